From an optimization exercise on the open Yosys and OpenROAD flow, aimed at small area; shortcuts taken in it are not production practice. The RTL was checked by simulation tests, not by an equivalence proof against the original design. The runs stand in the order in which they began. Some may have run side by side, so a run need not build on the results above it, and the first need not be the original design. Some runs may be left out. An edit can pass the tests and still lose a function that they never use. Power and IR drop assume default switching activity.

### design/flow/config.mk
export PLATFORM = sky130hd
export DESIGN_NAME = writeback_regfile
export DESIGN_NICKNAME = writeback_regfile
export VERILOG_FILES = /design/flow/design.v
export SDC_FILE = /design/flow/constraint.sdc
export NUM_CORES = 4
export LEC_CHECK = 0
export CAP_MARGIN = 20
export CORE_MARGIN = 2
export CORE_UTILIZATION = 40
export SLEW_MARGIN = 20
### design/flow/run.sh
#!/bin/bash
# synth_recipe.tcl (not shown) runs the flow's synth.tcl, then flattens the netlist and writes it again
# the make line also repeats each setting of config.mk as NAME=value (left out here)
make -C /OpenROAD-flow-scripts/flow DESIGN_CONFIG=/design/flow/config.mk WORK_HOME=/design/flow/orfs CLKGATE_MAP_FILE= SYNTH_SCRIPT=/design/flow/synth_recipe.tcl finish
### design/flow/constraint.sdc
create_clock -name core_clock -period 7.0 [get_ports {clk}]
set_input_delay 1.4000 -clock core_clock [delete_from_list [all_inputs] [get_ports {clk}]]
set_output_delay 1.4000 -clock core_clock [all_outputs]
set_load 0.01 [all_outputs]
### design/flow/design.v
package riscv_pkg;
    localparam int XLEN  = 32;
    localparam int NREGS = 32;
    localparam int REGW  = $clog2(NREGS);
    typedef enum logic [1:0] {
        RES_ALU  = 2'b00,
        RES_MEM  = 2'b01,
        RES_PC4  = 2'b10,
        RES_RSVD = 2'b11
    } resultsrc_t;
    localparam logic [REGW-1:0] REG_ZERO = 5'd0;
endpackage
module wb_result_mux #(
    parameter int XLEN = riscv_pkg::XLEN
) (
    input  logic [1:0]      resultsrc,
    input  logic [XLEN-1:0] aluresult,
    input  logic [XLEN-1:0] readdata,
    input  logic [XLEN-1:0] pcplus4,
    output logic [XLEN-1:0] result
);
    logic [XLEN-1:0] result_s;
    always_comb begin
        result_s = {XLEN{1'b0}};
        case (resultsrc)
            riscv_pkg::RES_ALU:  result_s = aluresult;
            riscv_pkg::RES_MEM:  result_s = readdata;
            riscv_pkg::RES_PC4:  result_s = pcplus4;
            riscv_pkg::RES_RSVD: result_s = {XLEN{1'b0}};
            default:  result_s = {XLEN{1'b0}};
        endcase
    end
    assign result = result_s;
endmodule
module writeback_regfile #(
    parameter int  XLEN  = riscv_pkg::XLEN,
    parameter int  NREGS = riscv_pkg::NREGS,
    parameter int  CNTW  = 16,
    localparam int REGW  = $clog2(NREGS)
) (
    input  logic            clk,
    input  logic            reset,
    input  logic            regwriteW,
    input  logic [1:0]      resultsrcW,
    input  logic [XLEN-1:0] aluresultW,
    input  logic [XLEN-1:0] readdataW,
    input  logic [REGW-1:0] rdW,
    input  logic [XLEN-1:0] pcplus4W,
    input  logic [REGW-1:0] rs1D,
    input  logic [REGW-1:0] rs2D,
    output logic [XLEN-1:0] rd1D,
    output logic [XLEN-1:0] rd2D,
    output logic [XLEN-1:0] resultW,
    output logic [CNTW-1:0] wrcount
);
    logic [XLEN-1:0] regs_r [1:NREGS-1];
    logic [CNTW-1:0] wrcount_r;
    logic [XLEN-1:0] result_s;
    logic            commit_s;
    logic [XLEN-1:0] rd1_s;
    logic [XLEN-1:0] rd2_s;
    wb_result_mux #(
        .XLEN (XLEN)
    ) u_result_mux (
        .resultsrc (resultsrcW),
        .aluresult (aluresultW),
        .readdata  (readdataW),
        .pcplus4   (pcplus4W),
        .result    (result_s)
    );
    assign commit_s = regwriteW && (rdW != riscv_pkg::REG_ZERO) && !reset;
    always_ff @(posedge clk) begin
        if (reset) begin
            for (int i = 1; i < NREGS; i++) begin
                regs_r[i] <= {XLEN{1'b0}};
            end
            wrcount_r <= {CNTW{1'b0}};
        end else if (commit_s) begin
            regs_r[rdW] <= result_s;
            wrcount_r   <= wrcount_r + {{(CNTW-1){1'b0}}, 1'b1};
        end else begin
            wrcount_r <= wrcount_r;
        end
    end
    always_comb begin
        rd1_s = {XLEN{1'b0}};
        if (rs1D == riscv_pkg::REG_ZERO) begin
            rd1_s = {XLEN{1'b0}};
        end else begin
            rd1_s = regs_r[rs1D];
        end
    end
    always_comb begin
        rd2_s = {XLEN{1'b0}};
        if (rs2D == riscv_pkg::REG_ZERO) begin
            rd2_s = {XLEN{1'b0}};
        end else begin
            rd2_s = regs_r[rs2D];
        end
    end
    assign rd1D    = rd1_s;
    assign rd2D    = rd2_s;
    assign resultW = result_s;
    assign wrcount = wrcount_r;
endmodule
==> run notes, run 1 <==
Logic synthesis:
- The share of synthesized flip-flops with an asynchronous set or reset is 0.
- After synthesis, the mean cell area works out to approximately 14 um2.
- The count of state elements after synthesis is around 1000.
- The count of mapped cells out of synthesis is ~3800.
- The share of synthesized area in the top cell type comes to 0.569.
- The number of synthesized flops with an enable pin is 1024.
- The largest total area in the synthesized netlist belongs to edfxtp_1.
- The number of warnings printed during yosys synthesis is 2.
- The cell area that synthesis handed to floorplanning was about 0.054 mm2.
- By area the synthesized netlist is led by edfxtp_1 (57%), mux4_2 (19%), nor2_1 (7.2%), mux2i_1 (3.0%), buf_2 (1.7%).
- In the synthesized netlist the dominant register cell turns out to be edfxtp_1.
- Synthesis instantiated 52 different standard cells from the library.
- The sequential-to-total area share from yosys stat is 0.574.

Critical path:
- The critical path capture point type is an output pin.
- The critical path class is in -> out.
- STA puts the critical path data arrival time at approximately 5.0 ns.
- Along the worst path, the maximum fanout reaches 78.
- The nature of the critical path startpoint is a primary input.
- STA puts the critical path data required time at about 5.6 ns.

Clock tree:
- Buffers inserted during clock tree synthesis total roughly 110.
- The number of sinks on the clock net is approximately 1000.
- The number of buffers between clock root and the deepest sink is 3.
- The TritonCTS clock tree is built.
- Buffers added to address setup during post-CTS repair amount to 0.
- The root buffer cell is clkbuf_16.
- Once the clock tree was built, the resizer swapped 0 gates to a different size.
- The H-tree depth is 3.
- The clock transition at the registers of the reported paths is ~0.060 ns.
- The clock reaches the later pin of the worst-skew pair after between 0.7 and 0.8 ns.
- The number of buffers inserted for hold repair after clock tree synthesis is 0.

Drt:
- The iteration-0 DRC count of the detailed router is 5199.
- The final layout contains routed wiring with a total length of around 190 mm.
- The total number of vias is around 37000.
- The number of iterations in the first detailed-routing pass is 5.
- Once detail routing completed, the nets flagged for antenna violations numbered 0.
- The detailed-route DRC error count is 0.
- The detailed-route vias per instance is roughly 6.4.
- The average routed wire per standard cell is 32.6 um.

Finish:
- The number of antenna diodes in the final layout is 0.
- The top cell types in the final layout, fill and taps aside, are nor2_1 (1039), edfxtp_1 (1024), mux4_2 (448).
- The library cell used most frequently in the layout, excluding fill and tap cells, is nor2_1.
- The multi-input combinational cell area is between 0.02 and 0.025 mm2.
- The area added between synthesis and finish is 14.1%.
- The number of fill cells in the layout is ~12000.
- In the final layout, the share of cells above drive strength 1 is 0.242.
- Summing all flip-flop and latch instances after layout gives 0.0311 mm2.
- In the final design database the tool counted 4098 nets.
- The final standard cell area without fillers is about 0.06 mm2.

Floorplanning:
- The die is around 370 um tall.
- The initial utilization of the core area, before any placement, comes to 0.404.
- The region available for standard cell placement spans 0.134 mm2.
- The die covers 0.138 mm2.
- The number of top-level pins is 228.
- The die boundary width is about 370 um.
- The total number of placement rows is roughly 130.

Timing:
- Timing would allow up to approximately 160 MHz.
- The number of max-slew violations in the final report is 0.
- Adding up every negative setup slack in the final design gives 0 ns.
- The count of endpoints failing setup in the final report is 0.
- Across the routed clock network, the largest skew measured is between 0.015 and 0.02 ns.
- Headroom to the max-slew limit came out at 0.0601.
- The hold violation count in the final report was 0.
- Setup repair after global routing left no endpoint under its margin.
- In the finished design, the share of the clock period the worst path needs comes to 0.908.
- Subtracting the final worst setup slack from the clock period gives 6.36 ns.
- The slew at the pin with the worst max-slew slack is ~1.4 ns.

Global routing:
- The pin count of the biggest net entering global routing is between 80 and 90.
- Across every metal layer, demand over resource in global routing totals 0.274.
- The number of antenna violations at the first check in global routing is 5.
- The via count of the first global-routing pass is between 30000 and 40000.
- The total congestion overflow is 0.
- The first global-routing pass estimated between 200 and 300 mm of wire.

Place:
- In this run the cell area measured after placement is about 0.06 mm2.
- The placed wire-length estimate is 118 mm.
- During placement, the flow inserted port buffers numbering ~230.
- Routability-driven placement finished with a final weighted congestion of ~0.9.

Power and ir drop:
- The overall power consumption is approximately 15000 uW.
- The maximum ir drop on the vdd rail is ~180 uV.
- The cell area power density is 248 mW/mm2.
- The analysis attributes to cell leakage a power of slightly above 0.02 uW.

Min path:
- In this run the worst hold path is classified as reg -> reg.

Job:
- Across the run, the number of max-cap violations was 0.

Status:
- The flow ran to the end and the layout has no timing, DRC or antenna violations.
==> where the power goes <==
| group | internal [uW] | switching (uW) |
|---|---|---|
| Combinational | 900 | 1270 |
| Clock | 3260 | 2510 |
| Sequential | 7180 | 175 |
| Total | 11300 | 3960 |
==> area by class of cell <==
| class | count | share of cell area |
|---|---|---|
| flip-flops and latches | 1040 | 0.503 |
| multi-input cells | 2385 | 0.341 |
| repair buffers | 411 | 0.0620 |
| clock buffers | 128 | 0.0463 |
| well taps | 1768 | 0.0358 |
| clock inverters | 66 | 0.00918 |
| inverters | 36 | 0.00223 |
==> registers in the layout (all words and copies together) (netlist names) <==
name,flops
wrcount_r,16
regs_r,1024
==> metal layers <==
layer	wire, um	up-vias	GRT usage
met4	9770	8	0.127
met2	88400	2574	0.429
li1	-	14977	-
met5	52	-	0
met3	21300	481	0.0647
met1	71000	19156	0.361
==> Yosys cell counts, types with 3 or more instances <==
library cell     n
a211oi_1        64
a21oi_1         41
a221oi_1        47
a22oi_1         64
a311oi_1        64
and2_1           4
and3_1           4
buf_2          189
buf_4           43
buf_6           42
clkbuf_1       141
dfxtp_1         16
edfxtp_1      1024
inv_1            4
inv_2           32
mux2_2          64
mux2i_1        161
mux4_2         448
nand2_1         59
nand2b_1        34
nand3_1          7
nand3b_1         4
nor2_1        1040
nor2b_1         67
o2111ai_1       17
o211ai_1         3
o21ai_0         22
o21ai_1         98
or2_1            3
or3_1            8
xor2_1           5
==> per-stage QoR <==
step | worst slack (ns) | instances | util | hold WS [ns]
3_5_place_dp | 0.806 | 5640 | 0.436 | 0.470
4_1_cts | 0.807 | 5834 | 0.461 | 0.489
5_1_grt | 0.629 | 5834 | 0.461 | 0.535
6_report | 0.643 | 5834 | 0.461 | 0.486
3_3_place_gp | 0.827 | 5640 | 0.436 | 0.466
2_1_floorplan | 2.84 | 3879 | - | 0.496
==> worst max-delay path, cell delays in order <==
cell and delay, ns:
buf_8 0.56, buf_4 0.43, mux4_2 0.24, nor2b_1 0.13, a211oi_1 0.07, buf_4 0.19
a311oi_1 1.08, clkdlybuf4s50_1 0.74
==> cell families after synthesis <==
group | after synthesis | synth area share
other | 1 | 0.0000693
AO/OA/AOI/OAI | 425 | 0.0551
XOR/XNOR | 6 | 0.000972
adder cells (fa/ha/maj) | 1 | 0.000231
flip-flops | 1040 | 0.574
buffers and inverters | 454 | 0.0450
multiplexers | 673 | 0.230
AND/OR/NAND/NOR | 1248 | 0.0945
==> final timing paths <==
kind,slack (ns),endpoint,from,cells past startpoint
worst max register to register,5.27,wrcount_r[14]$_SDFFE_PP0P_,wrcount_r[0]$_SDFFE_PP0P_,5
worst max-delay path,0.64,rd2D[9],rs2D[1],8
worst min-delay path,0.49,wrcount_r[15]$_SDFFE_PP0P_,wrcount_r[15]$_SDFFE_PP0P_,2
worst min register to register,0.49,wrcount_r[15]$_SDFFE_PP0P_,wrcount_r[15]$_SDFFE_PP0P_,2
==> run 2: changes to the inputs <==
--- a/design/flow/design.v
+++ b/design/flow/design.v
@@ -33,4 +33,39 @@
     assign result = result_s;
 endmodule
+module rf_oai22 (
+    input  logic a1, a2, b1, b2,
+    output logic y
+);
+    assign y = ~((a1 | a2) & (b1 | b2));
+endmodule
+module rf_oai21 (
+    input  logic a1, a2, b1,
+    output logic y
+);
+    assign y = ~((a1 | a2) & b1);
+endmodule
+module rf_nor16 (
+    input  logic [15:0] p,
+    output logic        y
+);
+    assign y = ~(p[0]  | p[1]  | p[2]  | p[3])  & ~(p[4]  | p[5]  | p[6]  | p[7]) &
+               ~(p[8]  | p[9]  | p[10] | p[11]) & ~(p[12] | p[13] | p[14] | p[15]);
+endmodule
+module rf_rdbit (
+    input  logic [31:1] sel_n,
+    input  logic        nz,
+    input  logic [31:1] d,
+    output logic        y
+);
+    logic [15:0] p;    
+    genvar j;
+    generate
+        for (j = 0; j < 15; j++) begin : g_pair
+            rf_oai22 u_oai (.a1(sel_n[2*j+1]), .a2(d[2*j+1]), .b1(sel_n[2*j+2]), .b2(d[2*j+2]), .y(p[j]));
+        end
+    endgenerate
+    rf_oai21 u_last (.a1(sel_n[31]), .a2(d[31]), .b1(nz), .y(p[15]));
+    rf_nor16 u_nor  (.p(p), .y(y));
+endmodule
 module writeback_regfile #(
     parameter int  XLEN  = riscv_pkg::XLEN,
@@ -54,10 +89,15 @@
     output logic [CNTW-1:0] wrcount
 );
-    logic [XLEN-1:0] regs_r [1:NREGS-1];
-    logic [CNTW-1:0] wrcount_r;
-    logic [XLEN-1:0] result_s;
-    logic            commit_s;
-    logic [XLEN-1:0] rd1_s;
-    logic [XLEN-1:0] rd2_s;
+    logic [NREGS-1:1][XLEN-1:0] regs_r;
+    logic [XLEN-1:0][NREGS-1:1] cols_s;    
+    logic [CNTW-1:0]            wrcount_r;
+    logic [XLEN-1:0]            result_s;
+    logic [XLEN-1:0]            wdata_s;
+    logic                       commit_s;
+    logic [NREGS-1:1]           we_s;
+    logic [NREGS-1:1]           sel1_n;
+    logic [NREGS-1:1]           sel2_n;
+    logic                       nz1_s;
+    logic                       nz2_s;
     wb_result_mux #(
         .XLEN (XLEN)
@@ -70,35 +110,29 @@
     );
     assign commit_s = regwriteW && (rdW != riscv_pkg::REG_ZERO) && !reset;
+    assign wdata_s = result_s & {XLEN{~reset}};
+    assign nz1_s = (rs1D != riscv_pkg::REG_ZERO);
+    assign nz2_s = (rs2D != riscv_pkg::REG_ZERO);
+    genvar k, b;
+    generate
+        for (k = 1; k < NREGS; k++) begin : g_reg
+            assign we_s[k]   = reset | (regwriteW && (rdW == REGW'(k)));
+            assign sel1_n[k] = (rs1D != REGW'(k));
+            assign sel2_n[k] = (rs2D != REGW'(k));
+            always_ff @(posedge clk) begin
+                if (we_s[k]) regs_r[k] <= wdata_s;
+            end
+            for (b = 0; b < XLEN; b++) begin : g_col
+                assign cols_s[b][k] = regs_r[k][b];
+            end
+        end
+        for (b = 0; b < XLEN; b++) begin : g_rd
+            rf_rdbit u_rd1 (.sel_n(sel1_n), .nz(nz1_s), .d(cols_s[b]), .y(rd1D[b]));
+            rf_rdbit u_rd2 (.sel_n(sel2_n), .nz(nz2_s), .d(cols_s[b]), .y(rd2D[b]));
+        end
+    endgenerate
     always_ff @(posedge clk) begin
-        if (reset) begin
-            for (int i = 1; i < NREGS; i++) begin
-                regs_r[i] <= {XLEN{1'b0}};
-            end
-            wrcount_r <= {CNTW{1'b0}};
-        end else if (commit_s) begin
-            regs_r[rdW] <= result_s;
-            wrcount_r   <= wrcount_r + {{(CNTW-1){1'b0}}, 1'b1};
-        end else begin
-            wrcount_r <= wrcount_r;
-        end
+        if (reset)         wrcount_r <= {CNTW{1'b0}};
+        else if (commit_s) wrcount_r <= wrcount_r + {{(CNTW-1){1'b0}}, 1'b1};
     end
-    always_comb begin
-        rd1_s = {XLEN{1'b0}};
-        if (rs1D == riscv_pkg::REG_ZERO) begin
-            rd1_s = {XLEN{1'b0}};
-        end else begin
-            rd1_s = regs_r[rs1D];
-        end
-    end
-    always_comb begin
-        rd2_s = {XLEN{1'b0}};
-        if (rs2D == riscv_pkg::REG_ZERO) begin
-            rd2_s = {XLEN{1'b0}};
-        end else begin
-            rd2_s = regs_r[rs2D];
-        end
-    end
-    assign rd1D    = rd1_s;
-    assign rd2D    = rd2_s;
     assign resultW = result_s;
     assign wrcount = wrcount_r;
--- a/design/flow/config.mk
+++ b/design/flow/config.mk
@@ -10,2 +10,3 @@
 export CORE_UTILIZATION = 40
 export SLEW_MARGIN = 20
+export SYNTH_HIERARCHICAL = 1
==> run 2 against run 1 <==
- largest power group unchanged
- critical path type unchanged
- first-iteration DRC count up 21%
- sequential share of layout area up 9.8 points
- clock skew down 0.014 ns
- combinational power down 38%
- flip-flop and latch count down 32
- still clean on timing, DRC and antenna
- fmax down 3.4%
==> run notes, run 2 <==
Global routing:
- For met2 alone, demand over resource in global routing was 0.479.
- The first-pass GRT wire length is approximately 240 mm.
- Across every metal layer, demand over resource in global routing totals 0.325.
- The via count of the first global-routing pass is 31956.
- The layer with the highest usage after global routing is met2.
- In the global route stage, met1 resource usage came out at 0.414.
- Entering global routing, the biggest net connects 46 pins.
- The number of antenna violations at the first check in global routing is 7.
- For this run the aggregate overflow at the end of global routing stands at 0.
- The met3 layer usage reported by global route is 0.114.

Place:
- The count of input and output buffers is 227.
- The wire-length estimate of the detail-placed layout is ~110 mm.
- The final weighted congestion of routability-driven global placement is 0.980.

Drt:
- In this run, the number of DRC markers left after iteration 0 of detailed routing was 6280.
- The detailed-route DRC error count is 0.
- Using the TritonRoute via totals, the vias-per-cell ratio works out to roughly 7.2.
- The post-detailed-routing wire length is between 150 and 200 mm.
- The total number of vias is approximately 33000.
- Once detail routing completed, the nets flagged for antenna violations numbered 0.
- The number of iterations in the first detailed-routing pass is 7.
- After detailed routing, the average wire length per cell comes to around 38 um.

Min path:
- The worst hold-check path type is reg -> reg.
- In this run the most critical hold path is launched from wrcount_r[15]$_SDFFE_PP0P_.

Timing:
- Setup repair after global routing left no endpoint under its margin.
- For the final routed database, the setup TNS stands at 0 ns.
- The minimum hold slack is between 0.4 and 0.5 ns.
- Setup violations remaining at the end of the flow were counted as 0.
- In the finished design, the share of the clock period the worst path needs comes to 0.940.
- The number of max-slew violations in the final report is 0.
- The slew at the pin with the worst max-slew slack is 1.21 ns.
- The final worst clock skew is 0.00570 ns.
- The post-layout minimum cycle time is 6.58 ns.
- The remaining max-slew budget at the tightest pin is 0.189.
- The hold violation count in the final report was 0.
- Derived from the worst setup path, the maximum achievable clock frequency is approximately 150 MHz.

Critical path:
- STA classifies the critical path startpoint as a primary input.
- The most numerous cell type found on the critical path is clkdlybuf4s50_1.
- The maximum single-stage delay on the critical path is approximately 0.73 ns.
- The critical path class is in -> out.
- The critical path goes through clkdlybuf4s50_1, and3_1, nand2_1, buf_4, o21ai_1, nor4_1, and4_1, clkdlybuf4s50_1.
- The required time of the critical path is around 5.6 ns.
- The most critical setup path has its startpoint at rs1D[4].
- The peak fanout along the critical path is 11.
- The critical path capture point type is an output pin.
- The worst register-to-register path begins at wrcount_r[2]$_SDFFE_PP0P_.
- The largest individual stage delay along the critical path comes from the cell nand2_1.
- STA puts the critical path data arrival time at a little over 5 ns.

Floorplanning:
- The core footprint is between 0.1 and 0.15 mm2.
- The floorplan step set the die height to ~320 um.
- The total number of placement rows is 117.
- The initial utilization of the core area, before any placement, comes to 0.402.
- The die boundary width is about 320 um.
- about 230 I/O pins were placed.
- The die covers approximately 0.10 mm2.

Logic synthesis:
- The mapped netlist covers between 0.04 and 0.05 mm2.
- The most common cell in the synthesized netlist is edfxtp_1.
- In the synthesized netlist, the cells that appear most often are edfxtp_1 (992), o22ai_1 (960), nor4_1 (256).
- The cell count after synthesis came out at about 2700.
- The count of state elements after synthesis is roughly 1000.
- The number of warnings printed during yosys synthesis is 8.
- By area the synthesized netlist is led by edfxtp_1 (73%), o22ai_1 (15%), nor4_1 (3.9%), and4_1 (1.4%), o21ai_1 (0.82%).
- A synthesized cell averages about 15 um2.
- The share of synthesized area in the top cell type comes to 0.729.
- For this run, the register share of the synthesized area comes to 0.736.
- The distinct cell type count after synthesis is 45.
- The cell taking the most area after synthesis is edfxtp_1.
- The share of synthesized flip-flops with an asynchronous set or reset is 0.
- Yosys mapped a number of flops with a built-in enable equal to 992.
- The most used flip-flop cell after synthesis is edfxtp_1.

Power and ir drop:
- The completed layout was analyzed and its total power is between 10000 and 15000 uW.
- The maximum ir drop on the vdd rail is approximately 180 uV.
- The leakage component of the power is approximately 0.016 uW.
- The cell area power density is roughly 280 mW/mm2.

Clock tree:
- In this run, post-CTS hold repair placed 0 buffers.
- The number of sinks on the clock net is about 1000.
- The root buffer cell chosen for the clock tree is clkbuf_16.
- The number of buffers between clock root and the deepest sink is 3.
- Once the clock tree was built, the setup fixing pass inserted 0 buffers.
- The clock latency on the worst-skew pair is about 0.67 ns.
- The TritonCTS buffer count is 102.
- Gates resized during post-CTS repair numbered 0.
- The clock transition at the registers of the reported paths is about 0.060 ns.
- The TritonCTS clock tree is built.
- The H-tree depth is 3.

Finish:
- In the final layout, the share of cells above drive strength 1 is 0.122.
- In the final design database the tool counted between 3000 and 4000 nets.
- The register cell area after layout is approximately 0.03 mm2.
- The share of the core filled with cells in the final layout is 0.493.
- The most common cell after layout, fill and taps aside is edfxtp_1.
- In the final layout, the registers with the most flip-flops are regs_r: 992 flops, wrcount_r: 16 flops.
- Compared with the post-synthesis result, the final layout area differs by 22.4%.
- The filler cells instantiated in the layout total approximately 8500.
- The register with the most flip-flops in the layout has slightly below 1000 of them.
- Summing all multi-input logic gate instances after layout gives about 0.011 mm2.
- More flip-flops sit in one register than any other, and that register is regs_r.
- In the layout the commonest cells are edfxtp_1 (992), o22ai_1 (960), nor4_1 (256).

Status:
- The run finished with no timing, DRC or antenna violations.

Job:
- The number of maximum-capacitance violations is 0.
-- run 2: cell types whose count changed after synthesis, moves of 42 or more --
cell / change
mux2i_1: -128
a221oi_1: -47
a22oi_1: -64
a311oi_1: -64
buf_4: -42
nor4_1: +256
mux2_2: -64
nor2_1: -1027
buf_2: -187
clkbuf_1: -123
and4_1: +65
mux4_2: -448
o22ai_1: +960
a211oi_1: -64
-- run 2: stage by stage --
stage,cells,instance area [um2],setup WS [ns]
2_1_floorplan,2689,40900,2.70
3_3_place_gp,4427,46700,0.757
3_5_place_dp,4428,46700,0.737
4_1_cts,4609,49900,0.711
5_1_grt,4609,50000,0.491
6_report,4610,50000,0.418
-- run 2: Yosys stat by module (local to each module, per instance), excerpt --
module | copies in the design | cells inside | area [um2]
rf_nor16 | 64 | 5 | 33.8
rf_oai21 | 64 | 1 | 5.00
rf_oai22 | 960 | 1 | 6.26
writeback_regfile | 1 | 1268 | 31600
-- run 2: report_power, final --
part	internal, uW	leakage [uW]	switching [uW]
logic	481	0.00462	872
clock network	3020	0.00156	2320
registers	7250	0.00968	273
-- run 2: cells by family after synthesis --
kind of cell | after synthesis | share of synthesized area
multiplexers | 33 | 0.00808
adder cells (fa/ha/maj) | 1 | 0.000306
XOR/XNOR | 4 | 0.000857
buffers and inverters | 36 | 0.00548
AO/OA/AOI/OAI | 1113 | 0.174
AND/OR/NAND/NOR | 494 | 0.0752
flip-flops | 1008 | 0.736
-- run 2: path summary, 6_finish.rpt --
| kind | end | slack, ns | cells after the start |
|---|---|---|---|
| setup reg to reg | wrcount_r[9]$_SDFFE_PP0P_ | 5.27 | 4 |
| hold reg to reg | wrcount_r[15]$_SDFFE_PP0P_ | 0.49 | 1 |
| setup / recovery | rd1D[1] | 0.42 | 8 |
| hold / removal | wrcount_r[15]$_SDFFE_PP0P_ | 0.49 | 1 |
-- run 2: routing by layer --
metal / wire length, um / up-vias / share of wire
li1: - / 13019 / -
met1: 60100 / 16216 / 0.35
met2: 74200 / 3272 / 0.43
met3: 27400 / 734 / 0.16
met4: 12000 / 16 / 0.069
met5: 118 / - / 0.00068
-- run 2: cell type report --
| cell class | instances | share of cell area |
|---|---|---|
| Sequential cell | 1008 | 0.602 |
| Multi-Input combinational cell | 1645 | 0.219 |
| Timing Repair Buffer | 403 | 0.0810 |
| Clock buffer | 131 | 0.0540 |
| Tap cell | 1368 | 0.0342 |
| Clock inverter | 50 | 0.0101 |
| Inverter | 4 | 0.000300 |
| Antenna cell | 1 | 0.0000500 |
-- run 2: worst max-delay path, delay by kind of cell --
family | cells | cell delay [ns]
AO/OA/AOI/OAI | 1 | 0.07
buffers and inverters | 3 | 1.47
AND/OR/NAND/NOR | 4 | 2.21
==> run 3: changes to the inputs <==
--- a/design/flow/design.v
+++ b/design/flow/design.v
@@ -11,4 +11,20 @@
     localparam logic [REGW-1:0] REG_ZERO = 5'd0;
 endpackage
+module wb_result_bit (
+    input  logic sel_alu,
+    input  logic sel_mem,
+    input  logic sel_pc4,
+    input  logic aluresult,
+    input  logic readdata,
+    input  logic pcplus4,
+    input  logic clear,
+    output logic result,
+    output logic wdata
+);
+    logic result_n;
+    assign result_n = ~((sel_alu & aluresult) | (sel_mem & readdata) | (sel_pc4 & pcplus4));
+    assign result   = ~result_n;
+    assign wdata    = ~(result_n | clear);
+endmodule
 module wb_result_mux #(
     parameter int XLEN = riscv_pkg::XLEN
@@ -18,18 +34,28 @@
     input  logic [XLEN-1:0] readdata,
     input  logic [XLEN-1:0] pcplus4,
-    output logic [XLEN-1:0] result
+    input  logic            clear,
+    output logic [XLEN-1:0] result,
+    output logic [XLEN-1:0] wdata
 );
-    logic [XLEN-1:0] result_s;
-    always_comb begin
-        result_s = {XLEN{1'b0}};
-        case (resultsrc)
-            riscv_pkg::RES_ALU:  result_s = aluresult;
-            riscv_pkg::RES_MEM:  result_s = readdata;
-            riscv_pkg::RES_PC4:  result_s = pcplus4;
-            riscv_pkg::RES_RSVD: result_s = {XLEN{1'b0}};
-            default:  result_s = {XLEN{1'b0}};
-        endcase
-    end
-    assign result = result_s;
+    logic sel_alu, sel_mem, sel_pc4;
+    assign sel_alu = (resultsrc == riscv_pkg::RES_ALU);
+    assign sel_mem = (resultsrc == riscv_pkg::RES_MEM);
+    assign sel_pc4 = (resultsrc == riscv_pkg::RES_PC4);
+    genvar b;
+    generate
+        for (b = 0; b < XLEN; b++) begin : g_bit
+            wb_result_bit u_bit (
+                .sel_alu   (sel_alu),
+                .sel_mem   (sel_mem),
+                .sel_pc4   (sel_pc4),
+                .aluresult (aluresult[b]),
+                .readdata  (readdata[b]),
+                .pcplus4   (pcplus4[b]),
+                .clear     (clear),
+                .result    (result[b]),
+                .wdata     (wdata[b])
+            );
+        end
+    endgenerate
 endmodule
 module rf_oai22 (
@@ -38,4 +64,13 @@
 );
     assign y = ~((a1 | a2) & (b1 | b2));
+endmodule
+module rf_hold (
+    input  logic load,
+    input  logic load_n,
+    input  logic d,
+    input  logic q,
+    output logic y
+);
+    assign y = (load & d) | (load_n & q);
 endmodule
 module rf_oai21 (
@@ -96,4 +131,6 @@
     logic                       commit_s;
     logic [NREGS-1:1]           we_s;
+    logic [NREGS-1:1]           we_n;
+    logic [NREGS-1:1][XLEN-1:0] next_s;
     logic [NREGS-1:1]           sel1_n;
     logic [NREGS-1:1]           sel2_n;
@@ -107,8 +144,9 @@
         .readdata  (readdataW),
         .pcplus4   (pcplus4W),
-        .result    (result_s)
+        .clear     (reset),
+        .result    (result_s),
+        .wdata     (wdata_s)
     );
     assign commit_s = regwriteW && (rdW != riscv_pkg::REG_ZERO) && !reset;
-    assign wdata_s = result_s & {XLEN{~reset}};
     assign nz1_s = (rs1D != riscv_pkg::REG_ZERO);
     assign nz2_s = (rs2D != riscv_pkg::REG_ZERO);
@@ -119,8 +157,11 @@
             assign sel1_n[k] = (rs1D != REGW'(k));
             assign sel2_n[k] = (rs2D != REGW'(k));
+            assign we_n[k]   = ~we_s[k];
             always_ff @(posedge clk) begin
-                if (we_s[k]) regs_r[k] <= wdata_s;
+                regs_r[k] <= next_s[k];
             end
             for (b = 0; b < XLEN; b++) begin : g_col
+                rf_hold u_hold (.load(we_s[k]), .load_n(we_n[k]), .d(wdata_s[b]), .q(regs_r[k][b]),
+                                .y(next_s[k][b]));
                 assign cols_s[b][k] = regs_r[k][b];
             end
==> design/flow/flow/run.sh (new file) <==
#!/bin/bash
# Standard layout, with clock-tree synthesis told not to add dummy loads.
cp standard.sh standard_copy.txt
export CTS_ARGS="-sink_clustering_enable -repair_clock_nets -dont_use_dummy_load"
bash standard.sh > standard.log 2>&1
==> design/flow/standard.sh (new file) <==
#!/bin/bash
# synth_recipe.tcl (not shown) runs the flow's synth.tcl, then flattens the netlist and writes it again
# the make line also repeats each setting of config.mk as NAME=value (left out here)
make -C /OpenROAD-flow-scripts/flow DESIGN_CONFIG=/design/flow/config.mk WORK_HOME=/design/flow/orfs CLKGATE_MAP_FILE= SYNTH_SCRIPT=/design/flow/synth_recipe.tcl "${@:-finish}"
--- a/design/flow/config.mk
+++ b/design/flow/config.mk
@@ -9,4 +9,5 @@
 export CORE_MARGIN = 2
 export CORE_UTILIZATION = 40
+export CTS_BUF_LIST = sky130_fd_sc_hd__clkbuf_4 sky130_fd_sc_hd__clkbuf_8
 export SLEW_MARGIN = 20
 export SYNTH_HIERARCHICAL = 1
removed: design/flow/run.sh
==> run 3 against run 2 <==
- final cell count is 20% higher
- area after synthesis is 4.1% lower
- wire length increased by 13%
- register-to-register slack better by 0.04 ns
- flip-flop and latch count is the same
- total power shrank 5.3%
- sequential share of layout area decreased by 18 points
- combinational power grew 52%
==> run notes, run 3 <==
Finish:
- The most common cell after layout, fill and taps aside is dfxtp_1.
- Compared with the post-synthesis result, the final layout area differs by 23.0%.
- The proportion of layout cells with a drive suffix above 1 is 0.0943.
- The flip-flop count of the largest register after layout is around 990.
- In the final layout, the registers with the most flip-flops are regs_r: 992 flops, wrcount_r: 16 flops.
- The register name with the most flops is regs_r.
- The final layout contains about 4400 nets.
- The library cells used most frequently in the layout, excluding fill and tap cells, are dfxtp_1 (1008), a22o_1 (992), o22ai_1 (960).
- The count of non-filler cells in the finished layout is 5511.

Min path:
- The instance count along the most critical hold path is 1.
- The worst min-delay path startpoint is regs_r[739]$_DFF_P_.
- The min-delay analysis places its worst path in the category reg -> reg.

Drt:
- The number of iterations in the first detailed-routing pass is 8.
- Dividing the detail-routed wire length by the instance count gives about 36 um.
- The iteration-0 DRC count of the detailed router is roughly 6300.
- In the routed design, unresolved DRC markers number 0.
- In the routed layout, each cell is associated on average with a via count of ~7.5.
- After detailed routing, the total wire length is between 150 and 200 mm.
- The total number of vias is around 41000.
- The number of antenna-violating nets in the routed design is 0.

Critical path:
- At the worst endpoint, the required time is ~5.6 ns.
- STA classifies the critical path endpoint as an output pin.
- The startpoint identified for the worst register-to-register timing path is wrcount_r[2]$_SDFFE_PP0P_.
- The critical path goes through clkdlybuf4s50_1, and3b_1, nand2_1, buf_4, o22ai_1, nor4_1, buf_4, and4_1, clkdlybuf4s50_1.
- Together, buffers and inverters on the worst path number 4.
- Along the worst path, the maximum fanout reaches 12.
- The endpoint of the most critical register-to-register path is wrcount_r[15]$_SDFFE_PP0P_.
- The nature of the critical path startpoint is a primary input.
- In this run the worst setup path terminates at rd1D[27].
- The worst setup path is of the in -> out kind.
- The path length in cells of the critical path is 9.
- The largest individual stage delay along the critical path comes from the cell nor4_1.
- The setup check on the worst reg-to-reg path leaves a slack of about 5.3 ns.
- For this run, the slowest stage of the critical path takes slightly above 0.8 ns.
- At the worst endpoint, the arrival time is 5.13 ns.
- Measured in cells, the most critical reg-to-reg path has a length of 4.
- The most critical setup path has its startpoint at rs1D[2].
- The dominant delay contributor by cell family on the critical path is simple AND/OR/NAND/NOR gates.

Clock tree:
- Clock tree synthesis inserted a total of ~110 buffers.
- The number of sinks on the clock net is between 1000 and 1500.
- The longest clock path from root to sink contains 3 buffers.
- In this run the number of H-tree levels came out at 3.
- The total of cells resized after clock tree synthesis is 0.
- After clock tree synthesis, the clock-pin slew on the worst setup and hold paths is roughly 0.050 ns.
- The post-CTS setup buffer count is 0.
- The tree is rooted in a clkbuf_16.
- The TritonCTS clock tree is built.
- At the later pin of the worst-skew pair, clock insertion delay measures 0.67 ns.
- After clock tree synthesis, the flow added hold-fix buffers numbering 0.

Floorplanning:
- The core region is 0.0970 mm2.
- The initial standard-cell utilization of the core is 0.404.
- The area of the die is around 0.10 mm2.
- Measured along the x axis, the die boundary spans approximately 320 um.
- The vertical die dimension is approximately 320 um.
- The number of top-level pins is between 200 and 250.
- In this run the core area contains 114 standard-cell rows.

Logic synthesis:
- The number of synthesized flops with an enable pin is 0.
- The cell taking the most area after synthesis is dfxtp_1.
- The share of synthesized flip-flops with an asynchronous set or reset is 0.
- The count of state elements after synthesis is 1008.
- In the synthesized netlist, the cells that appear most often are dfxtp_1 (1008), a22o_1 (992), o22ai_1 (960).
- The per-instance average area after synthesis is about 11 um2.
- Of the synthesized area, sequential elements account for 0.515.
- The proportion of netlist area held by the largest area contributor is 0.515.
- In the post-synthesis netlist, the cell with the most instances is dfxtp_1.
- The synthesized netlist occupies a cell area of roughly 0.039 mm2.
- The distinct cell type count after synthesis is 38.
- The count of mapped cells out of synthesis is roughly 3700.
- Yosys attributes the largest share of cell area to dfxtp_1 (51%), a22o_1 (22%), o22ai_1 (15%), nor4_1 (4.1%), and4_1 (1.5%).
- For this run, the number of Yosys warnings is 7.
- In the synthesized netlist the dominant register cell turns out to be dfxtp_1.

Job:
- Across the run, the number of max-cap violations was 0.

Timing:
- The total negative slack is 0 ns.
- The final worst clock skew is just over 0.04 ns.
- The maximum operating frequency is ~150 MHz.
- For the pin with the worst max-slew slack, the measured transition is between 1 and 1.5 ns.
- The post-layout minimum cycle time is 6.53 ns.
- The worst pin sits at a relative slew slack of 0.199.
- Setup repair after global routing left no endpoint under its margin.
- The hold violation count in the final report is 0.
- Setup violations remaining at the end of the flow were counted as 0.
- In the finished design, the share of the clock period the worst path needs comes to 0.932.
- The number of max-slew violations in the final report was 0.

Power and ir drop:
- Across the VDD grid, the largest voltage drop is 222 uV.
- In this run the power density over the cells is around 280 mW/mm2.
- The analysis attributes to cell leakage a power of between 0.015 and 0.02 uW.

Global routing:
- The number of antenna violations at the first check in global routing came to 6.
- Global routing finished with a remaining overflow of 0.
- The first global-routing pass estimated ~280 mm of wire.
- The pin count of the biggest net entering global routing is between 50 and 60.
- The via count of the first global-routing pass is 39004.
- For this run, the total global-route usage over all layers was measured as 0.376.

Place:
- The congestion estimate from routability-driven global placement came to about 0.99.
- The count of buffers added on input and output ports is approximately 230.
- The placed wire-length estimate is roughly 120 mm.
- The instance count after placement with tap cells included is between 5000 and 6000.

Status:
- The flow ran to the end and the layout has no timing, DRC or antenna violations.
-- run 3: cell families after synthesis --
kind of cell	count (synthesis)	share of synthesized area
AOI/OAI and AO/OA	2102	0.399
DFF	1008	0.515
and+or+nand+nor	495	0.0760
buffers and inverters	81	0.00817
xor gates and xnor gates	6	0.00134
muxes	2	0.000542
adders and majority gates	1	0.000319
-- run 3: routing by layer --
layer	GRT usage	up-vias	share of wire
met2	0.534	3730	0.40
met3	0.141	983	0.14
met4	0.233	8	0.076
li1	-	17114	-
met5	0.00142	-	0.00041
met1	0.479	19630	0.38
-- run 3: modules after synthesis (local to each module, per instance), a selection --
module,flops+latches,cells inside
rf_hold,0,1
wb_result_bit,0,3
rf_oai22,0,1
rf_oai21,0,1
rf_nor16,0,5
writeback_regfile,1008,1260
-- run 3: cell type report --
type,count,area [um2]
timing repair buffer,449,4390
inverter,64,240
clock buffer,105,2630
fill,8826,48800
tap,1276,1600
sequential,1008,20200
antenna,3,7.51
multi-input combinational,2606,19200
-- run 3: per-stage QoR --
step / utilization / area [um2] / setup WS [ns] / hold WS, ns / power, uW
2_1_floorplan: - / 39200 / 2.34 / 0.463 / 7630
3_3_place_gp: 0.470 / 45600 / 0.824 / 0.476 / 8670
3_5_place_dp: 0.470 / 45600 / 0.819 / 0.478 / 8690
4_1_cts: 0.497 / 48200 / 0.790 / 0.496 / 13400
5_1_grt: 0.497 / 48200 / 0.495 / 0.507 / 13800
6_report: 0.497 / 48200 / 0.473 / 0.494 / 13500
-- run 3: worst min-delay path by stage --
stage | endpoint
final | regs_r[739]$_DFF_P_
after global routing | regs_r[186]$_DFF_P_
after CTS | regs_r[390]$_DFF_P_
after detailed placement | regs_r[284]$_DFF_P_
after global placement | regs_r[77]$_DFF_P_
after floorplan | regs_r[0]$_DFF_P_
-- run 3: report_power, final --
part / switching (uW) / total [uW] / internal [uW]
sequential: 390 / 6620 / 6230
combinational: 1200 / 2050 / 853
clock: 2190 / 4800 / 2610
==> run 4: changes to the inputs <==
==> design/flow/flow/run.sh (replaced) <==
#!/bin/bash
export BUFFER_PORTS_ARGS="-buffer_cell sky130_fd_sc_hd__buf_1"
export CTS_ARGS="-sink_clustering_enable -repair_clock_nets -dont_use_dummy_load -buf_list {sky130_fd_sc_hd__clkbuf_4 sky130_fd_sc_hd__clkbuf_8} -root_buf sky130_fd_sc_hd__clkbuf_8"
bash standard.sh > standard.log 2>&1
==> design/flow/config.mk (replaced) <==
export PLATFORM = sky130hd
export DESIGN_NAME = writeback_regfile
export DESIGN_NICKNAME = writeback_regfile
export VERILOG_FILES = /design/flow/design.v
export SDC_FILE = /design/flow/constraint.sdc
export NUM_CORES = 4
export LEC_CHECK = 0
export CAP_MARGIN = 0
export CORE_MARGIN = 2
export CORE_UTILIZATION = 40
export GPL_TIMING_DRIVEN = 0
export SLEW_MARGIN = 0
export SYNTH_HIERARCHICAL = 1
==> run 4 against run 3 <==
- now fails the layout checks on max-capacitance violations, max-slew violations
- total power shrank 4.4%
- clock skew shrank 0.016 ns
- combinational power down 2%
- via count up 1.8%
- worst hold slack got worse by 0.0043 ns
- core utilization fell by 0.31 points
- clock-buffer cell count grew 60
- die area is the same
- cell area is 0.63% lower
- register-to-register slack improved by 0.03 ns
- synthesized cell count did not move
==> run notes, run 4 <==
Drt:
- Once detail routing completed, the nets flagged for antenna violations numbered 0.
- For this run, design rule violations remaining after detail routing come to 0.
- The detailed-route vias per instance is 7.64.
- For this block, the via count after detailed routing is about 42000.
- The first TritonRoute pass finished after 8 iterations.
- In this run, the number of DRC markers left after iteration 0 of detailed routing was 7129.
- The average routed wire per standard cell is around 37 um.
- The post-detailed-routing wire length is around 200 mm.

Critical path:
- Along the worst path, the maximum fanout reaches 18.
- Walking the worst path, the cells encountered are buf_1, nor2b_1, clkbuf_1, nand2_2, buf_12, o22ai_1, nor4_1, and4_1, buf_1.
- The worst setup path is launched from a primary input.
- The maximum single-stage delay on the critical path is 1.31 ns.
- The logic depth of the worst register-to-register path is 4.
- The critical path class is in -> out.
- The standard cell with the maximum stage delay on the critical path is nor4_1.
- STA puts the critical path data arrival time at 4.93 ns.
- The cell that appears most often on the critical path is buf_1.
- STA puts the critical path data required time at between 5 and 6 ns.
- The critical path capture point type is an output pin.

Timing:
- Setup repair after global routing left no endpoint under its margin.
- The ratio of final minimum period to clock period is 0.904.
- The worst pin sits at a relative slew slack of -0.0755.
- The worst path in the final design needs a cycle of around 6.3 ns, including I/O delays and setup.
- For the final database, setup skew stands at ~0.024 ns.
- Setup violations remaining at the end of the flow were counted as 0.
- Static timing analysis puts the maximum clock frequency at 158 MHz.
- The number of max-slew violations in the final report is 7.
- The hold violation count in the final report is 0.
- At the pin with the least slew margin, the transition time is about 1.6 ns.
- The minimum hold slack is around 0.5 ns.

Min path:
- In this run the worst hold path is classified as reg -> reg.
- Along the worst hold path, the cell count comes to 1.

Global routing:
- Entering global routing, the biggest net connects 33 pins.
- The first global-routing pass estimated approximately 280 mm of wire.
- The via count of the first global-routing pass is 39553.
- The number of antenna violations at the first check in global routing is 12.
- The total congestion overflow is 0.
- Across every metal layer, demand over resource in global routing totals 0.389.

Clock tree:
- The total of cells resized after clock tree synthesis is 0.
- The number of buffers inserted for hold repair after clock tree synthesis is 0.
- The H-tree depth is 4.
- Clock latency on the worst-skew pair, taken at its later pin, is between 0.8 and 0.9 ns.
- TritonCTS built the clock tree.
- Once the clock tree was built, the setup fixing pass inserted 0 buffers.
- The root buffer cell is clkbuf_8.
- The number of buffers between clock root and the deepest sink is 3.
- The number of sinks on the clock net is 1008.
- The clock transition at the registers of the reported paths is around 0.04 ns.
- Buffers inserted during clock tree synthesis total roughly 170.

Finish:
- The most common cell after layout, fill and taps aside is dfxtp_1.
- Ranked by flip-flop count, first place goes to regs_r.
- Leaving out fill and tap cells, the most frequent cells in the layout are dfxtp_1 (1008), a22o_1 (992), o22ai_1 (960).
- The register cell area after layout is 0.0202 mm2.
- In the final layout, the share of cells above drive strength 1 is 0.114.
- With fillers left out, the area of the finished cells amounts to between 0.04 and 0.05 mm2.
- The total number of nets in the final design is 4354.
- Relative to the synthesized area, the layout overhead comes to 22.2%.
- The register with the most flip-flops in the layout has between 900 and 1000 of them.
- The layout has a little under 9000 filler cells.
- The largest registers in the layout are regs_r: 992 flops, wrcount_r: 16 flops.
- The multi-input combinational cell area is 0.0194 mm2.

Floorplanning:
- For this design the top-level I/O count stands at approximately 230.
- The core footprint is around 0.097 mm2.
- The die boundary width is approximately 320 um.
- The total number of placement rows is 114.
- The initial standard-cell utilization of the core is 0.404.
- The floorplan step defined a die boundary enclosing between 0.1 and 0.15 mm2.
- From bottom edge to top edge, the die measures around 320 um.

Logic synthesis:
- Counting flops and latches in the post-synthesis netlist gives 1008.
- Averaged over all synthesized cells, the footprint is roughly 11 um2.
- The sequential-to-total area share from yosys stat is 0.515.
- Among all cell types in the netlist, the one instantiated most often is dfxtp_1.
- After technology mapping, the gate count stands at roughly 3700.
- For this run, the leading register cell type out of synthesis is dfxtp_1.
- The number of synthesized flops with an enable pin is 0.
- The mapped cell area is 0.0392 mm2.
- The largest total area in the synthesized netlist belongs to dfxtp_1.
- The number of warnings printed during yosys synthesis is 7.
- In the post-synthesis netlist, the biggest area contributors are dfxtp_1 (51%), a22o_1 (22%), o22ai_1 (15%), nor4_1 (4.1%), and4_1 (1.5%).
- Ranked by instance count, the synthesized netlist is headed by dfxtp_1 (1008), a22o_1 (992), o22ai_1 (960).
- Synthesis instantiated 38 different standard cells from the library.
- Counting flops with an async set or reset pin after synthesis yields a share of 0.
- The proportion of netlist area held by the largest area contributor is 0.515.

Status:
- The flow ran to the end, but the layout failed its checks.
- The reasons given for failing layout checks are max-capacitance violations, max-slew violations.

Power and ir drop:
- The cell area power density is roughly 270 mW/mm2.
- The fraction of power spent switching nets is 0.297.
- The clock share of power is 0.332.
- The leakage component of the power is approximately 0.018 uW.
- The internal portion of the total power is a little over 9000 uW.
- The sequential share of power is 0.513.
- The reported net switching power is ~3800 uW.
- The maximum ir drop on the vdd rail is around 170 uV.
- Of the total power, combinational logic draws 0.155.

Place:
- Input and output buffers added on the ports amount to between 200 and 250.
- The congestion estimate from routability-driven global placement came to around 0.87.
- In this run the cell area measured after placement is 0.0456 mm2.
- The HPWL after detailed placement is between 100 and 150 mm.

Job:
- The number of maximum-capacitance violations is 1.
## run 4: cell counts after synthesis
No cell type changed its count.
## run 4: layer usage
layer  wire (um)  GRT usage
met5          79          0
met4       15300      0.248
met2       79900      0.540
met1       76100      0.509
met3       31000      0.141
## run 4: path summary, 6_finish.rpt
path | start | to | slack [ns]
min | regs_r[287]$_DFF_P_ | regs_r[287]$_DFF_P_ | 0.49
max | rs2D[3] | rd2D[4] | 0.67
max reg2reg | wrcount_r[2]$_SDFFE_PP0P_ | wrcount_r[15]$_SDFFE_PP0P_ | 5.34
min reg2reg | regs_r[287]$_DFF_P_ | regs_r[287]$_DFF_P_ | 0.49
## run 4: logic make-up (layout without fill, tap and decap cells)
| logic type | after synthesis | count (layout) | share of synthesized area |
|---|---|---|---|
| xor gates and xnor gates | 6 | 6 | 0.00134 |
| AOI/OAI and AO/OA | 2102 | 2102 | 0.399 |
| buffers and inverters | 81 | 621 | 0.00817 |
| DFF | 1008 | 1008 | 0.515 |
| and+or+nand+nor | 495 | 495 | 0.0760 |
| other | 0 | 9 | 0 |
| adders and majority gates | 1 | 1 | 0.000319 |
| muxes | 2 | 2 | 0.000542 |
## run 4: power groups by stage
stage / logic, uW / registers (uW) / clock network, uW
finish: 2000 / 6610 / 4280
detailed placement: 1910 / 6700 / 0
CTS: 1920 / 6600 / 4280
global placement: 1720 / 6690 / 0
floorplan: 1010 / 6620 / 0
global route: 2040 / 6670 / 4520
## run 4: cell type report
type,instances,share of cell area
tap,1276,0.0333
clock buffer,165,0.0474
timing repair buffer,375,0.0861
sequential,1008,0.421
inverter,64,0.00501
multi-input combinational,2606,0.405
antenna,9,0.000470
buffer,17,0.00167
## run 4: critical path, delay by kind of cell
kind                   cells  cell delay (ns)
AOI/OAI and AO/OA          1             0.10
and+or+nand+nor            4             2.37
buffers and inverters      4             1.01
## run 4: per-module statistics from Yosys (local to each module, per instance), excerpt
module	cells inside	flops+latches	times used	cell area [um2]
rf_hold	1	0	992	8.76
rf_nor16	5	0	64	33.8
rf_oai21	1	0	64	5.00
rf_oai22	1	0	960	6.26
wb_result_bit	3	0	32	17.5
writeback_regfile	1260	1008	1	21500
## run 4: stage by stage
step	total power, uW	TNS (ns)	setup WS (ns)	instances	util
3_3_place_gp	8410	-2991.90	-3.60	5196	0.429
6_report	12900	0	0.674	5520	0.494
2_1_floorplan	7630	0	2.34	3695	-
5_1_grt	13200	0	0.806	5513	0.494
3_5_place_dp	8620	0	1.19	5345	0.470
4_1_cts	12800	0	1.28	5510	0.494
==> run 5: changes to the inputs <==
==> design/flow/flow/run.sh (replaced) <==
#!/bin/bash
# The standard ORFS layout (standard.sh) with two changes passed through ORFS's own
# variables:
#  - port buffers use buf_1, the smallest buffer (BUFFER_PORTS_ARGS);
#  - clock-tree synthesis uses clkbuf_8, clusters up to 18 sinks within 80 um and adds no
#    dummy loads (CTS_ARGS).
# Every tool's full log is under orfs/logs/; make's own output goes to standard.log.
export BUFFER_PORTS_ARGS="-buffer_cell sky130_fd_sc_hd__buf_1"
export CTS_ARGS="-sink_clustering_enable -repair_clock_nets -dont_use_dummy_load -buf_list {sky130_fd_sc_hd__clkbuf_8} -root_buf sky130_fd_sc_hd__clkbuf_8 -sink_clustering_size 18 -sink_clustering_max_diameter 80"
bash standard.sh > standard.log 2>&1
--- a/design/flow/config.mk
+++ b/design/flow/config.mk
@@ -6,8 +6,7 @@
 export NUM_CORES = 4
 export LEC_CHECK = 0
-export CAP_MARGIN = 0
+export CAP_MARGIN = 20
 export CORE_MARGIN = 2
-export CORE_UTILIZATION = 40
-export GPL_TIMING_DRIVEN = 0
-export SLEW_MARGIN = 0
+export CORE_UTILIZATION = 65
+export SLEW_MARGIN = 20
 export SYNTH_HIERARCHICAL = 1
==> run 5 against run 4 <==
- the run now finishes clean
- register-to-register slack better by 0.02 ns
- global-route usage increased by 19 points
- final cell count down 9.7%
- critical path type unchanged
- combinational power is essentially flat
- largest cell class unchanged
- worst hold slack improved by 0.022 ns
- wire length decreased by 6.3%
- via count up 3.9%
- critical path depth stayed put
==> run notes, run 5 <==
Status:
- The flow ran to the end and the layout has no timing, DRC or antenna violations.

Logic synthesis:
- For this run, the number of Yosys warnings is 7.
- Measured against the total synthesized area, the mux share comes to 0.000542.
- In the synthesized netlist, the cells that appear most often are dfxtp_1 (1008), a22o_1 (992), o22ai_1 (960).
- The number of synthesized flops with an enable pin is 0.
- By area the synthesized netlist is led by dfxtp_1 (51%), a22o_1 (22%), o22ai_1 (15%), nor4_1 (4.1%), and4_1 (1.5%).
- The count of mapped cells out of synthesis is between 3000 and 4000.
- The mapped cell area is a little under 0.04 mm2.
- The largest family of logic cells by synthesized area is compound AO/OA/AOI/OAI gates.
- The share of synthesized flip-flops with an asynchronous set or reset is 0.
- The most used standard cell by instance count after synthesis is dfxtp_1.
- The share of synthesized area in the top cell type comes to 0.515.
- The cell taking the most area after synthesis is dfxtp_1.
- Synthesis inferred between 1000 and 1500 register bits.
- The adder-cell share of the synthesized area is 0.000319.
- The fraction of the mapped netlist area in compound gates is 0.399.
- The number of different library cells used by synthesis comes to 38.
- The sequential-to-total area share from yosys stat is 0.515.
- Of the total synthesized cell area, the portion taken by AND, OR, NAND and NOR gates is 0.0760.
- The parity-gate share of the synthesized area counting xor and xnor cells is 0.00134.
- The per-instance average area after synthesis is roughly 11 um2.
- Among all flip-flop cells after synthesis, the most frequent one is dfxtp_1.

Floorplanning:
- The initial standard-cell utilization of the core is 0.653.
- The core footprint is ~0.06 mm2.
- The vertical die dimension is 250 um.
- The number of top-level pins is about 230.
- After floorplanning, the core was divided into 90 placement rows.
- The die boundary width is between 200 and 250 um.
- The die covers 0.0623 mm2.

Timing:
- The maximum operating frequency is roughly 160 MHz.
- The number of max-slew violations in the final report is 0.
- The remaining max-slew budget at the tightest pin is 0.0688.
- The slack of the critical path is between 0.5 and 0.6 ns.
- The slew at the pin with the worst max-slew slack is between 1 and 1.5 ns.
- The count of endpoints failing setup in the final report is 0.
- In the final timing run, aggregate negative setup slack is 0 ns.
- The hold violation count in the final report is 0.
- Setup repair after global routing left no endpoint under its margin.
- The post-layout minimum cycle time is 6.43 ns.
- Clock skew on the completed layout was measured at between 0.009 and 0.01 ns.
- The ratio of final minimum period to clock period is 0.918.

Critical path:
- The endpoint of the most critical register-to-register path is wrcount_r[14]$_SDFFE_PP0P_.
- The critical path starts at rs1D[2].
- The worst setup path is of the in -> out kind.
- Measured in cells, the most critical reg-to-reg path has a length of 5.
- The nature of the critical path startpoint is a primary input.
- The worst setup path is captured at an output pin.
- The startpoint identified for the worst register-to-register timing path is wrcount_r[0]$_SDFFE_PP0P_.
- The data arrival time of the critical path is 5.03 ns.
- The critical path ends at rd1D[22].
- In this run the worst path has a maximum fanout of 22.
- The worst register-to-register path has a setup slack of ~5.4 ns.
- The required time of the critical path is 5.60 ns.

Place:
- The worst slack at placement is ~1.0 ns.
- Input and output buffers added on the ports amount to between 200 and 250.
- The instance count after placement with tap cells included is 4903.
- The final weighted congestion of routability-driven global placement is around 1.1.
- The placed wire-length estimate is 114 mm.

Clock tree:
- The number of buffers between clock root and the deepest sink is 3.
- The later pin in the worst-skew pair is clocked with a latency of approximately 0.74 ns.
- The H-tree depth is 2.
- In this run the post-CTS setup repair buffer count came out at 0.
- In this run, CTS created clock tree buffers numbering 61.
- TritonCTS built the clock tree.
- The clock transition at the registers of the reported paths is 0.12 ns.
- The total of cells resized after clock tree synthesis is 0.
- The root buffer cell is clkbuf_8.
- The number of sinks on the clock net is between 1000 and 1500.
- Hold repair after CTS inserted 0 buffers.

Finish:
- After the last flow step, the layout net total stands at roughly 4300.
- The library cell used most frequently in the layout, excluding fill and tap cells, is dfxtp_1.
- In the layout the commonest cells are dfxtp_1 (1008), a22o_1 (992), o22ai_1 (960).
- The largest registers in the layout are regs_r: 992 flops, wrcount_r: 16 flops.
- Ranked by flip-flop count, first place goes to regs_r.
- The count of non-filler cells in the finished layout is roughly 5000.
- The proportion of layout cells with a drive suffix above 1 is 0.0891.
- The area added between synthesis and finish is 12.5%.
- The share of the core filled with cells in the final layout is 0.735.
- The flip-flop count of the largest register after layout is ~990.

Min path:
- The worst hold-check path type is reg -> reg.
- The instance count along the most critical hold path is 1.

Drt:
- For this block, the routed nets add up to between 150 and 200 mm of wire.
- The number of antenna-violating nets in the routed design is 0.
- The detailed-route vias per instance is between 8 and 9.
- The number of iterations in the first detailed-routing pass is 14.
- The iteration-0 DRC count of the detailed router is just over 9000.
- The detailed-route DRC error count is 0.
- The total number of vias is 43853.
- Dividing the detail-routed wire length by the instance count gives between 30 and 40 um.

Global routing:
- In the global route stage, overall resource usage came out at 0.577.
- The number of antenna violations at the first check in global routing was 29.
- Entering global routing, the biggest net connects 50 pins.
- The first global-routing pass estimated about 270 mm of wire.
- Global routing finished with a remaining overflow of 0.
- The via count of the first global-routing pass is between 40000 and 50000.

Job:
- The number of maximum-capacitance violations is 0.

Power and ir drop:
- The cell area power density is between 200 and 300 mW/mm2.
- The maximum ir drop on the vdd rail is between 150 and 200 uV.
- The leakage component of the power is between 0.015 and 0.02 uW.
- The design draws approximately 11000 uW.
==> run 5: cell counts after synthesis <==
No cell type changed its count.
==> run 5: critical path, stage by stage <==
cell,delay (ns)
buf_1,0.38
nor3b_1,0.11
buf_4,0.17
nand2_1,0.88
buf_4,0.36
o22ai_1,0.10
nor4_1,1.04
and4_1,0.37
buf_1,0.18
==> run 5: cell type report <==
type,count,area (um2)
antenna,16,40.0
clock buffer,61,840
fill,4336,15900
inverter,64,240
multi-input combinational,2606,19300
sequential,1008,20200
tap,782,978
timing repair buffer,446,2520
==> run 5: cell families (layout without fill, tap and decap cells) <==
group / Yosys count / after routing
multiplexers: 2 / 2
XOR/XNOR: 6 / 6
other: 0 / 16
AND/OR/NAND/NOR: 495 / 495
AO/OA/AOI/OAI: 2102 / 2102
adder cells (fa/ha/maj): 1 / 1
flip-flops: 1008 / 1008
buffers and inverters: 81 / 571
==> run 5: worst min-delay path by stage <==
stage                                   start             endpoint  slack, ns
after CTS                 regs_r[980]$_DFF_P_  regs_r[980]$_DFF_P_       0.51
after detailed placement  regs_r[980]$_DFF_P_  regs_r[980]$_DFF_P_       0.48
after global routing      regs_r[622]$_DFF_P_  regs_r[622]$_DFF_P_       0.52
final                     regs_r[461]$_DFF_P_  regs_r[461]$_DFF_P_       0.51
after global placement    regs_r[775]$_DFF_P_  regs_r[775]$_DFF_P_       0.48
after floorplan             regs_r[0]$_DFF_P_    regs_r[0]$_DFF_P_       0.46
==> run 5: routing by layer <==
| layer | track usage | vias up | wire length [um] |
|---|---|---|---|
| li1 | - | 16997 | - |
| met1 | 0.681 | 20247 | 60500 |
| met2 | 0.767 | 4975 | 70400 |
| met3 | 0.321 | 1598 | 37900 |
| met4 | 0.450 | 36 | 20600 |
| met5 | 0.0100 | - | 342 |
==> run 5: metrics by stage <==
step	instance area, um2	hold slack, ns
6_report	44100	0.512
5_1_grt	44100	0.524
4_1_cts	44000	0.509
3_5_place_dp	43100	0.476
3_3_place_gp	43100	0.475
2_1_floorplan	39200	0.463
==> run 5: modules after synthesis, one instance, submodules excluded, excerpt <==
module             flip-flops and latches  cells
rf_hold                                 0      1
rf_oai22                                0      1
writeback_regfile                    1008   1260
wb_result_bit                           0      3
rf_oai21                                0      1
rf_nor16                                0      5
==> run 5: where the power goes <==
part           internal (uW)  switching, uW
registers               6220            412
clock network            779           1820
logic                    700           1290
total                   7700           3530
==> run 6: changes to the inputs <==
--- a/design/flow/design.v
+++ b/design/flow/design.v
@@ -11,4 +11,22 @@
     localparam logic [REGW-1:0] REG_ZERO = 5'd0;
 endpackage
+module wb_inv (
+    input  logic a,
+    output logic y
+);
+    assign y = ~a;
+endmodule
+module wb_nand2 (
+    input  logic a, b,
+    output logic y
+);
+    assign y = ~(a & b);
+endmodule
+module wb_aoi222 (
+    input  logic a1, a2, b1, b2, c1, c2,
+    output logic y
+);
+    assign y = ~((a1 & a2) | (b1 & b2) | (c1 & c2));
+endmodule
 module wb_result_bit (
     input  logic sel_alu,
@@ -18,12 +36,14 @@
     input  logic readdata,
     input  logic pcplus4,
-    input  logic clear,
+    input  logic clear_n,
     output logic result,
     output logic wdata
 );
-    logic result_n;
-    assign result_n = ~((sel_alu & aluresult) | (sel_mem & readdata) | (sel_pc4 & pcplus4));
-    assign result   = ~result_n;
-    assign wdata    = ~(result_n | clear);
+    logic result_n, wdata_n;
+    wb_aoi222 u_sel  (.a1(sel_alu), .a2(aluresult), .b1(sel_mem), .b2(readdata),
+                      .c1(sel_pc4), .c2(pcplus4), .y(result_n));
+    wb_inv    u_res  (.a(result_n), .y(result));
+    wb_nand2  u_clr  (.a(result), .b(clear_n), .y(wdata_n));
+    wb_inv    u_wdrv (.a(wdata_n), .y(wdata));
 endmodule
 module wb_result_mux #(
@@ -38,8 +58,13 @@
     output logic [XLEN-1:0] wdata
 );
-    logic sel_alu, sel_mem, sel_pc4;
-    assign sel_alu = (resultsrc == riscv_pkg::RES_ALU);
-    assign sel_mem = (resultsrc == riscv_pkg::RES_MEM);
-    assign sel_pc4 = (resultsrc == riscv_pkg::RES_PC4);
+    logic sel_alu_n, sel_mem_n, sel_pc4_n;
+    logic sel_alu, sel_mem, sel_pc4, clear_n;
+    assign sel_alu_n = (resultsrc != riscv_pkg::RES_ALU);
+    assign sel_mem_n = (resultsrc != riscv_pkg::RES_MEM);
+    assign sel_pc4_n = (resultsrc != riscv_pkg::RES_PC4);
+    wb_inv u_alu (.a(sel_alu_n), .y(sel_alu));
+    wb_inv u_mem (.a(sel_mem_n), .y(sel_mem));
+    wb_inv u_pc4 (.a(sel_pc4_n), .y(sel_pc4));
+    assign clear_n = ~clear;
     genvar b;
     generate
@@ -52,5 +77,5 @@
                 .readdata  (readdata[b]),
                 .pcplus4   (pcplus4[b]),
-                .clear     (clear),
+                .clear_n   (clear_n),
                 .result    (result[b]),
                 .wdata     (wdata[b])
@@ -80,10 +105,18 @@
     assign y = ~((a1 | a2) & b1);
 endmodule
+module rf_or8 (
+    input  logic [7:0] p,
+    output logic       y
+);
+    assign y = ~(~(p[0] | p[1] | p[2] | p[3]) & ~(p[4] | p[5] | p[6] | p[7]));
+endmodule
 module rf_nor16 (
     input  logic [15:0] p,
     output logic        y
 );
-    assign y = ~(p[0]  | p[1]  | p[2]  | p[3])  & ~(p[4]  | p[5]  | p[6]  | p[7]) &
-               ~(p[8]  | p[9]  | p[10] | p[11]) & ~(p[12] | p[13] | p[14] | p[15]);
+    logic [1:0] n;
+    rf_or8  u_lo  (.p(p[7:0]),  .y(n[0]));
+    rf_or8  u_hi  (.p(p[15:8]), .y(n[1]));
+    rf_nor2 u_nor (.a(n[0]), .b(n[1]), .y(y));
 endmodule
 module rf_rdbit (
@@ -102,4 +135,101 @@
     rf_oai21 u_last (.a1(sel_n[31]), .a2(d[31]), .b1(nz), .y(p[15]));
     rf_nor16 u_nor  (.p(p), .y(y));
+endmodule
+module rf_inv (
+    input  logic a,
+    output logic y
+);
+    assign y = ~a;
+endmodule
+module rf_nor2 (
+    input  logic a, b,
+    output logic y
+);
+    assign y = ~(a | b);
+endmodule
+module rf_rdec (
+    input  logic [4:0]  a,
+    output logic [31:1] sel_n,
+    output logic        nz
+);
+    logic [3:0] lo;
+    logic [7:0] hi;
+    always_comb begin
+        for (int i = 0; i < 4; i++) lo[i] = (a[1:0] == 2'(i));
+        for (int i = 0; i < 8; i++) hi[i] = (a[4:2] == 3'(i));
+    end
+    assign nz = |a;
+    genvar k;
+    generate
+        for (k = 1; k < 32; k++) begin : g_row
+            rf_nand2 u_dec (.a(lo[k % 4]), .b(hi[k / 4]), .y(sel_n[k]));
+        end
+    endgenerate
+endmodule
+module rf_nand2 (
+    input  logic a, b,
+    output logic y
+);
+    assign y = ~(a & b);
+endmodule
+module rf_wrow (
+    input  logic lo_n,
+    input  logic hi_n,
+    input  logic clear_n,
+    output logic load,
+    output logic load_n
+);
+    logic g, h;
+    rf_oai21 u_oai  (.a1(lo_n), .a2(hi_n), .b1(clear_n), .y(g));
+    rf_inv   u_drvn (.a(g), .y(load_n));
+    rf_inv   u_mid  (.a(g), .y(h));
+    rf_inv   u_drv  (.a(h), .y(load));
+endmodule
+module rf_wdec (
+    input  logic [4:0]  a,
+    input  logic        we,
+    input  logic        clear,
+    output logic [31:1] load,
+    output logic [31:1] load_n
+);
+    logic [3:0] lo_n;
+    logic [7:0] hi_n;
+    logic       clear_n;
+    always_comb begin
+        for (int i = 0; i < 4; i++) lo_n[i] = ~(we & (a[1:0] == 2'(i)));
+        for (int i = 0; i < 8; i++) hi_n[i] = (a[4:2] != 3'(i));
+    end
+    assign clear_n = ~clear;
+    genvar k;
+    generate
+        for (k = 1; k < 32; k++) begin : g_row
+            rf_wrow u_row (.lo_n(lo_n[k % 4]), .hi_n(hi_n[k / 4]), .clear_n(clear_n),
+                           .load(load[k]), .load_n(load_n[k]));
+        end
+    endgenerate
+endmodule
+module rf_xnor2 (
+    input  logic a, b,
+    output logic y
+);
+    assign y = ~(a ^ b);
+endmodule
+module rf_and2 (
+    input  logic a, b,
+    output logic y
+);
+    assign y = a & b;
+endmodule
+module rf_cbit (
+    input  logic q,
+    input  logic ci,
+    input  logic clear,
+    output logic d,
+    output logic co
+);
+    logic s_n;
+    rf_xnor2 u_sum (.a(q), .b(ci), .y(s_n));
+    rf_nor2  u_clr (.a(s_n), .b(clear), .y(d));
+    rf_and2  u_cy  (.a(q), .b(ci), .y(co));
 endmodule
 module writeback_regfile #(
@@ -149,13 +279,10 @@
     );
     assign commit_s = regwriteW && (rdW != riscv_pkg::REG_ZERO) && !reset;
-    assign nz1_s = (rs1D != riscv_pkg::REG_ZERO);
-    assign nz2_s = (rs2D != riscv_pkg::REG_ZERO);
+    rf_rdec u_rdec1 (.a(rs1D), .sel_n(sel1_n), .nz(nz1_s));
+    rf_rdec u_rdec2 (.a(rs2D), .sel_n(sel2_n), .nz(nz2_s));
+    rf_wdec u_wdec  (.a(rdW), .we(regwriteW), .clear(reset), .load(we_s), .load_n(we_n));
     genvar k, b;
     generate
         for (k = 1; k < NREGS; k++) begin : g_reg
-            assign we_s[k]   = reset | (regwriteW && (rdW == REGW'(k)));
-            assign sel1_n[k] = (rs1D != REGW'(k));
-            assign sel2_n[k] = (rs2D != REGW'(k));
-            assign we_n[k]   = ~we_s[k];
             always_ff @(posedge clk) begin
                 regs_r[k] <= next_s[k];
@@ -172,7 +299,15 @@
         end
     endgenerate
+    logic [CNTW:0]   carry_s;
+    logic [CNTW-1:0] wrcount_d;
+    assign carry_s[0] = commit_s;
+    generate
+        for (b = 0; b < CNTW; b++) begin : g_cnt
+            rf_cbit u_cbit (.q(wrcount_r[b]), .ci(carry_s[b]), .clear(reset), .d(wrcount_d[b]),
+                            .co(carry_s[b+1]));
+        end
+    endgenerate
     always_ff @(posedge clk) begin
-        if (reset)         wrcount_r <= {CNTW{1'b0}};
-        else if (commit_s) wrcount_r <= wrcount_r + {{(CNTW-1){1'b0}}, 1'b1};
+        wrcount_r <= wrcount_d;
     end
     assign resultW = result_s;
==> design/flow/flow/run.sh (replaced) <==
#!/bin/bash
# Layout flow: the standard ORFS flow (standard.sh), run in three parts so that the
# register-file flip-flops can be placed in a regular array between floorplan and placement.
#  - floorplan as standard;
#  - place_grid.tcl puts flip-flop (register k, bit b) at row band k, column b, FIRM;
#  - placement as standard (global placement builds the logic around the fixed array);
#  - release.tcl makes the flip-flops ordinary placed cells again;
#  - CTS, routing and finish as standard.
# ORFS variables changed: port buffers use buf_1 (BUFFER_PORTS_ARGS); CTS uses clkbuf_8,
# clusters of up to 16 sinks within 80 um and no dummy loads (CTS_ARGS).
# Each tool's full log: orfs/logs/... (ORFS), grid.log, release.log; make output: std_*.log.
set -euo pipefail
export BUFFER_PORTS_ARGS="-buffer_cell sky130_fd_sc_hd__buf_1"
export CTS_ARGS="-sink_clustering_enable -repair_clock_nets -dont_use_dummy_load -buf_list {sky130_fd_sc_hd__clkbuf_8} -root_buf sky130_fd_sc_hd__clkbuf_8 -sink_clustering_size 16 -sink_clustering_max_diameter 80"
R=$PWD/orfs/results/sky130hd/writeback_regfile/base
bash standard.sh floorplan > std_floorplan.log 2>&1
GRID_ODB=$R/2_floorplan.odb openroad -no_init -exit flow/place_grid.tcl > grid.log 2>&1
bash standard.sh place > std_place.log 2>&1
GRID_ODB=$R/3_place.odb openroad -no_init -exit flow/release.tcl > release.log 2>&1
bash standard.sh finish > std_finish.log 2>&1
==> design/flow/flow/place_grid.tcl (new file) <==
# Place the register-file flip-flops in a regular array before global placement:
# register k (1..31) gets a horizontal band of rows, bit b (0..31) a column.
# Flip-flops are fixed (FIRM) so that global placement builds the read and write
# logic around them; they are released (PLACED) again after placement.
read_db $::env(GRID_ODB)
set blk [ord::get_db_block]
set rows [lsort -command {apply {{a b} {expr {[[$a getBBox] yMin] - [[$b getBBox] yMin]}}}} [$blk getRows]]
set nrows [llength $rows]
set site_w [[[lindex $rows 0] getSite] getWidth]
set cx0 [[[lindex $rows 0] getBBox] xMin]
set cx1 [[[lindex $rows 0] getBBox] xMax]
set cw [expr {$cx1 - $cx0}]

# occupied x intervals per row (tap cells)
array set occ {}
for {set r 0} {$r < $nrows} {incr r} { set occ($r) {} }
set rowy {}
foreach row $rows { lappend rowy [[$row getBBox] yMin] }
foreach inst [$blk getInsts] {
  if {[$inst getPlacementStatus] eq "NONE" || [$inst getPlacementStatus] eq "UNPLACED"} continue
  set bb [$inst getBBox]
  set r [lsearch -exact $rowy [$bb yMin]]
  if {$r >= 0} { lappend occ($r) [list [$bb xMin] [$bb xMax]] }
}

proc grid_free {r x w step dir} {
  global occ
  set moved 1
  while {$moved} {
    set moved 0
    foreach iv $occ($r) {
      if {$x < [lindex $iv 1] && $x + $w > [lindex $iv 0]} {
        set x [expr {$x + $dir * $step}]
        set moved 1
      }
    }
  }
  return $x
}

set nregs 31
set nbits 32
set placed 0
for {set k 1} {$k <= $nregs} {incr k} {
  set r0 [expr {int(floor(($k - 1) * double($nrows) / $nregs))}]
  for {set b 0} {$b < $nbits} {incr b} {
    set name "regs_r\\\[[expr {($k - 1) * $nbits + $b}]\\\]\$_DFF_P_"
    set inst [$blk findInst $name]
    if {$inst eq "NULL"} { puts "GRID: missing $name"; continue }
    set w [[$inst getMaster] getWidth]
    set r [expr {$r0 + ($b % 2)}]
    set row [lindex $rows $r]
    set y [[$row getBBox] yMin]
    set x [expr {$cx0 + int($b * double($cw) / $nbits)}]
    set x [expr {$cx0 + (($x - $cx0) / $site_w) * $site_w}]
    # nearest free spot to the right, else to the left, of the target
    set x0 $x
    set x [grid_free $r $x0 $w $site_w 1]
    if {$x + $w > $cx1} { set x [grid_free $r $x0 $w $site_w -1] }
    if {$x < $cx0 || $x + $w > $cx1} { puts "GRID: no room for $name"; continue }
    $inst setOrient [$row getOrient]
    $inst setLocation $x $y
    $inst setPlacementStatus FIRM
    lappend occ($r) [list $x [expr {$x + $w}]]
    incr placed
  }
}
puts "GRID: placed $placed flip-flops in $nrows rows"
write_db $::env(GRID_ODB)
==> design/flow/flow/release.tcl (new file) <==
# Release the fixed flip-flops (FIRM -> PLACED) so later steps treat them like any cell.
read_db $::env(GRID_ODB)
set n 0
foreach inst [[ord::get_db_block] getInsts] {
  if {[$inst getPlacementStatus] eq "FIRM"} { $inst setPlacementStatus PLACED; incr n }
}
puts "GRID: released $n cells"
write_db $::env(GRID_ODB)
--- a/design/flow/config.mk
+++ b/design/flow/config.mk
@@ -8,5 +8,6 @@
 export CAP_MARGIN = 20
 export CORE_MARGIN = 2
-export CORE_UTILIZATION = 65
+export CORE_UTILIZATION = 50
+export GPL_TIMING_DRIVEN = 0
 export SLEW_MARGIN = 20
 export SYNTH_HIERARCHICAL = 1
==> run 6 against run 5 <==
- register-to-register slack got worse by 1.8 ns
- fmax rose by 12%
- final cell count rose by 5.8%
==> run notes, run 6 <==
Finish:
- The area growth from synthesis to layout is 10.4%.
- The flip-flop count of the largest register after layout is just under 1000.
- The number of fill cells in the layout is between 7000 and 8000.
- In the final layout, the registers with the most flip-flops are regs_r: 992 flops, wrcount_r: 16 flops.
- With fillers left out, the area of the finished cells amounts to 0.0437 mm2.
- In the final layout, the share of cells above drive strength 1 is 0.0491.
- The total number of nets in the final design is ~4300.
- In the layout the commonest cells are dfxtp_1 (1008), a22o_1 (992), o22ai_1 (960).
- The library cell used most frequently in the layout, excluding fill and tap cells, is dfxtp_1.
- The register name with the most flops is regs_r.
- The count of non-filler cells in the finished layout is ~5300.

Floorplanning:
- In this run the standard cell core region covers around 0.08 mm2.
- The die covers about 0.081 mm2.
- For this configuration, the core starts out at a cell density of 0.503.
- The number of top-level pins is 228.
- The total number of placement rows is 103.
- The die boundary width is roughly 290 um.
- From bottom edge to top edge, the die measures roughly 290 um.

Timing:
- The ratio of final minimum period to clock period is 0.819.
- The total negative slack is 0 ns.
- Across the routed clock network, the largest skew measured is about 0.0054 ns.
- The number of max-slew violations in the final report was 0.
- For the pin with the worst max-slew slack, the measured transition is approximately 1.2 ns.
- The remaining max-slew budget at the tightest pin is 0.188.
- The minimum hold slack is ~0.51 ns.
- The slack of the critical path is ~1.3 ns.
- Setup repair after global routing left no endpoint under its margin.
- The hold violation count in the final report is 0.
- The post-layout minimum cycle time is approximately 5.7 ns.
- The count of endpoints failing setup in the final report is 0.
- The maximum operating frequency is 174 MHz.

Place:
- The instance count after placement with tap cells included is 5168.
- The final weighted congestion of routability-driven global placement is 0.964.
- The placed wire-length estimate is 119 mm.
- The post-place instance area is about 0.042 mm2.
- The worst slack at placement is 1.11 ns.
- The count of input and output buffers is around 230.

Logic synthesis:
- Yosys printed 9 warnings.
- The per-instance average area after synthesis is ~10 um2.
- The count of mapped cells out of synthesis is between 3000 and 4000.
- The mapped cell area is between 0.03 and 0.04 mm2.

Drt:
- The detailed-route DRC error count is 0.
- The number of iterations in the first detailed-routing pass is 9.
- Dividing the detail-routed wire length by the instance count gives between 30 and 40 um.
- In the routed layout, each cell is associated on average with a via count of 7.45.
- The number of antenna-violating nets in the routed design is 0.
- The iteration-0 DRC count of the detailed router is between 5000 and 6000.
- The post-detailed-routing wire length is about 160 mm.
- The routed layout has 39270 vias.

Clock tree:
- The TritonCTS clock tree is built.
- The total of cells resized after clock tree synthesis is 0.
- For the worst-skew pair, the clock arrives at the later sink with an insertion delay of between 0.7 and 0.8 ns.
- The number of buffers between clock root and the deepest sink is 3.
- Once the clock tree was built, the setup fixing pass inserted 0 buffers.
- CTS saw just over 1000 sinks.
- The tree is rooted in a clkbuf_8.
- The H-tree was split into 3 levels.
- TritonCTS created a little over 70 clock buffers.
- The number of buffers inserted for hold repair after clock tree synthesis is 0.
- The clock transition at the registers of the reported paths is about 0.10 ns.

Global routing:
- The first-pass GRT wire length is 234 mm.
- The number of antenna violations at the first check in global routing is 6.
- In the global route stage, overall resource usage came out at 0.367.
- The via count of the first global-routing pass is 36794.
- Entering global routing, the biggest net connects 33 pins.
- For this run the aggregate overflow at the end of global routing stands at 0.

Power and ir drop:
- The clock share of power is 0.252.
- In this run the static leakage power is 0.0174 uW.
- The worst-case IR drop observed on VDD is about 160 uV.
- The fraction of power consumed by combinational cells is 0.154.
- The reported net switching power is 3440 uW.
- The share of total power dissipated in sequential elements is 0.594.
- The internal power consumption is 7810 uW.
- For this design the ratio of total power to cell area is between 200 and 300 mW/mm2.
- The fraction of power spent switching nets is 0.306.

Critical path:
- The maximum single-stage delay on the critical path is about 0.92 ns.
- The cell repeated most along the worst path is buf_1.
- Among cell families on the critical path, the largest total delay comes from simple AND/OR/NAND/NOR gates.
- The number of buffers and inverters on the critical path is 2.
- The standard cell with the maximum stage delay on the critical path is nor4_1.
- The critical path class is in -> out.
- The nature of the critical path startpoint is a primary input.
- The worst setup path is captured at an output pin.
- The peak fanout along the critical path is 32.
- Data arrives at the worst endpoint at around 4.3 ns.
- Traced cell by cell, the critical path runs through buf_1, nor3b_1, nand2_2, o22ai_1, nor4_1, nand2_1, nor2_1, buf_1.
- The required time of the critical path is roughly 5.6 ns.

Status:
- The run finished with no timing, DRC or antenna violations.

Min path:
- The worst hold-check path type is reg -> reg.

Job:
- Max-cap violations in this run came to 0.
[run 6: path summary, 6_finish.rpt]
kind / end / cells after the start / from / slack [ns]
worst max-delay path: rd1D[6] / 8 / rs1D[4] / 1.26
worst min-delay path: regs_r[208]$_DFF_P_ / 1 / regs_r[208]$_DFF_P_ / 0.51
worst max register to register: wrcount_r[15]$_DFF_P_ / 17 / wrcount_r[0]$_DFF_P_ / 3.60
worst min register to register: regs_r[208]$_DFF_P_ / 1 / regs_r[208]$_DFF_P_ / 0.51
[run 6: routing by layer]
metal,vias to the layer above,wire (um),track usage
li1,16975,-,-
met1,19055,60500,0.459
met2,2624,72700,0.601
met3,612,13800,0.0558
met4,4,11100,0.220
met5,-,27,0
[run 6: area by class of cell]
class | instances | area, um2 | area share
clock buffers | 72 | 991 | 0.0227
repair buffers | 259 | 1630 | 0.0372
flip-flops and latches | 1008 | 20200 | 0.462
well taps | 1050 | 1310 | 0.0301
multi-input cells | 2715 | 18900 | 0.434
inverters | 162 | 608 | 0.0139
diodes | 4 | 10.0 | 0.000229
[run 6: per-stage QoR]
stage | power [uW] | utilization
floorplan | 7660 | -
global placement | 8380 | 0.531
detailed placement | 8420 | 0.534
CTS | 11100 | 0.547
global route | 11600 | 0.555
finish | 11300 | 0.556
[run 6: power groups by stage]
stage / sequential (uW) / combinational [uW] / clock [uW]
after global routing: 6730 / 1810 / 3020
after CTS: 6670 / 1620 / 2850
final: 6680 / 1730 / 2840
after global placement: 6790 / 1590 / 0
after detailed placement: 6800 / 1610 / 0
after floorplan: 6620 / 1040 / 0
==> run 7: changes to the inputs <==
--- a/design/flow/design.v
+++ b/design/flow/design.v
@@ -180,9 +180,8 @@
     output logic load_n
 );
-    logic g, h;
+    logic g;
     rf_oai21 u_oai  (.a1(lo_n), .a2(hi_n), .b1(clear_n), .y(g));
     rf_inv   u_drvn (.a(g), .y(load_n));
-    rf_inv   u_mid  (.a(g), .y(h));
-    rf_inv   u_drv  (.a(h), .y(load));
+    rf_inv   u_drv  (.a(load_n), .y(load));
 endmodule
 module rf_wdec (
==> run 7 against run 6 <==
- die area shrank 0.29%
- clock-buffer cell count is the same
- total power decreased by 0.16%
- final cell count is 0.82% lower
- highest routed layer unchanged
==> run notes, run 7 <==
Clock tree:
- The number of sinks on the clock net is roughly 1000.
- After clock tree synthesis, the flow added hold-fix buffers numbering 0.
- Buffers added to address setup during post-CTS repair amount to 0.
- The clock latency on the worst-skew pair is 0.72 ns.
- The number of gates resized after CTS was 0.
- The TritonCTS buffer count is 72.
- Counting along the longest clock path gives a buffer depth of 3.
- The H-tree depth is 3.
- TritonCTS built the clock tree.
- Clock-pin slew was measured on the worst setup and hold paths at 0.11 ns.
- The root buffer cell is clkbuf_8.

Critical path:
- The kind of cell with the highest combined delay along the critical path is simple AND/OR/NAND/NOR gates.
- The worst setup path is of the in -> out kind.
- The critical path crosses 8 cells after its start point.
- The critical path endpoint is rd1D[30].
- The most critical setup path has its startpoint at rs1D[1].
- The largest single stage delay on the critical path is 0.91 ns.
- In this run the critical register-to-register path is launched from wrcount_r[0]$_DFF_P_.
- The standard cell with the maximum stage delay on the critical path is nor2_1.
- Data on the critical path is required at its endpoint by between 5 and 6 ns.
- The number of buffers and inverters on the critical path is 2.
- The critical path capture point type is an output pin.
- The endpoint of the most critical register-to-register path is wrcount_r[15]$_DFF_P_.
- The worst setup path is launched from a primary input.
- The signal on the critical path passes through buf_1, nor2_1, nand2_2, o22ai_1, nor4_1, nand2_1, nor2_1, buf_1.
- The minimum setup slack among reg-to-reg paths is roughly 3.6 ns.
- The logic depth of the worst register-to-register path is 17.
- The data arrival time of the critical path is 4.49 ns.
- The peak fanout along the critical path is 32.

Global routing:
- The number of antenna violations at the first check in global routing is 6.
- Entering global routing, the biggest net connects 34 pins.
- Across every metal layer, demand over resource in global routing totals 0.369.
- The via count of the first global-routing pass is 36466.
- The first-pass GRT wire length is around 230 mm.
- After global routing the overflow that remains totals 0.

Floorplanning:
- The vertical die dimension is ~280 um.
- The die boundary width is between 200 and 300 um.
- The core footprint is 0.0786 mm2.
- The floorplan step defined a die boundary enclosing slightly above 0.08 mm2.
- 228 I/O pins were placed.
- In this run the core area contains roughly 100 standard-cell rows.
- The initial utilization of the core area, before any placement, comes to 0.502.

Place:
- The placed wire-length estimate is ~120 mm.
- In this run the cell area measured after placement is 0.0419 mm2.
- The final weighted congestion of routability-driven global placement is ~0.98.
- During placement, the flow inserted port buffers numbering 227.

Timing:
- Counting I/O delays and the setup requirement, the final critical path takes 5.89 ns.
- For the final database, setup skew stands at roughly 0.021 ns.
- The minimum hold slack is a little over 0.5 ns.
- The hold violation count in the final report is 0.
- Derived from the worst setup path, the maximum achievable clock frequency is 170 MHz.
- At the pin with the least slew margin, the transition time is between 1 and 1.5 ns.
- The number of max-slew violations in the final report came to 0.
- The count of endpoints failing setup in the final report is 0.
- In this run the tightest slew margin relative to its limit is 0.219.
- Of the available clock period, the critical path in the final layout requires 0.841.
- The total negative slack is 0 ns.
- Setup repair after global routing left no endpoint under its margin.

Finish:
- The most common cell after layout, fill and taps aside is dfxtp_1.
- In the final layout, the share of cells above drive strength 1 is 0.0530.
- The flip-flop count of the largest register after layout is 992.
- The final standard cell area without fillers is ~0.043 mm2.
- The register name with the most flops is regs_r.
- The area growth from synthesis to layout is 9.44%.
- The largest registers in the layout are regs_r: 992 flops, wrcount_r: 16 flops.
- The total number of nets in the final design is about 4300.
- Once layout is complete, the utilization of the core stands at 0.549.
- Leaving out fill and tap cells, the most frequent cells in the layout are dfxtp_1 (1008), a22o_1 (992), o22ai_1 (960).

Drt:
- The routed layout has around 39000 vias.
- The number of antenna-violating nets in the routed design is 0.
- The number of iterations in the first detailed-routing pass is 8.
- The detailed-route DRC error count is 0.
- The average routed wire per standard cell is a little over 30 um.
- The uppermost metal layer occupied by signal nets is met5.
- The iteration-0 DRC count of the detailed router is between 5000 and 6000.
- Dividing the detail-routed via count by the number of cells gives about 7.5.
- In the detailed route, the total length drawn on met3 is around 14 mm.
- The post-detailed-routing wire length is between 150 and 200 mm.
- The met1 layer wirelength in the final routing is just over 60 mm.
- The routed design uses 73.2 mm of met2 wire.

Logic synthesis:
- The Yosys step of the flow raised 9 warnings.
- After technology mapping, the gate count stands at approximately 3900.
- The mapped cell area is between 0.03 and 0.04 mm2.
- The per-instance average area after synthesis is slightly above 10 um2.

Power and ir drop:
- The cell area power density is around 260 mW/mm2.
- Across the VDD grid, the largest voltage drop is around 160 uV.
- Summed over all cells, the static leakage comes to between 0.015 and 0.02 uW.

Min path:
- The path class of the tightest hold or removal check is reg -> reg.

Job:
- Across the run, the number of max-cap violations was 0.

Status:
- The flow ran to the end and the layout has no timing, DRC or antenna violations.
-- run 7: final cells by class --
type	instances	area (um2)
timing repair buffer	247	1240
tap	1050	1310
sequential	1008	20200
multi-input combinational	2715	19000
clock buffer	72	991
inverter	131	492
antenna	4	10.0
fill	7138	35400
-- run 7: metrics by stage --
stage	power, uW	worst slack (ns)	cells
final	11200	1.11	5227
after global routing	11600	1.28	5224
after CTS	11200	1.02	5208
after detailed placement	8410	1.01	5136
after global placement	8380	1.15	5131
after floorplan	7660	2.76	3854
-- run 7: power by group --
| group | total (uW) | internal (uW) | switching, uW |
|---|---|---|---|
| sequential | 6680 | 6220 | 461 |
| clock | 2840 | 930 | 1910 |
| combinational | 1710 | 633 | 1080 |
-- run 7: worst min path at each step --
stage,startpoint,end,depth (start not counted)
2_1_floorplan,regs_r[0]$_DFF_P_,regs_r[0]$_DFF_P_,1
3_3_place_gp,regs_r[788]$_DFF_P_,regs_r[788]$_DFF_P_,1
3_5_place_dp,regs_r[624]$_DFF_P_,regs_r[624]$_DFF_P_,1
4_1_cts,regs_r[206]$_DFF_P_,regs_r[206]$_DFF_P_,1
5_1_grt,regs_r[801]$_DFF_P_,regs_r[801]$_DFF_P_,1
6_report,regs_r[302]$_DFF_P_,regs_r[302]$_DFF_P_,1
-- run 7: per-layer routing --
| layer | track usage | vias up |
|---|---|---|
| met3 | 0.0594 | 566 |
| met1 | 0.457 | 18885 |
| li1 | - | 16880 |
| met5 | 0 | - |
| met4 | 0.229 | 4 |
| met2 | 0.603 | 2731 |
==> run 8: changes to the inputs <==
--- a/design/flow/flow/run.sh
+++ b/design/flow/flow/run.sh
@@ -3,5 +3,6 @@
 # register-file flip-flops can be placed in a regular array between floorplan and placement.
 #  - floorplan as standard;
-#  - place_grid.tcl puts flip-flop (register k, bit b) at row band k, column b, FIRM;
+#  - place_grid.tcl puts flip-flop (register k, bit b) at row band k, column b, FIRM,
+#    and gives inverters with 16 or more loads the inv_2 size (same area as inv_1);
 #  - placement as standard (global placement builds the logic around the fixed array);
 #  - release.tcl makes the flip-flops ordinary placed cells again;
--- a/design/flow/flow/place_grid.tcl
+++ b/design/flow/flow/place_grid.tcl
@@ -67,3 +67,18 @@
 }
 puts "GRID: placed $placed flip-flops in $nrows rows"
+
+# Inverters that drive a whole row or column (16 or more loads) use inv_2, which has the
+# same footprint and area as inv_1 and twice its drive.
+set inv2 [[ord::get_db] findMaster sky130_fd_sc_hd__inv_2]
+set swapped 0
+foreach inst [$blk getInsts] {
+  if {[[$inst getMaster] getName] ne "sky130_fd_sc_hd__inv_1"} continue
+  foreach it [$inst getITerms] {
+    if {[$it isOutputSignal] && [$it getNet] ne "NULL" && [llength [[$it getNet] getITerms]] > 16} {
+      $inst swapMaster $inv2
+      incr swapped
+    }
+  }
+}
+puts "GRID: inv_1 -> inv_2 on $swapped high-fanout drivers"
 write_db $::env(GRID_ODB)
==> run 8 against run 7 <==
- clock-buffer cell count did not move
- register-to-register slack lost 0.29 ns
- clock skew is 0.028 ns higher
- largest power group unchanged
- still clean
- global-route usage rose by 0.11 points
- clock power is essentially flat
==> run notes, run 8 <==
Critical path:
- Counting cells, the worst reg-to-reg path comes to 17.
- Along the worst path, the maximum fanout reaches 32.
- The critical path capture point type is an output pin.
- For this run, the slowest stage of the critical path takes 0.96 ns.
- The nature of the critical path startpoint is a primary input.
- The startpoint of the worst-slack reg-to-reg timing path is wrcount_r[0]$_DFF_P_.
- Data on the critical path is required at its endpoint by approximately 5.6 ns.
- The standard cell with the maximum stage delay on the critical path is nor2b_1.
- Data arrives at the worst endpoint at roughly 4.4 ns.
- Traced cell by cell, the critical path runs through buf_1, nor2b_1, nand2_2, o22ai_1, nor4_1, nand2_1, nor2_1, buf_1.
- The critical path in this run is classified as in -> out.
- The minimum setup slack among reg-to-reg paths is around 3.3 ns.
- The cell repeated most along the worst path is buf_1.
- The endpoint of the most critical register-to-register path is wrcount_r[15]$_DFF_P_.

Drt:
- The total number of vias is between 30000 and 40000.
- The detailed-route DRC error count is 0.
- After detailed routing, the number of vias per cell comes to 7.44.
- The number of antenna-violating nets in the routed design is 0.
- The average routed wire per standard cell is 30.7 um.
- The number of iterations in the first detailed-routing pass is 7.
- The post-detailed-routing wire length is approximately 160 mm.
- After the first detailed-routing iteration, the DRC count stood at about 5100.

Min path:
- The worst hold path terminates at regs_r[568]$_DFF_P_.
- The instance count along the most critical hold path is 1.
- In this run the most critical hold path is launched from regs_r[568]$_DFF_P_.
- The worst hold-check path type is reg -> reg.

Clock tree:
- The number of buffers inserted for hold repair after clock tree synthesis is 0.
- In this run the clock root is driven by a clkbuf_8.
- The H-tree generated during clock tree synthesis spans 3 levels.
- Counting every sink on the clock net gives between 1000 and 1500.
- The longest clock path from root to sink contains 3 buffers.
- The total of cells resized after clock tree synthesis is 0.
- The post-CTS setup buffer count is 0.
- After clock tree synthesis, the clock-pin slew on the worst setup and hold paths is 0.10 ns.
- The clock latency on the worst-skew pair is 0.73 ns.
- The TritonCTS clock tree is built.
- TritonCTS created about 70 clock buffers.

Timing:
- Setup violations remaining at the end of the flow were counted as 0.
- Between clock sinks in the finished design, the worst skew comes to 0.0488 ns.
- The ratio of final minimum period to clock period is 0.829.
- The number of max-slew violations in the final report is 0.
- The slew at the pin with the worst max-slew slack is ~1.2 ns.
- The hold violation count in the final report is 0.
- Setup repair after global routing left no endpoint under its margin.
- Based on the critical path, the design can be clocked at up to roughly 170 MHz.
- Counting I/O delays and the setup requirement, the final critical path takes 5.80 ns.
- Measured against its own limit, the worst slew margin works out to 0.189.
- The total negative slack is 0 ns.

Finish:
- The multi-input combinational cell area is 0.0189 mm2.
- The library cells used most frequently in the layout, excluding fill and tap cells, are dfxtp_1 (1008), a22o_1 (992), o22ai_1 (960).
- The share of the core filled with cells in the final layout is 0.546.
- After routing the design area is approximately 0.043 mm2.
- The total number of nets in the final design is approximately 4300.
- Of the cells placed in the final design, the portion with a size suffix greater than 1 is 0.0591.
- Summing all flip-flop and latch instances after layout gives between 0.02 and 0.025 mm2.
- The number of fill cells in the layout is 7178.
- The register name with the most flops is regs_r.
- The library cell used most frequently in the layout, excluding fill and tap cells, is dfxtp_1.
- The largest registers in the layout are regs_r: 992 flops, wrcount_r: 16 flops.
- The register with the most flip-flops in the layout has 992 of them.
- Compared with the post-synthesis result, the final layout area differs by 8.68%.

Logic synthesis:
- The Yosys step of the flow raised 9 warnings.
- The count of mapped cells out of synthesis is about 3900.
- The per-instance average area after synthesis is around 10 um2.
- The mapped cell area is 0.0395 mm2.

Place:
- Once placement finished, the instance area stood at between 0.04 and 0.05 mm2.
- The final weighted congestion of routability-driven global placement is roughly 0.95.
- The count of input and output buffers is 227.
- Once detailed placement completed, the half-perimeter wirelength came to between 100 and 150 mm.

Power and ir drop:
- Summed over all cells, the static leakage comes to 0.0169 uW.
- The maximum ir drop on the vdd rail is about 180 uV.
- The cell area power density is around 260 mW/mm2.
- The completed layout was analyzed and its total power is between 10000 and 15000 uW.

Status:
- The flow ran to the end and the layout has no timing, DRC or antenna violations.

Global routing:
- The number of antenna violations at the first check in global routing was 7.
- After global routing the overflow that remains totals 0.
- The first-pass GRT wire length is ~230 mm.
- In the global route stage, overall resource usage came out at 0.370.
- Entering global routing, the biggest net connects 34 pins.
- The via count of the first global-routing pass is 36576.

Floorplanning:
- The core footprint is 0.0786 mm2.
- The initialized floorplan defines between 100 and 150 standard-cell rows.
- For this configuration, the core starts out at a cell density of 0.502.
- The die is approximately 280 um wide.
- The vertical die dimension is 285 um.
- The die covers 0.0812 mm2.
- The number of top-level pins is roughly 230.

Job:
- The number of maximum-capacitance violations is 0.
==> run 8: cell count changes in the layout (fill, tap and decap cells not counted), sizes merged <==
cell    delta
clkinv    -12
buf       -13
diode      +4
inv       +12
==> run 8: worst max-delay path by stage <==
stage	from	end	cells after the start
5_1_grt	rs1D[1]	rd1D[2]	8
3_5_place_dp	rs1D[1]	rd1D[31]	8
6_report	rs1D[0]	rd1D[4]	8
2_1_floorplan	rs1D[0]	rd1D[0]	6
3_3_place_gp	reset	wrcount_r[15]$_DFF_P_	20
4_1_cts	rs1D[0]	rd1D[31]	8
==> run 8: layout make-up <==
class / instances / area share
sequential: 1008 / 0.471
multi-input combinational: 2715 / 0.441
tap: 1050 / 0.0306
clock buffer: 72 / 0.0231
timing repair buffer: 234 / 0.0223
inverter: 131 / 0.0115
antenna: 8 / 0.000467
==> run 8: metrics by stage <==
step	hold WS [ns]	std cells	worst slack, ns
floorplan	0.463	3854	2.76
global placement	0.477	5131	1.10
detailed placement	0.479	5138	1.06
CTS	0.509	5210	1.05
global route	0.522	5212	1.24
finish	0.506	5218	1.20
==> run 8: critical path, delay by kind of cell <==
family	cells	cell delay, ns
AO/OA/AOI/OAI	1	0.50
AND/OR/NAND/NOR	5	2.21
buffers and inverters	2	0.27
==> run 8: routing by layer <==
layer / share of wire / global-route usage / vias to the layer above
met5: 0.00023 / 0 / -
met4: 0.072 / 0.239 / 6
met1: 0.38 / 0.460 / 18897
met2: 0.46 / 0.603 / 2528
li1: - / - / 16854
met3: 0.086 / 0.0553 / 529
==> run 8: power breakdown <==
| group | internal [uW] | switching [uW] | total, uW |
|---|---|---|---|
| combinational | 612 | 1070 | 1680 |
| clock | 930 | 1910 | 2840 |
| sequential | 6220 | 464 | 6680 |
| total | 7760 | 3440 | 11200 |

[separate check: timing with driven ports]
The flow's constraints put no driver on any port. The routed layouts listed below were extracted and timed again, unchanged, in two steps. Step 1: set_driving_cell puts a clkbuf_16 on clk and a buf_2 on each other input, an assumption about the parent block. Step 2 adds t to the input delays and takes it off the output delays; t is the mean of the earliest and latest rising clock arrival at the registers after step 1. Input paths then give back, and output paths get back, about the clock's delay inside the block. Three values: no drivers, after step 1, after step 2; two values: the first two.
run | t, ns | setup slack, ns | hold slack, ns
run 1 | 0.772 | 0.643 / 0.564 / 0.564 | 0.486 / 0.486 / 0.486
run 2 | 0.751 | 0.418 / 0.393 / 0.393 | 0.486 / 0.486 / 0.486
run 3 | 0.732 | 0.473 / 0.436 / 0.436 | 0.494 / 0.494 / 0.494
run 4 | 0.917 | 0.674 / 0.638 / 0.638 | 0.490 / 0.490 / 0.490
run 5 | 0.833 | 0.572 / 0.545 / 0.545 | 0.512 / 0.512 / 0.512
run 6 | 0.776 | 1.264 / 1.160 / 1.160 | 0.507 / 0.507 / 0.507
run 7 | 0.769 | 1.114 / 1.057 / 1.057 | 0.507 / 0.507 / 0.507
run 8 | 0.783 | 1.200 / 1.108 / 1.108 | 0.506 / 0.506 / 0.506
For run 6, which loses most, drivers alone change the setup slack by -0.104 ns; drivers and shift together by -0.104 ns.
